Background: an optimization exercise with open tools, aiming at a short achievable clock period and few clock cycles. Do not read the settings as production practice.
The RTL was checked by simulation tests, not by an equivalence proof against the original design.
The runs stand in the order in which they began. Some may have run side by side, so a run need not build on the results above it, and the first need not be the original design.
The series may have gaps, and a smaller design here may also do less where the tests do not look.
Power figures rest on the tool's default switching activity, not on a simulated workload.

===== flow/run.sh =====
#!/bin/bash
# synth_recipe.tcl (not shown) runs the flow's synth.tcl, then flattens the netlist and writes it again
# the make line also repeats each setting of config.mk as NAME=value (left out here)
make -C /OpenROAD-flow-scripts/flow DESIGN_CONFIG=/design/flow/config.mk WORK_HOME=/design/flow/orfs CLKGATE_MAP_FILE= SYNTH_SCRIPT=/design/flow/synth_recipe.tcl finish

===== flow/config.mk =====
export PLATFORM = sky130hd
export DESIGN_NAME = rv_core
export DESIGN_NICKNAME = rv_core
export VERILOG_FILES = /design/flow/design.v
export SDC_FILE = /design/flow/constraint.sdc
export NUM_CORES = 4
export LEC_CHECK = 0
export CAP_MARGIN = 20
export CORE_MARGIN = 2
export CORE_UTILIZATION = 40
export SLEW_MARGIN = 20

===== flow/constraint.sdc =====
create_clock -name core_clock -period 8.0 [get_ports {clock}]
set_input_delay 1.6000 -clock core_clock [delete_from_list [all_inputs] [get_ports {clock}]]
set_output_delay 1.6000 -clock core_clock [all_outputs]
set_load 0.01 [all_outputs]

===== flow/design.v =====
package rv_pkg;
    localparam int XLEN = 32;
    typedef logic [XLEN-1:0] word_t;
    typedef logic [4:0]      reg_addr_t;
    localparam word_t NOP_INSN = 32'h0000_0013;   
    typedef enum logic [6:0] {
        OP_LUI    = 7'b0110111,
        OP_AUIPC  = 7'b0010111,
        OP_JAL    = 7'b1101111,
        OP_JALR   = 7'b1100111,
        OP_BRANCH = 7'b1100011,
        OP_IMM    = 7'b0010011,
        OP_REG    = 7'b0110011,
        OP_FENCE  = 7'b0001111,
        OP_SYSTEM = 7'b1110011
    } opcode_e;
    typedef struct packed {
        logic [6:0] funct7;
        reg_addr_t  rs2;
        reg_addr_t  rs1;
        logic [2:0] funct3;
        reg_addr_t  rd;
        opcode_e    opcode;
    } insn_r_t;
    typedef struct packed {
        logic [11:0] imm;
        reg_addr_t   rs1;
        logic [2:0]  funct3;
        reg_addr_t   rd;
        opcode_e     opcode;
    } insn_i_t;
    typedef struct packed {
        logic [6:0] imm_hi;       
        reg_addr_t  rs2;
        reg_addr_t  rs1;
        logic [2:0] funct3;
        logic [4:0] imm_lo;       
        opcode_e    opcode;
    } insn_sb_t;
    typedef struct packed {
        logic [19:0] imm;
        reg_addr_t   rd;
        opcode_e     opcode;
    } insn_uj_t;
    typedef union packed {
        insn_r_t  r;
        insn_i_t  i;
        insn_sb_t sb;
        insn_uj_t uj;
    } insn_t;
    typedef enum logic [3:0] {
        ALU_ADD, ALU_SUB, ALU_AND, ALU_OR, ALU_XOR, ALU_SLL,
        ALU_SRL, ALU_SRA, ALU_SLT, ALU_SLTU, ALU_PASS_B
    } alu_op_e;
    typedef enum logic [2:0] {
        BR_NONE, BR_EQ, BR_NE, BR_LT, BR_GE, BR_LTU, BR_GEU, BR_ALWAYS
    } branch_e;
    typedef enum logic {A_REG, A_PC}  a_sel_e;
    typedef enum logic {B_REG, B_IMM} b_sel_e;
    typedef struct packed {
        word_t pc;
        insn_t insn;
    } if_id_t;
    typedef struct packed {
        word_t     pc;
        reg_addr_t rs1;
        reg_addr_t rs2;
        word_t     rs1_data;
        word_t     rs2_data;
        word_t     imm;
        reg_addr_t rd;            
        alu_op_e   alu_op;
        a_sel_e    a_sel;
        b_sel_e    b_sel;
        branch_e   branch;
        logic      jump_reg;      
        logic      link;          
    } id_ex_t;
    typedef struct packed {
        logic      valid;
        reg_addr_t rd;
        word_t     data;
    } result_t;
    typedef struct packed {
        logic  taken;
        word_t target;
    } redirect_t;
endpackage
module fetch_stage #(
    parameter rv_pkg::word_t RESET_PC = 32'h0100_0000
) (
    input  logic              clock,
    input  logic              reset,
    input  rv_pkg::redirect_t redirect,
    input  rv_pkg::word_t     fetch_insn,
    output rv_pkg::word_t     fetch_pc,
    output rv_pkg::if_id_t    if_id
);
    rv_pkg::word_t pc;
    rv_pkg::word_t pc_plus4;
    rv_pkg::word_t next_pc;
    assign pc_plus4 = pc + rv_pkg::word_t'(4);
    assign next_pc  = redirect.taken ? redirect.target : pc_plus4;
    assign fetch_pc = pc;
    always_ff @(posedge clock) begin
        if (reset) begin
            pc <= RESET_PC;
        end else begin
            pc <= next_pc;
        end
    end
    always_ff @(posedge clock) begin
        if (reset || redirect.taken) begin
            if_id.pc   <= '0;
            if_id.insn <= rv_pkg::NOP_INSN;
        end else begin
            if_id.pc   <= pc;
            if_id.insn <= fetch_insn;
        end
    end
endmodule
module decode_stage (
    input  logic                clock,
    input  logic                reset,
    input  rv_pkg::if_id_t      if_id,
    input  rv_pkg::redirect_t   redirect,
    output rv_pkg::reg_addr_t   rs1_addr,
    output rv_pkg::reg_addr_t   rs2_addr,
    input  rv_pkg::word_t       rs1_data,
    input  rv_pkg::word_t       rs2_data,
    output rv_pkg::id_ex_t      id_ex
);
    rv_pkg::insn_t  insn;
    rv_pkg::word_t  imm_i;
    rv_pkg::word_t  imm_b;
    rv_pkg::word_t  imm_u;
    rv_pkg::word_t  imm_j;
    rv_pkg::word_t  imm_shamt;
    rv_pkg::id_ex_t next;
    function automatic rv_pkg::alu_op_e alu_decode(logic [2:0] funct3, logic alt, logic is_reg);
        case (funct3)
            3'b000:  alu_decode = (alt && is_reg) ? rv_pkg::ALU_SUB : rv_pkg::ALU_ADD;
            3'b001:  alu_decode = rv_pkg::ALU_SLL;
            3'b010:  alu_decode = rv_pkg::ALU_SLT;
            3'b011:  alu_decode = rv_pkg::ALU_SLTU;
            3'b100:  alu_decode = rv_pkg::ALU_XOR;
            3'b101:  alu_decode = alt ? rv_pkg::ALU_SRA : rv_pkg::ALU_SRL;
            3'b110:  alu_decode = rv_pkg::ALU_OR;
            default: alu_decode = rv_pkg::ALU_AND;
        endcase
    endfunction
    assign insn = if_id.insn;
    assign imm_i = {{20{insn.i.imm[11]}}, insn.i.imm};
    assign imm_b = {{19{insn.sb.imm_hi[6]}}, insn.sb.imm_hi[6], insn.sb.imm_lo[0],
                    insn.sb.imm_hi[5:0], insn.sb.imm_lo[4:1], 1'b0};
    assign imm_u = {insn.uj.imm, 12'b0};
    assign imm_j = {{12{insn.uj.imm[19]}}, insn.uj.imm[7:0], insn.uj.imm[8],
                    insn.uj.imm[18:9], 1'b0};
    assign imm_shamt = {27'b0, insn.r.rs2};
    always_comb begin
        next    = '0;
        next.pc = if_id.pc;
        case (insn.r.opcode)
            rv_pkg::OP_REG: begin
                next.rs1    = insn.r.rs1;
                next.rs2    = insn.r.rs2;
                next.rd     = insn.r.rd;
                next.alu_op = alu_decode(insn.r.funct3, insn.r.funct7[5], 1'b1);
            end
            rv_pkg::OP_IMM: begin
                next.rs1    = insn.i.rs1;
                next.rd     = insn.i.rd;
                next.b_sel  = rv_pkg::B_IMM;
                next.alu_op = alu_decode(insn.i.funct3, insn.r.funct7[5], 1'b0);
                next.imm    = (insn.i.funct3[1:0] == 2'b01) ? imm_shamt : imm_i;
            end
            rv_pkg::OP_LUI: begin
                next.rd     = insn.uj.rd;
                next.b_sel  = rv_pkg::B_IMM;
                next.alu_op = rv_pkg::ALU_PASS_B;
                next.imm    = imm_u;
            end
            rv_pkg::OP_AUIPC: begin
                next.rd    = insn.uj.rd;
                next.a_sel = rv_pkg::A_PC;
                next.b_sel = rv_pkg::B_IMM;
                next.imm   = imm_u;
            end
            rv_pkg::OP_JAL: begin
                next.rd     = insn.uj.rd;
                next.imm    = imm_j;
                next.branch = rv_pkg::BR_ALWAYS;
                next.link   = 1'b1;
            end
            rv_pkg::OP_JALR: begin
                next.rs1      = insn.i.rs1;
                next.rd       = insn.i.rd;
                next.imm      = imm_i;
                next.branch   = rv_pkg::BR_ALWAYS;
                next.jump_reg = 1'b1;
                next.link     = 1'b1;
            end
            rv_pkg::OP_BRANCH: begin
                next.rs1 = insn.sb.rs1;
                next.rs2 = insn.sb.rs2;
                next.imm = imm_b;
                case (insn.sb.funct3)
                    3'b000:  next.branch = rv_pkg::BR_EQ;
                    3'b001:  next.branch = rv_pkg::BR_NE;
                    3'b100:  next.branch = rv_pkg::BR_LT;
                    3'b101:  next.branch = rv_pkg::BR_GE;
                    3'b110:  next.branch = rv_pkg::BR_LTU;
                    3'b111:  next.branch = rv_pkg::BR_GEU;
                    default: next.branch = rv_pkg::BR_NONE;
                endcase
            end
            rv_pkg::OP_FENCE, rv_pkg::OP_SYSTEM: ;    
            default: ;                
        endcase
    end
    assign rs1_addr = next.rs1;
    assign rs2_addr = next.rs2;
    always_ff @(posedge clock) begin
        if (reset || redirect.taken) begin
            id_ex <= '0;
        end else begin
            id_ex          <= next;
            id_ex.rs1_data <= rs1_data;
            id_ex.rs2_data <= rs2_data;
        end
    end
endmodule
module register_file (
    input  logic              clock,
    input  logic              reset,
    input  rv_pkg::reg_addr_t rs1_addr,
    input  rv_pkg::reg_addr_t rs2_addr,
    output rv_pkg::word_t     rs1_data,
    output rv_pkg::word_t     rs2_data,
    input  rv_pkg::result_t   wb
);
    rv_pkg::word_t regs [1:31];    
    always_comb begin
        if (rs1_addr == '0) begin
            rs1_data = '0;
        end else if (wb.valid && wb.rd == rs1_addr) begin
            rs1_data = wb.data;
        end else begin
            rs1_data = regs[rs1_addr];
        end
        if (rs2_addr == '0) begin
            rs2_data = '0;
        end else if (wb.valid && wb.rd == rs2_addr) begin
            rs2_data = wb.data;
        end else begin
            rs2_data = regs[rs2_addr];
        end
    end
    always_ff @(posedge clock) begin
        if (!reset && wb.valid) begin
            regs[wb.rd] <= wb.data;
        end
    end
endmodule
module execute_stage (
    input  rv_pkg::id_ex_t    id_ex,
    input  rv_pkg::result_t   mem_fwd,
    input  rv_pkg::result_t   wb,
    output rv_pkg::result_t   ex_result,
    output rv_pkg::redirect_t redirect
);
    rv_pkg::word_t rs1_val;
    rv_pkg::word_t rs2_val;
    rv_pkg::word_t op_a;
    rv_pkg::word_t op_b;
    rv_pkg::word_t alu_out;
    rv_pkg::word_t pc_plus4;
    rv_pkg::word_t jump_base;
    rv_pkg::word_t jump_sum;
    rv_pkg::word_t target;
    logic  taken;
    function automatic rv_pkg::word_t forward(rv_pkg::reg_addr_t addr, rv_pkg::word_t rf_data,
                                      rv_pkg::result_t near, rv_pkg::result_t far);
        if (near.valid && near.rd == addr) begin
            forward = near.data;
        end else if (far.valid && far.rd == addr) begin
            forward = far.data;
        end else begin
            forward = rf_data;
        end
    endfunction
    assign rs1_val = forward(id_ex.rs1, id_ex.rs1_data, mem_fwd, wb);
    assign rs2_val = forward(id_ex.rs2, id_ex.rs2_data, mem_fwd, wb);
    assign op_a = (id_ex.a_sel == rv_pkg::A_PC)  ? id_ex.pc  : rs1_val;
    assign op_b = (id_ex.b_sel == rv_pkg::B_IMM) ? id_ex.imm : rs2_val;
    always_comb begin
        case (id_ex.alu_op)
            rv_pkg::ALU_ADD:    alu_out = op_a + op_b;
            rv_pkg::ALU_SUB:    alu_out = op_a - op_b;
            rv_pkg::ALU_AND:    alu_out = op_a & op_b;
            rv_pkg::ALU_OR:     alu_out = op_a | op_b;
            rv_pkg::ALU_XOR:    alu_out = op_a ^ op_b;
            rv_pkg::ALU_SLL:    alu_out = op_a << op_b[4:0];
            rv_pkg::ALU_SRL:    alu_out = op_a >> op_b[4:0];
            rv_pkg::ALU_SRA:    alu_out = rv_pkg::word_t'($signed(op_a) >>> op_b[4:0]);
            rv_pkg::ALU_SLT:    alu_out = rv_pkg::word_t'($signed(op_a) < $signed(op_b));
            rv_pkg::ALU_SLTU:   alu_out = rv_pkg::word_t'(op_a < op_b);
            rv_pkg::ALU_PASS_B: alu_out = op_b;
            default:    alu_out = '0;
        endcase
    end
    always_comb begin
        case (id_ex.branch)
            rv_pkg::BR_EQ:     taken = (rs1_val == rs2_val);
            rv_pkg::BR_NE:     taken = (rs1_val != rs2_val);
            rv_pkg::BR_LT:     taken = ($signed(rs1_val) <  $signed(rs2_val));
            rv_pkg::BR_GE:     taken = ($signed(rs1_val) >= $signed(rs2_val));
            rv_pkg::BR_LTU:    taken = (rs1_val <  rs2_val);
            rv_pkg::BR_GEU:    taken = (rs1_val >= rs2_val);
            rv_pkg::BR_ALWAYS: taken = 1'b1;
            default:   taken = 1'b0;
        endcase
    end
    assign jump_base = id_ex.jump_reg ? rs1_val : id_ex.pc;
    assign jump_sum  = jump_base + id_ex.imm;
    assign target    = id_ex.jump_reg ? {jump_sum[rv_pkg::XLEN-1:1], 1'b0} : jump_sum;
    assign redirect.taken  = taken;
    assign redirect.target = target;
    assign pc_plus4 = id_ex.pc + rv_pkg::word_t'(4);
    assign ex_result.valid = (id_ex.rd != '0);
    assign ex_result.rd    = id_ex.rd;
    assign ex_result.data  = id_ex.link ? pc_plus4 : alu_out;
endmodule
module result_pipe (
    input  logic            clock,
    input  logic            reset,
    input  rv_pkg::result_t ex_result,
    output rv_pkg::result_t mem_fwd,
    output rv_pkg::result_t wb
);
    always_ff @(posedge clock) begin
        if (reset) begin
            mem_fwd <= '0;
        end else begin
            mem_fwd <= ex_result;
        end
    end
    always_ff @(posedge clock) begin
        if (reset) begin
            wb <= '0;
        end else begin
            wb <= mem_fwd;
        end
    end
endmodule
module rv_core #(
    parameter rv_pkg::word_t RESET_PC = 32'h0100_0000
) (
    input  logic            clock,
    input  logic            reset,
    output logic [31:0]     fetch_pc,
    input  logic [31:0]     fetch_insn,
    output logic            retire_valid,
    output logic [4:0]      retire_rd,
    output logic [31:0]     retire_data
);
    rv_pkg::if_id_t    if_id;
    rv_pkg::id_ex_t    id_ex;
    rv_pkg::redirect_t redirect;
    rv_pkg::reg_addr_t rs1_addr;
    rv_pkg::reg_addr_t rs2_addr;
    rv_pkg::word_t     rs1_data;
    rv_pkg::word_t     rs2_data;
    rv_pkg::result_t   ex_result;
    rv_pkg::result_t   mem_fwd;
    rv_pkg::result_t   wb;
    fetch_stage #(
        .RESET_PC (RESET_PC)
    ) u_fetch (
        .clock      (clock),
        .reset      (reset),
        .redirect   (redirect),
        .fetch_insn (fetch_insn),
        .fetch_pc   (fetch_pc),
        .if_id      (if_id)
    );
    decode_stage u_decode (
        .clock    (clock),
        .reset    (reset),
        .if_id    (if_id),
        .redirect (redirect),
        .rs1_addr (rs1_addr),
        .rs2_addr (rs2_addr),
        .rs1_data (rs1_data),
        .rs2_data (rs2_data),
        .id_ex    (id_ex)
    );
    register_file u_regs (
        .clock    (clock),
        .reset    (reset),
        .rs1_addr (rs1_addr),
        .rs2_addr (rs2_addr),
        .rs1_data (rs1_data),
        .rs2_data (rs2_data),
        .wb       (wb)
    );
    execute_stage u_execute (
        .id_ex     (id_ex),
        .mem_fwd   (mem_fwd),
        .wb        (wb),
        .ex_result (ex_result),
        .redirect  (redirect)
    );
    result_pipe u_results (
        .clock     (clock),
        .reset     (reset),
        .ex_result (ex_result),
        .mem_fwd   (mem_fwd),
        .wb        (wb)
    );
    assign retire_valid = wb.valid;
    assign retire_rd    = wb.rd;
    assign retire_data  = wb.data;
endmodule

==> results of run 1 <==
-- critical path, delay by kind of cell, from the launching register on --
family                   cells  cell delay [ns]
AO/OA/AOI/OAI               11             3.26
XOR/XNOR                     1             0.21
adder cells (fa/ha/maj)      1             0.52
multiplexers                 1             0.20
AND/OR/NAND/NOR              5             1.34
buffers and inverters        2             0.42
flip-flops                   1             0.66
-- logic make-up after synthesis --
kind of cell               Yosys count  share of synthesized area [%]
AOI/OAI and AO/OA                 1823                           17.3
and+or+nand+nor                   1776                           11.8
DFF                               1318                           49.9
muxes                              862                           12.8
buffers and inverters              668                           3.79
adders and majority gates          171                           2.97
xor gates and xnor gates           122                           1.50
-- power groups by stage --
stage               clock network [mW]  logic, mW  registers, mW
finish                            6.54       2.20           7.52
global route                      6.83       2.29           7.51
CTS                               6.58       2.12           7.51
detailed placement                   0       2.11           7.66
global placement                     0       2.11           7.66
floorplan                            0       1.27           7.63
-- cells in the mapped netlist, drive strengths merged (34+ instances only) --
cell and n:
a21oi 536, a221oi 211, nor2 412, xnor2 88
and2 122, dfxtp 326, nor3 265, a311oi 73
buf 147, inv 124, mux2i 420, and3 43
xor2 34, nand2 412, ha 168, nor2b 161
edfxtp 992, nor4 94, a21o 37, o21ai 235
a31oi 96, clkbuf 396, nand3 153, mux2 439
a211oi 192, o221ai 110
-- per-stage QoR --
step	setup slack (ns)	area, µm²
after floorplan	2.75	72800
after detailed placement	1.38	77000
final	1.20	81500
after global routing	0.796	81500
after global placement	1.52	76900
after CTS	1.38	81500
-- routing by layer --
metal / part of all wire [%] / GRT usage [%] / vias to the layer above / wire length (µm)
met3: 10 / 7.72 / 955 / 33100
met5: 0.013 / 0 / - / 42
met2: 44 / 49.9 / 3869 / 138000
li1: - / - / 25800 / -
met4: 7.0 / 20.2 / 6 / 22100
met1: 39 / 42.3 / 30700 / 122000
-- final timing paths --
kind,start,to
max,u_results.wb[35]$_SDFF_PP0_,u_results.mem_fwd[25]$_SDFF_PP0_
min,u_fetch.if_id[45]$_SDFF_PP0_,u_decode.id_ex[135]$_SDFF_PP0_
max reg2reg,u_results.wb[35]$_SDFF_PP0_,u_results.mem_fwd[25]$_SDFF_PP0_
min reg2reg,u_fetch.if_id[45]$_SDFF_PP0_,u_decode.id_ex[135]$_SDFF_PP0_
-- layout make-up --
cell class | instances | area [µm²] | share of cell area (%)
repair buffers | 331 | 2920 | 3.59
clock buffers | 197 | 3990 | 4.89
inverters | 125 | 484 | 0.594
diodes | 4 | 10.0 | 0.0123
multi-input cells | 4754 | 34300 | 42.0
well taps | 2370 | 2970 | 3.64
flip-flops and latches | 1318 | 36300 | 44.6
clock inverters | 60 | 539 | 0.662
==> impl_metrics.ini, run 1 <==
[outcome]
status = finished clean

[sta]
fmax_mhz = 147
setup_viol = 0
rsz0062_at_grt = no
period_share_pct = 85.0
final.setup_skew_ns = 0.0405
fin_crit_ns = 6.80
hold_viol = 0
tightestPinTransition_ns = 1.24
hold_ws_ns = 0.423
final-max-slew-violation-count = 0
finalSetupTns_ns = 0
maxSlewHeadroom_pct = 15.9

[pwr]
intPower_mw = 11.8
p_seq_share_pct = 46.3
power_mw = 16.3
switching_power_mw = 4.44
p_per_area_nw_per_um2 = 199
swShare_pct = 27.3
p_leak_nw = 28.2
pwr-share-comb_pct = 13.5
p_clk_share_pct = 40.2
vdd.ir_drop.worst_mv = 0.176

[routing]
drt_wl_total_mm = 315
ant_nets = 0
viasPerCell = 6.70
route.vias.total = 61300
drt_iter0_markers = 8557
first_pass_iters = 8
drc_errors = 0
routedWlPerCell_um = 34.4

[global_route]
antenna_found_initial = 14
grt_usage_pct = 32.9
grt_start_max_net_pins = 126
grt_overflow = 0
grt_pass1_vias = 58900
grt_pass1_wl_mm = 440

[placement]
place_inst = 8898
dp_hpwl_mm = 204
numPortBuffers = 103
gp_congestion = 1.05

[floorplanning]
initial_core_util_pct = 40.3
rows = 156
core_area_um2 = 181000
fp.dieH_um = 431
die-area_um2 = 186000
die_w_um = 431
pin_count = 104

[yosys]
syn_avg_cell_area_um2 = 10.8
synth_fp_nets = 6945
synth_cell_types = 105
ys.warnings.count = 5
synth_area_leaders = edfxtp_1 (41%), dfxtp_1 (9.0%), mux2_2 (6.8%), mux2i_1 (5.5%), a21oi_1 (3.7%)
synthCells = 6740
synth_edf_count = 992
syn-cell-area_um2 = 72800
ys_seq_area_share_pct = 49.9
ys_ff_latch = 1318
synth_top_cell_by_area = edfxtp_1
async_reset_ff_share_pct = 0
postSynth.topFlopCell = edfxtp_1
synth.top_cell.area_share_pct = 40.9

[layout]
largest_register_ffs = 992
largestRegisters = u_regs.regs x992, u_decode.id_ex x154, u_fetch.if_id x64
nets = 6874
final_cell_mix = edfxtp_1 (992), a21oi_1 (534), mux2_2 (437)
stdcell_count = 9159
mostFrequentLayoutCell = edfxtp_1
regMostFlops = u_regs.regs
post_route_cells_drive_above_1_share_pct = 15.3
syn_to_final_growth_pct = 11.9
final_util_pct = 45.1
nFillCells = 16500

[min_path]
min_path_type = register to register
worst_hold_path.num_cells = 1

[setup_path]
rr_worst_depth = 21
r2r_slack_ns = 1.20
cp.required_ns = 8.66
end_kind = register
cp_slowest_cell = a21oi_1
worst-setup-path-type = register to register
path_max_fanout = 18
cp_slowest_stage_delay_ns = 0.79
start_kind = register
crit_top_cell = a21oi_1
crit_arrival_ns = 7.46
cp_cell_sequence = xnor2_1 -> nand4_1 -> nor2_4 -> buf_12 -> mux2i_1 -> nor2_1 -> a21oi_1 -> nor2_1 -> a21oi_1 -> inv_1 -> ha_1 -> a31oi_1 -> a21oi_1 -> a211oi_1 -> nor3b_1 -> a221oi_1 -> o21bai_1 -> a2111oi_0 -> a221oi_1 -> o2111ai_1 -> a2bb2oi_1

[clocking]
cts_made_buffers = 139
clock-sinks = 1318
htreeDepth = 4
clk_latency_ns = 0.81
cts_tree = done
cts_hold_buffers = 0
cts_root_buf = clkbuf_16
cts_resized = 0
cts_setup_buffers = 0
clk_pin_slew_worst_paths_ns = 0.07
cts_buffer_depth = 3

[run]
cap_violations = 0
Testbench counts, summed over its fixed seeds: cycles 800,594.
==> run 2: changes to the inputs <==
==> flow/design.v (replaced) <==
package rv_pkg;
    localparam int XLEN = 32;
    typedef logic [XLEN-1:0] word_t;
    typedef logic [4:0]      reg_addr_t;
    localparam word_t NOP_INSN = 32'h0000_0013;   
    typedef enum logic [6:0] {
        OP_LUI    = 7'b0110111,
        OP_AUIPC  = 7'b0010111,
        OP_JAL    = 7'b1101111,
        OP_JALR   = 7'b1100111,
        OP_BRANCH = 7'b1100011,
        OP_IMM    = 7'b0010011,
        OP_REG    = 7'b0110011,
        OP_FENCE  = 7'b0001111,
        OP_SYSTEM = 7'b1110011
    } opcode_e;
    typedef struct packed {
        logic [6:0] funct7;
        reg_addr_t  rs2;
        reg_addr_t  rs1;
        logic [2:0] funct3;
        reg_addr_t  rd;
        opcode_e    opcode;
    } insn_r_t;
    typedef struct packed {
        logic [11:0] imm;
        reg_addr_t   rs1;
        logic [2:0]  funct3;
        reg_addr_t   rd;
        opcode_e     opcode;
    } insn_i_t;
    typedef struct packed {
        logic [6:0] imm_hi;       
        reg_addr_t  rs2;
        reg_addr_t  rs1;
        logic [2:0] funct3;
        logic [4:0] imm_lo;       
        opcode_e    opcode;
    } insn_sb_t;
    typedef struct packed {
        logic [19:0] imm;
        reg_addr_t   rd;
        opcode_e     opcode;
    } insn_uj_t;
    typedef union packed {
        insn_r_t  r;
        insn_i_t  i;
        insn_sb_t sb;
        insn_uj_t uj;
    } insn_t;
    typedef enum logic [3:0] {
        ALU_ADD, ALU_SUB, ALU_AND, ALU_OR, ALU_XOR, ALU_SLL,
        ALU_SRL, ALU_SRA, ALU_SLT, ALU_SLTU, ALU_PASS_B
    } alu_op_e;
    typedef enum logic [2:0] {
        BR_NONE, BR_EQ, BR_NE, BR_LT, BR_GE, BR_LTU, BR_GEU, BR_ALWAYS
    } branch_e;
    typedef enum logic {A_REG, A_PC}  a_sel_e;
    typedef enum logic {B_REG, B_IMM} b_sel_e;
    typedef struct packed {
        word_t pc;
        insn_t insn;
    } if_id_t;
    typedef struct packed {
        word_t     pc;
        reg_addr_t rs1;
        reg_addr_t rs2;
        word_t     rs1_data;
        word_t     rs2_data;
        word_t     imm;
        reg_addr_t rd;            
        alu_op_e   alu_op;
        a_sel_e    a_sel;
        b_sel_e    b_sel;
        branch_e   branch;
        logic      jump_reg;      
        logic      link;          
    } id_ex_t;
    typedef struct packed {
        logic      valid;
        reg_addr_t rd;
        word_t     data;
    } result_t;
    typedef struct packed {
        logic  taken;
        word_t target;
    } redirect_t;
endpackage
module rv_core #(
    parameter logic [31:0] RESET_PC = 32'h0100_0000
) (
    input  logic            clock,
    input  logic            reset,
    output logic [31:0]     fetch_pc,
    input  logic [31:0]     fetch_insn,
    output logic            retire_valid,
    output logic [4:0]      retire_rd,
    output logic [31:0]     retire_data
);
    localparam logic [6:0] OP_LUI    = 7'b0110111;
    localparam logic [6:0] OP_AUIPC  = 7'b0010111;
    localparam logic [6:0] OP_JAL    = 7'b1101111;
    localparam logic [6:0] OP_JALR   = 7'b1100111;
    localparam logic [6:0] OP_BRANCH = 7'b1100011;
    localparam logic [6:0] OP_IMM    = 7'b0010011;
    localparam logic [6:0] OP_REG    = 7'b0110011;
    localparam int BHT_BITS = 7;
    localparam int BHT_N    = 1 << BHT_BITS;
    localparam int LVT_N    = 4;
    logic        ex_redirect;
    logic [31:0] ex_redirect_pc;
    logic [31:0] pc;
    logic [31:0] insn;
    logic [6:0]  f_opc;
    logic [4:0]  f_rd;
    logic [4:0]  f_rs1;
    logic [31:0] f_imm_i, f_imm_b, f_imm_j, f_imm_u;
    logic        f_is_jal, f_is_jalr, f_is_br, f_is_auipc, f_writes;
    logic [31:0] pc_plus4, targ_b, targ_j, targ_r;
    logic        br_pred, jalr_hit, f_pred_taken;
    logic [31:0] f_next, f_alt;
    logic [BHT_N-1:0] bht_seen;
    logic [1:0]       bht_ctr [BHT_N];
    logic [BHT_BITS-1:0] f_bidx;
    logic [LVT_N-1:0] lv_valid;
    logic [4:0]       lv_reg [LVT_N];
    logic [31:0]      lv_val [LVT_N];
    logic [LVT_N-1:0] lv_hit;
    logic [LVT_N-1:0] lv_match_rd;
    logic [31:0]      lv_targ [LVT_N];
    logic [1:0]       lv_rr;
    logic             f_ins;
    logic [31:0]      f_ins_val;
    assign fetch_pc = pc;
    assign insn     = fetch_insn;
    assign f_opc    = insn[6:0];
    assign f_rd     = insn[11:7];
    assign f_rs1    = insn[19:15];
    assign f_imm_i  = {{20{insn[31]}}, insn[31:20]};
    assign f_imm_b  = {{19{insn[31]}}, insn[31], insn[7], insn[30:25], insn[11:8], 1'b0};
    assign f_imm_j  = {{11{insn[31]}}, insn[31], insn[19:12], insn[20], insn[30:21], 1'b0};
    assign f_imm_u  = {insn[31:12], 12'b0};
    assign f_is_jal   = (f_opc == OP_JAL);
    assign f_is_jalr  = (f_opc == OP_JALR);
    assign f_is_br    = (f_opc == OP_BRANCH) && (insn[14:13] != 2'b01);
    assign f_is_auipc = (f_opc == OP_AUIPC);
    assign f_writes   = (f_opc == OP_REG || f_opc == OP_IMM || f_opc == OP_LUI ||
                         f_opc == OP_AUIPC || f_opc == OP_JAL || f_opc == OP_JALR) &&
                        (f_rd != 5'd0);
    assign pc_plus4 = pc + 32'd4;
    assign targ_b   = pc + f_imm_b;
    assign targ_j   = pc + f_imm_j;
    assign f_bidx  = pc[BHT_BITS+1:2];
    assign br_pred = bht_seen[f_bidx] ? bht_ctr[f_bidx][1] : insn[31];
    always_comb begin
        targ_r = '0;
        for (int k = 0; k < LVT_N; k++) begin
            lv_hit[k]      = lv_valid[k] && (lv_reg[k] == f_rs1);
            lv_match_rd[k] = lv_valid[k] && (lv_reg[k] == f_rd);
            lv_targ[k]     = lv_val[k] + f_imm_i;
            if (lv_hit[k]) targ_r = targ_r | {lv_targ[k][31:1], 1'b0};
        end
    end
    assign jalr_hit = |lv_hit;
    assign f_pred_taken = f_is_jal || (f_is_br && br_pred) || (f_is_jalr && jalr_hit);
    always_comb begin
        if (f_is_jal)           f_next = targ_j;
        else if (f_is_jalr)     f_next = jalr_hit ? targ_r : pc_plus4;
        else if (f_is_br && br_pred) f_next = targ_b;
        else                    f_next = pc_plus4;
    end
    assign f_alt = br_pred ? pc_plus4 : targ_b;
    always_ff @(posedge clock) begin
        if (reset) begin
            pc <= RESET_PC;
        end else if (ex_redirect) begin
            pc <= ex_redirect_pc;
        end else begin
            pc <= f_next;
        end
    end
    assign f_ins     = (f_is_jal || f_is_jalr || f_is_auipc) && (f_rd != 5'd0);
    assign f_ins_val = f_is_auipc ? {pc[31:12] + insn[31:12], pc[11:0]} : pc_plus4;
    always_ff @(posedge clock) begin
        if (reset) begin
            lv_valid <= '0;
            lv_rr    <= '0;
        end else if (f_writes) begin
            for (int k = 0; k < LVT_N; k++) begin
                if (lv_match_rd[k]) begin
                    if (f_ins) lv_val[k] <= f_ins_val;
                    else       lv_valid[k] <= 1'b0;
                end
            end
            if (f_ins && !(|lv_match_rd)) begin
                lv_valid[lv_rr] <= 1'b1;
                lv_reg[lv_rr]   <= f_rd;
                lv_val[lv_rr]   <= f_ins_val;
                lv_rr           <= lv_rr + 2'd1;
            end
        end
    end
    logic        d_valid;
    logic [31:0] d_pc, d_pc4, d_insn, d_alt, d_pred_tgt;
    logic        d_pred_taken;
    always_ff @(posedge clock) begin
        if (reset || ex_redirect) begin
            d_valid <= 1'b0;
        end else begin
            d_valid <= 1'b1;
        end
        d_pc         <= pc;
        d_pc4        <= pc_plus4;
        d_insn       <= insn;
        d_alt        <= f_alt;
        d_pred_tgt   <= targ_r;
        d_pred_taken <= f_pred_taken;
    end
    logic [31:0] regs [1:31];
    logic [6:0]  d_opc;
    logic [2:0]  d_f3;
    logic [4:0]  d_rd, d_rs1, d_rs2;
    logic        d_alt30;
    logic [31:0] d_imm_i, d_imm_u;
    logic [31:0] rf1, rf2;
    logic        d_op, d_opimm, d_lui, d_auipc, d_jal, d_jalr, d_br;
    logic        e_valid;
    logic        e_we;
    logic [4:0]  e_rd;
    logic        w_we;
    logic [4:0]  w_rd;
    logic [31:0] w_data;
    assign d_opc   = d_insn[6:0];
    assign d_f3    = d_insn[14:12];
    assign d_rd    = d_insn[11:7];
    assign d_rs1   = d_insn[19:15];
    assign d_rs2   = d_insn[24:20];
    assign d_alt30 = d_insn[30];
    assign d_imm_i = {{20{d_insn[31]}}, d_insn[31:20]};
    assign d_imm_u = {d_insn[31:12], 12'b0};
    assign d_op    = (d_opc == OP_REG);
    assign d_opimm = (d_opc == OP_IMM);
    assign d_lui   = (d_opc == OP_LUI);
    assign d_auipc = (d_opc == OP_AUIPC);
    assign d_jal   = (d_opc == OP_JAL);
    assign d_jalr  = (d_opc == OP_JALR);
    assign d_br    = (d_opc == OP_BRANCH) && (d_f3[2:1] != 2'b01);
    always_comb begin
        if (d_rs1 == 5'd0)                   rf1 = '0;
        else if (w_we && w_rd == d_rs1)      rf1 = w_data;
        else                                 rf1 = regs[d_rs1];
        if (d_rs2 == 5'd0)                   rf2 = '0;
        else if (w_we && w_rd == d_rs2)      rf2 = w_data;
        else                                 rf2 = regs[d_rs2];
    end
    always_ff @(posedge clock) begin
        if (w_we) begin
            regs[w_rd] <= w_data;
        end
    end
    logic        n_we, n_fwd_a, n_fwd_b;
    logic [31:0] n_a, n_b;
    logic        n_sub, n_s_add, n_s_and, n_s_or, n_s_xor, n_s_sll, n_s_srl, n_s_slt,
                 n_s_sltu, n_s_b, n_s_link, n_sra;
    logic        n_uses1, n_uses2;
    always_comb begin
        n_we     = (d_op || d_opimm || d_lui || d_auipc || d_jal || d_jalr) && (d_rd != 5'd0);
        n_uses1  = d_op || d_opimm || d_jalr || d_br;
        n_uses2  = d_op || d_br;
        n_fwd_a  = n_uses1 && e_valid && e_we && (e_rd == d_rs1);
        n_fwd_b  = n_uses2 && e_valid && e_we && (e_rd == d_rs2);
        n_a      = d_auipc ? d_pc : rf1;
        if (d_op || d_br)            n_b = rf2;
        else if (d_opimm || d_jalr)  n_b = d_imm_i;
        else if (d_jal)              n_b = d_pc4;
        else                         n_b = d_imm_u;
        n_sub    = d_op && d_alt30 && (d_f3 == 3'b000);
        n_sra    = d_alt30;
        n_s_add  = ((d_op || d_opimm) && d_f3 == 3'b000) || d_auipc;
        n_s_sll  = (d_op || d_opimm) && d_f3 == 3'b001;
        n_s_slt  = (d_op || d_opimm) && d_f3 == 3'b010;
        n_s_sltu = (d_op || d_opimm) && d_f3 == 3'b011;
        n_s_xor  = (d_op || d_opimm) && d_f3 == 3'b100;
        n_s_srl  = (d_op || d_opimm) && d_f3 == 3'b101;
        n_s_or   = (d_op || d_opimm) && d_f3 == 3'b110;
        n_s_and  = (d_op || d_opimm) && d_f3 == 3'b111;
        n_s_b    = d_lui || d_jal;
        n_s_link = d_jalr;
    end
    logic [31:0] e_a, e_b, e_pc4, e_pc, e_alt, e_pred_tgt;
    logic        e_fwd_a, e_fwd_b, e_sub, e_sra;
    logic        e_s_add, e_s_and, e_s_or, e_s_xor, e_s_sll, e_s_srl, e_s_slt, e_s_sltu,
                 e_s_b, e_s_link;
    logic        e_br, e_jalr, e_pred_taken;
    logic [2:0]  e_f3;
    always_ff @(posedge clock) begin
        if (reset || ex_redirect) begin
            e_valid <= 1'b0;
        end else begin
            e_valid <= d_valid;
        end
        e_we         <= n_we;
        e_rd         <= d_rd;
        e_a          <= n_a;
        e_b          <= n_b;
        e_fwd_a      <= n_fwd_a;
        e_fwd_b      <= n_fwd_b;
        e_sub        <= n_sub;
        e_sra        <= n_sra;
        e_s_add      <= n_s_add;
        e_s_and      <= n_s_and;
        e_s_or       <= n_s_or;
        e_s_xor      <= n_s_xor;
        e_s_sll      <= n_s_sll;
        e_s_srl      <= n_s_srl;
        e_s_slt      <= n_s_slt;
        e_s_sltu     <= n_s_sltu;
        e_s_b        <= n_s_b;
        e_s_link     <= n_s_link;
        e_br         <= d_br;
        e_jalr       <= d_jalr;
        e_f3         <= d_f3;
        e_pc         <= d_pc;
        e_pc4        <= d_pc4;
        e_alt        <= d_alt;
        e_pred_tgt   <= d_pred_tgt;
        e_pred_taken <= d_pred_taken;
    end
    logic [31:0] a, b, b_add, sum, res;
    logic [31:0] sll_out, srl_out;
    logic        eq, lt, ltu, taken, tgt_ok;
    logic [31:0] chk_c, chk_carry;
    assign a     = e_fwd_a ? w_data : e_a;
    assign b     = e_fwd_b ? w_data : e_b;
    assign b_add = e_sub ? ~b : b;
    assign sum   = a + b_add + {31'b0, e_sub};
    assign sll_out = a << b[4:0];
    assign srl_out = 32'($signed({e_sra & a[31], a}) >>> b[4:0]);
    assign eq  = (a == b);
    assign lt  = ($signed(a) < $signed(b));
    assign ltu = (a < b);
    assign res = ({32{e_s_add}}  & sum) |
                 ({32{e_s_and}}  & (a & b)) |
                 ({32{e_s_or}}   & (a | b)) |
                 ({32{e_s_xor}}  & (a ^ b)) |
                 ({32{e_s_sll}}  & sll_out) |
                 ({32{e_s_srl}}  & srl_out) |
                 ({32{e_s_slt}}  & {31'b0, lt}) |
                 ({32{e_s_sltu}} & {31'b0, ltu}) |
                 ({32{e_s_b}}    & b) |
                 ({32{e_s_link}} & e_pc4);
    always_comb begin
        case (e_f3)
            3'b000:  taken = eq;
            3'b001:  taken = !eq;
            3'b100:  taken = lt;
            3'b101:  taken = !lt;
            3'b110:  taken = ltu;
            default: taken = !ltu;
        endcase
    end
    assign chk_c = e_pred_tgt;
    always_comb begin
        chk_carry[0] = 1'b0;
        chk_carry[1] = a[0] & b[0];
        for (int i = 2; i < 32; i++) begin
            chk_carry[i] = (a[i-1] & b[i-1]) | ((a[i-1] ^ b[i-1]) & !chk_c[i-1]);
        end
    end
    assign tgt_ok = ((a[31:1] ^ b[31:1] ^ chk_c[31:1]) == chk_carry[31:1]);
    assign ex_redirect = e_valid && ((e_br && (taken != e_pred_taken)) ||
                                     (e_jalr && !(e_pred_taken && tgt_ok)));
    assign ex_redirect_pc = e_jalr ? {sum[31:1], 1'b0} : e_alt;
    logic                u_valid, u_taken;
    logic [BHT_BITS-1:0] u_idx;
    always_ff @(posedge clock) begin
        if (reset) begin
            u_valid <= 1'b0;
        end else begin
            u_valid <= e_valid && e_br;
        end
        u_idx   <= e_pc[BHT_BITS+1:2];
        u_taken <= taken;
    end
    always_ff @(posedge clock) begin
        if (reset) begin
            bht_seen <= '0;
        end else if (u_valid) begin
            bht_seen[u_idx] <= 1'b1;
            if (!bht_seen[u_idx]) begin
                bht_ctr[u_idx] <= u_taken ? 2'b11 : 2'b00;
            end else if (u_taken) begin
                if (bht_ctr[u_idx] != 2'b11) bht_ctr[u_idx] <= bht_ctr[u_idx] + 2'd1;
            end else begin
                if (bht_ctr[u_idx] != 2'b00) bht_ctr[u_idx] <= bht_ctr[u_idx] - 2'd1;
            end
        end
    end
    always_ff @(posedge clock) begin
        if (reset) begin
            w_we <= 1'b0;
        end else begin
            w_we <= e_valid && e_we;
        end
        w_rd   <= e_rd;
        w_data <= res;
    end
    assign retire_valid = w_we;
    assign retire_rd    = w_rd;
    assign retire_data  = w_data;
endmodule
--- a/flow/config.mk
+++ b/flow/config.mk
@@ -6,6 +6,8 @@
 export NUM_CORES = 4
 export LEC_CHECK = 0
+export ABC_CLOCK_PERIOD_IN_PS = 3000
 export CAP_MARGIN = 20
 export CORE_MARGIN = 2
 export CORE_UTILIZATION = 40
+export SETUP_SLACK_MARGIN = 4.5
 export SLEW_MARGIN = 20
==> run 2 against run 1 <==
  * Setup slack gained 2.4 ns
  * Cell area increased by 56%
  * Power increased by 56%
  * Clock skew increased by 0.018 ns
  * Synthesized area is 38% higher
  * Sequential share of layout area fell by 2.7 points
  * Utilization rose by 5.8 points
  * Final cell count is 35% higher
  * Hold slack got worse by 0.11 ns
  * Non-clock buffer count grew 526
  * Critical endpoint is now pc[14]$_SDFF_PP0_
  * Largest cell class unchanged
  * Highest routed layer unchanged
==> impl_metrics.ini, run 2 <==
[setup_path]
crit_arrival_ns = 5.19
reg2reg_from = e_fwd_b$_DFF_P_
worst-setup-path-type = register to register
cp_slowest_cell = fa_1
cp_slowest_stage_delay_ns = 0.56
path_max_fanout = 54
r2r-end = pc[14]$_SDFF_PP0_
rr_worst_depth = 15
start_kind = register
cp_cell_sequence = buf_12 -> mux2i_4 -> buf_4 -> clkinv_1 -> buf_4 -> fa_1 -> xnor2_1 -> nor4_1 -> nand4_1 -> nor3_1 -> a31oi_1 -> or3b_4 -> buf_12 -> or4_1 -> o311ai_1
cp.required_ns = 8.78
end_kind = register
r2r_slack_ns = 3.59

[sta]
maxSlewHeadroom_pct = 18.8
period_share_pct = 55.1
final.setup_skew_ns = 0.0587
fmax_mhz = 227
hold_viol = 0
setup_viol = 0
rsz0062_at_grt = yes
tightestPinTransition_ns = 1.21
worst_slack_ns = 3.59
final-max-slew-violation-count = 0
finalSetupTns_ns = 0
fin_crit_ns = 4.41

[placement]
numPortBuffers = 103
pre_cts_ws_ns = 1.79
gp_congestion = 0.983
dp_hpwl_mm = 241

[layout]
syn_to_final_growth_pct = 26.5
largestRegisters = regs x992, bht_ctr x256
regMostFlops = regs
largest_register_ffs = 992
post_route_cells_drive_above_1_share_pct = 29.2
mostFrequentLayoutCell = edfxtp_1
nets = 9170
final_cell_mix = edfxtp_1 (1396), a21oi_1 (609), nor2_1 (593)

[min_path]
worst_hold_path.num_cells = 0
min_path_type = register to register
min-delay-start = d_pred_taken$_DFF_P_
min_to = e_pred_taken$_DFF_P_

[floorplanning]
initial_core_util_pct = 40.2
fp.dieH_um = 506
die_w_um = 506
pin_count = 104
die-area_um2 = 256000
core_area_um2 = 251000
rows = 184

[yosys]
synth_cell_types = 102
synth_edf_count = 1396
synth_top_cell_by_area = edfxtp_1
synth_fp_nets = 8612
ys.warnings.count = 2
postSynth.topFlopCell = edfxtp_1
syn-cell-area_um2 = 101000
synth_area_leaders = edfxtp_1 (42%), dfxtp_1 (11%), mux4_2 (11%), mux2i_1 (3.9%), ha_1 (3.9%)
ys_ff_latch = 1958
synthCells = 8228
yosys-top-cells-count = edfxtp_1 (1396), nor2_1 (783), a21oi_1 (701)
yosysMostFrequentCell = edfxtp_1
syn_avg_cell_area_um2 = 12.2
synth.top_cell.area_share_pct = 41.6
ys_seq_area_share_pct = 52.8
async_reset_ff_share_pct = 0

[clocking]
cts_made_buffers = 208
clock-sinks = 1958
cts_tree = done
cts_root_buf = clkbuf_16
cts_hold_buffers = 0
htreeDepth = 4
clk_pin_slew_worst_paths_ns = 0.07
cts_buffer_depth = 3
clk_latency_ns = 0.90

[routing]
drt_wl_total_mm = 407
drc_errors = 0
ant_nets = 0
routedWlPerCell_um = 33.0
drt_iter0_markers = 11200
viasPerCell = 6.46
route.vias.total = 79700
first_pass_iters = 9

[pwr]
vdd.ir_drop.worst_mv = 0.177
p_per_area_nw_per_um2 = 199
power_mw = 25.4
p_leak_nw = 45.0

[run]
cap_violations = 0

[global_route]
grt_start_max_net_pins = 89
grt_pass1_vias = 77400
antenna_found_initial = 21
grt_pass1_wl_mm = 567
grt_usage_pct = 30.4
grt_overflow = 0

[outcome]
status = finished clean
## run 2: worst max path at each step
| stage | startpoint | to | slack (ns) | cells past startpoint |
|---|---|---|---|---|
| 2_1_floorplan | fetch_insn[13] | lv_val[0][31]$_DFFE_PP_ | 3.63 | 13 |
| 3_3_place_gp | fetch_insn[21] | pc[27]$_SDFF_PP0_ | 1.90 | 15 |
| 3_5_place_dp | fetch_insn[21] | pc[27]$_SDFF_PP0_ | 1.79 | 15 |
| 4_1_cts | e_fwd_a$_DFF_P_ | pc[14]$_SDFF_PP0_ | 3.64 | 17 |
| 5_1_grt | e_fwd_b$_DFF_P_ | pc[29]$_SDFF_PP0_ | 3.53 | 16 |
| 6_report | e_fwd_b$_DFF_P_ | pc[14]$_SDFF_PP0_ | 3.59 | 15 |
## run 2: layer usage
layer,share of wire [%],routed length (µm),global-route usage (%)
met1,38,153000,40.1
met2,45,184000,47.6
met3,11,45400,6.71
met4,6.1,24800,14.7
met5,0.033,133,0
## run 2: cells by family (layout without fill, tap and decap cells)
kind of cell | Yosys count | in the layout | share of synthesized area (%)
buf+inv | 728 | 1447 | 2.84
mux | 937 | 937 | 15.3
xor+xnor | 379 | 379 | 3.29
other cells | 0 | 9 | 0
flops | 1958 | 1958 | 52.8
simple gates | 1813 | 1827 | 8.02
fa+ha+maj | 350 | 350 | 4.63
compound gates | 2063 | 2069 | 13.2
## run 2: repair_timing
action	CTS	global route
setup endpoints to repair	1077	743
pin swaps	258	218
gates cloned	79	26
setup buffers	343	122
gates resized for setup	1371	383
## run 2: layout make-up
type,instances,area (µm²)
fillers,21200,123000
flip-flops and latches,1958,53400
multi-input cells,5562,51300
repair buffers,857,10800
clock buffers,266,5670
well taps,3348,4190
clock inverters,125,1290
inverters,199,810
diodes,9,22.5
## run 2: worst max-delay path: cells and delay by family, from the launching register on
kind	cells	cell delay [ns]
buffers and inverters	5	1.10
adders and majority gates	1	0.56
and+or+nand+nor	5	1.55
DFF	1	0.40
muxes	1	0.21
xor gates and xnor gates	1	0.22
AOI/OAI and AO/OA	2	0.28
## run 2: where the power goes
| part | total, mW | internal [mW] | switching, mW |
|---|---|---|---|
| clock | 9.97 | 5.64 | 4.33 |
| sequential | 11.1 | 11.0 | 0.114 |
| combinational | 4.34 | 1.86 | 2.48 |
| total | 25.4 | 18.5 | 6.93 |
## run 2: per-stage QoR
| step | instances | cell area, µm² | utilization [%] | hold slack (ns) |
|---|---|---|---|---|
| 2_1_floorplan | 8228 | 102000 | - | 0.310 |
| 4_1_cts | 12200 | 124000 | 49.4 | 0.305 |
| 3_5_place_dp | 11400 | 107000 | 42.6 | 0.312 |
| 3_3_place_gp | 11400 | 107000 | 42.6 | 0.310 |
| 6_report | 12300 | 127000 | 50.8 | 0.314 |
| 5_1_grt | 12300 | 127000 | 50.8 | 0.322 |
Testbench counts for the RTL of run 2, summed over its fixed seeds: cycles 595,978.
==> run 3: changes to the inputs <==
--- a/flow/config.mk
+++ b/flow/config.mk
@@ -6,8 +6,7 @@
 export NUM_CORES = 4
 export LEC_CHECK = 0
-export ABC_CLOCK_PERIOD_IN_PS = 3000
 export CAP_MARGIN = 20
 export CORE_MARGIN = 2
 export CORE_UTILIZATION = 40
-export SETUP_SLACK_MARGIN = 4.5
+export SETUP_SLACK_MARGIN = 3.5
 export SLEW_MARGIN = 20
==> run 3 against run 2 <==
  * Still clean
  * Setup slack worse by 0.17 ns
  * First-iteration DRC count decreased by 11%
  * Routed wire length fell by 8.9%
  * Clock skew down 0.024 ns
  * Final cell count shrank 3.5%
  * Combinational power decreased by 27%
  * Largest cell class unchanged
  * Highest routed layer unchanged
==> impl_metrics.ini, run 3 <==
[sta]
period_share_pct = 57.2
final.setup_skew_ns = 0.0347
hold_viol = 0
hold_ws_ns = 0.325
setup_viol = 0
fmax_mhz = 219
final-max-slew-violation-count = 0
maxSlewHeadroom_pct = 23.7
tightestPinTransition_ns = 1.12
fin_crit_ns = 4.58
finalSetupTns_ns = 0
rsz0062_at_grt = yes

[pwr]
p_leak_nw = 40.8
p_per_area_nw_per_um2 = 205
vdd.ir_drop.worst_mv = 0.174

[clocking]
cts_buffer_depth = 3
cts_root_buf = clkbuf_16
cts_made_buffers = 205
clk_latency_ns = 0.89
htreeDepth = 4
clk_pin_slew_worst_paths_ns = 0.06
cts_tree = done
clock-sinks = 1958

[floorplanning]
core_area_um2 = 251000
pin_count = 104
die_w_um = 506
fp.dieH_um = 506
rows = 184
die-area_um2 = 256000
initial_core_util_pct = 40.2

[placement]
dp_hpwl_mm = 242
placed_area_um2 = 106000
gp_congestion = 0.980
numPortBuffers = 103
place_inst = 11400

[yosys]
postSynth.topFlopCell = edfxtp_1
synth.top_cell.area_share_pct = 41.6
synth_area_leaders = edfxtp_1 (42%), dfxtp_1 (11%), mux4_2 (11%), mux2i_1 (3.9%), ha_1 (3.9%)
synth_top_cell_by_area = edfxtp_1
yosysMostFrequentCell = edfxtp_1
ys_ff_latch = 1958
synth_cell_types = 102
syn-cell-area_um2 = 101000
synth_fp_nets = 8612
ys.warnings.count = 2
async_reset_ff_share_pct = 0
ys_seq_area_share_pct = 52.8
syn_avg_cell_area_um2 = 12.2
synth_edf_count = 1396
yosys-top-cells-count = edfxtp_1 (1396), nor2_1 (783), a21oi_1 (701)
synthCells = 8228

[layout]
final_cell_mix = edfxtp_1 (1396), a21oi_1 (673), nor2_1 (664)
final_util_pct = 46.5
seq_area_um2 = 53200
largest_register_ffs = 992
post_route_cells_drive_above_1_share_pct = 19.7
regMostFlops = regs
largestRegisters = regs x992, bht_ctr x256
stdcell_count = 11900
multiInputGateArea_um2 = 47400
mostFrequentLayoutCell = edfxtp_1
finish.instance_area_um2 = 117000
nFillCells = 22400
syn_to_final_growth_pct = 15.8
nets = 8745

[setup_path]
worst-setup-path-type = register to register
start_kind = register
cp.required_ns = 8.76
crit_arrival_ns = 5.33
r2r_slack_ns = 3.42
path_max_fanout = 7
end_kind = register

[global_route]
grt_start_max_net_pins = 114
grt_usage_pct = 27.9
grt_pass1_wl_mm = 523
grt_overflow = 0
grt_pass1_vias = 72700
antenna_found_initial = 13

[routing]
routedWlPerCell_um = 31.2
first_pass_iters = 6
drt_iter0_markers = 9993
ant_nets = 0
drc_errors = 0
viasPerCell = 6.34
drt_wl_total_mm = 371
route.vias.total = 75400

[min_path]
min_path_type = register to register

[outcome]
status = finished clean

[run]
cap_violations = 0
-- run 3: cell types whose count changed in the layout (fill, tap and decap cells not counted), sizes merged, moves of 3 or more --
cell           before  now
dlymetal6s2s        3    0
dlygate4sd2        28    3
diode               9    3
clkbuf            288  277
bufbuf             20    0
o21ai             352  348
clkinv             95   89
clkdlybuf4s15      22    6
nand2             478  472
clkdlybuf4s50      15   85
buf               745  342
-- run 3: what timing repair did --
item,CTS,global route
pin swaps,26,62
hold buffers,0,0
endpoints found under the setup margin,739,623
gates cloned,11,3
setup buffers,55,78
resized for setup,240,329
-- run 3: metrics by stage --
step	worst slack (ns)	power [mW]
2_1_floorplan	3.51	13.1
3_3_place_gp	1.50	14.1
3_5_place_dp	1.55	14.1
4_1_cts	3.41	23.9
5_1_grt	3.34	24.6
6_report	3.42	24.0
-- run 3: area by class of cell --
type | instances | share of cell area, %
flip-flops and latches | 1958 | 45.6
multi-input cells | 5552 | 40.6
clock buffers | 268 | 4.84
repair buffers | 445 | 3.68
well taps | 3348 | 3.59
clock inverters | 117 | 0.979
inverters | 199 | 0.653
diodes | 3 | 0.00643
-- run 3: power by group --
| part | switching [mW] | leakage (nW) | internal (mW) |
|---|---|---|---|
| Combinational | 2.03 | 20.0 | 1.12 |
| Sequential | 0.123 | 17.5 | 11.0 |
| Clock | 4.18 | 3.36 | 5.53 |
-- run 3: worst paths after layout --
| kind | endpoint | depth (start not counted) | from |
|---|---|---|---|
| setup / recovery | pc[31]$_SDFF_PP0_ | 17 | e_fwd_a$_DFF_P_ |
| hold reg to reg | e_pred_tgt[2]$_DFF_P_ | 0 | d_pred_tgt[2]$_DFF_P_ |
| hold / removal | e_pred_tgt[2]$_DFF_P_ | 0 | d_pred_tgt[2]$_DFF_P_ |
| setup reg to reg | pc[31]$_SDFF_PP0_ | 17 | e_fwd_a$_DFF_P_ |
-- run 3: metal layers --
layer / global-route usage, % / up-vias / share of wire (%)
met5: 0 / - / 0.015
li1: - / 32000 / -
met1: 37.9 / 38300 / 40
met2: 44.7 / 4281 / 46
met3: 4.96 / 758 / 9.2
met4: 10.5 / 8 / 4.2
-- run 3: kinds of logic after synthesis --
group,share of synthesized area [%]
DFF,52.8
adders and majority gates,4.63
muxes,15.3
xor gates and xnor gates,3.29
AOI/OAI and AO/OA,13.2
and+or+nand+nor,8.02
buffers and inverters,2.84
-- run 3: worst max-delay path: stages, from the launching register on --
cell and delay (ns):
dfxtp_4 0.41, buf_12 0.12, buf_12 0.14, buf_4 0.12, mux2i_2 0.41, inv_1 0.22
ha_1 0.42, a21oi_1 0.23, nor2_1 0.07, a211oi_1 0.29, o21ai_0 0.19, a21oi_4 0.22
o21ai_2 0.11, a2111o_1 0.44, a31oi_2 0.23, xnor2_2 0.24, o2111a_1 0.32, a211o_1 0.27
==> run 4: changes to the inputs <==
==> flow/design.v (replaced) <==
package rv_pkg;
    localparam int XLEN = 32;
    typedef logic [XLEN-1:0] word_t;
    typedef logic [4:0]      reg_addr_t;
    localparam word_t NOP_INSN = 32'h0000_0013;   
    typedef enum logic [6:0] {
        OP_LUI    = 7'b0110111,
        OP_AUIPC  = 7'b0010111,
        OP_JAL    = 7'b1101111,
        OP_JALR   = 7'b1100111,
        OP_BRANCH = 7'b1100011,
        OP_IMM    = 7'b0010011,
        OP_REG    = 7'b0110011,
        OP_FENCE  = 7'b0001111,
        OP_SYSTEM = 7'b1110011
    } opcode_e;
    typedef struct packed {
        logic [6:0] funct7;
        reg_addr_t  rs2;
        reg_addr_t  rs1;
        logic [2:0] funct3;
        reg_addr_t  rd;
        opcode_e    opcode;
    } insn_r_t;
    typedef struct packed {
        logic [11:0] imm;
        reg_addr_t   rs1;
        logic [2:0]  funct3;
        reg_addr_t   rd;
        opcode_e     opcode;
    } insn_i_t;
    typedef struct packed {
        logic [6:0] imm_hi;       
        reg_addr_t  rs2;
        reg_addr_t  rs1;
        logic [2:0] funct3;
        logic [4:0] imm_lo;       
        opcode_e    opcode;
    } insn_sb_t;
    typedef struct packed {
        logic [19:0] imm;
        reg_addr_t   rd;
        opcode_e     opcode;
    } insn_uj_t;
    typedef union packed {
        insn_r_t  r;
        insn_i_t  i;
        insn_sb_t sb;
        insn_uj_t uj;
    } insn_t;
    typedef enum logic [3:0] {
        ALU_ADD, ALU_SUB, ALU_AND, ALU_OR, ALU_XOR, ALU_SLL,
        ALU_SRL, ALU_SRA, ALU_SLT, ALU_SLTU, ALU_PASS_B
    } alu_op_e;
    typedef enum logic [2:0] {
        BR_NONE, BR_EQ, BR_NE, BR_LT, BR_GE, BR_LTU, BR_GEU, BR_ALWAYS
    } branch_e;
    typedef enum logic {A_REG, A_PC}  a_sel_e;
    typedef enum logic {B_REG, B_IMM} b_sel_e;
    typedef struct packed {
        word_t pc;
        insn_t insn;
    } if_id_t;
    typedef struct packed {
        word_t     pc;
        reg_addr_t rs1;
        reg_addr_t rs2;
        word_t     rs1_data;
        word_t     rs2_data;
        word_t     imm;
        reg_addr_t rd;            
        alu_op_e   alu_op;
        a_sel_e    a_sel;
        b_sel_e    b_sel;
        branch_e   branch;
        logic      jump_reg;      
        logic      link;          
    } id_ex_t;
    typedef struct packed {
        logic      valid;
        reg_addr_t rd;
        word_t     data;
    } result_t;
    typedef struct packed {
        logic  taken;
        word_t target;
    } redirect_t;
endpackage
module fetch_stage (
    input  logic [31:0] insn,
    output logic        is_jal,
    output logic        is_jalr,
    output logic        is_br,
    output logic        is_auipc,
    output logic        writes,      
    output logic        link_ins,    
    output logic        uses1,
    output logic        uses2,
    output logic [4:0]  rd,
    output logic [4:0]  rs1,
    output logic [4:0]  rs2,
    output logic [31:0] imm_i
);
    logic [6:0] opc;
    assign opc      = insn[6:0];
    assign rd       = insn[11:7];
    assign rs1      = insn[19:15];
    assign rs2      = insn[24:20];
    assign imm_i    = {{20{insn[31]}}, insn[31:20]};
    assign is_jal   = (opc == 7'b1101111);
    assign is_jalr  = (opc == 7'b1100111);
    assign is_br    = (opc == 7'b1100011) && (insn[14:13] != 2'b01);
    assign is_auipc = (opc == 7'b0010111);
    assign writes   = (opc == 7'b0110011 || opc == 7'b0010011 || opc == 7'b0110111 ||
                       opc == 7'b0010111 || opc == 7'b1101111 || opc == 7'b1100111) &&
                      (rd != 5'd0);
    assign link_ins = (is_jal || is_jalr || is_auipc) && (rd != 5'd0);
    assign uses1    = (opc == 7'b0110011 || opc == 7'b0010011 || opc == 7'b1100111 ||
                       opc == 7'b1100011);
    assign uses2    = (opc == 7'b0110011 || opc == 7'b1100011);
endmodule
module fetch_add #(
    parameter int L = 12
) (
    input  logic [31:0] base,
    input  logic [L:0]  imm,
    output logic [31:0] sum
);
    logic [L+1:0]  lo;
    logic [31-L-1:0] hi, hi_inc, hi_dec;
    ks_add #(.W (L+1)) u_lo (.a (base[L:0]), .b (imm), .cin (1'b0), .sum (lo[L:0]), .cout (lo[L+1]));
    assign hi     = base[31:L+1];
    ks_add #(.W (31-L)) u_inc (.a (hi), .b ('0), .cin (1'b1), .sum (hi_inc), .cout ());
    ks_add #(.W (31-L)) u_dec (.a (hi), .b ('1), .cin (1'b0), .sum (hi_dec), .cout ());
    always_comb begin
        case ({lo[L+1], imm[L]})
            2'b10:   sum = {hi_inc, lo[L:0]};
            2'b01:   sum = {hi_dec, lo[L:0]};
            default: sum = {hi, lo[L:0]};
        endcase
    end
endmodule
module decode_stage (
    input  logic [31:0] insn,
    input  logic [31:0] pc,
    input  logic [31:0] pc4,
    input  logic [31:0] rf1,
    input  logic [31:0] rf2,
    input  logic        x0_w,
    input  logic [4:0]  x0_rd,
    input  logic        x1_w,
    input  logic [4:0]  x1_rd,
    output logic        we,
    output logic [31:0] a,
    output logic [31:0] b,
    output logic        fa0,    
    output logic        fa1,    
    output logic        fan,    
    output logic        fb0,
    output logic        fb1,
    output logic        fbn,
    output logic        sub,
    output logic        sra,
    output logic        s_add,
    output logic        s_and,
    output logic        s_or,
    output logic        s_xor,
    output logic        s_sll,
    output logic        s_srl,
    output logic        s_slt,
    output logic        s_sltu,
    output logic        s_b,
    output logic        s_link,
    output logic        br,
    output logic        jalr
);
    logic [6:0]  opc;
    logic [2:0]  f3;
    logic [4:0]  rd, rs1, rs2;
    logic [31:0] imm_i, imm_u;
    logic        op, opimm, lui, auipc, jal, alu;
    logic        uses1, uses2, m1a, m0a, m1b, m0b;
    assign opc   = insn[6:0];
    assign f3    = insn[14:12];
    assign rd    = insn[11:7];
    assign rs1   = insn[19:15];
    assign rs2   = insn[24:20];
    assign imm_i = {{20{insn[31]}}, insn[31:20]};
    assign imm_u = {insn[31:12], 12'b0};
    assign op    = (opc == 7'b0110011);
    assign opimm = (opc == 7'b0010011);
    assign lui   = (opc == 7'b0110111);
    assign auipc = (opc == 7'b0010111);
    assign jal   = (opc == 7'b1101111);
    assign jalr  = (opc == 7'b1100111);
    assign br    = (opc == 7'b1100011) && (f3[2:1] != 2'b01);
    assign alu   = op || opimm;
    assign we    = (alu || lui || auipc || jal || jalr) && (rd != 5'd0);
    assign uses1 = alu || jalr || br;
    assign uses2 = op || br;
    assign m1a = uses1 && x1_w && (x1_rd == rs1);
    assign m0a = uses1 && x0_w && (x0_rd == rs1);
    assign m1b = uses2 && x1_w && (x1_rd == rs2);
    assign m0b = uses2 && x0_w && (x0_rd == rs2);
    assign fa1 = m1a;
    assign fa0 = m0a && !m1a;
    assign fan = !m1a && !m0a;
    assign fb1 = m1b;
    assign fb0 = m0b && !m1b;
    assign fbn = !m1b && !m0b;
    assign a = auipc ? pc : rf1;
    always_comb begin
        if (op || br)           b = rf2;
        else if (opimm || jalr) b = imm_i;
        else if (jal)           b = pc4;
        else                    b = imm_u;
    end
    assign sub    = op && insn[30] && (f3 == 3'b000);
    assign sra    = insn[30];
    assign s_add  = (alu && f3 == 3'b000) || auipc;
    assign s_sll  = alu && f3 == 3'b001;
    assign s_slt  = alu && f3 == 3'b010;
    assign s_sltu = alu && f3 == 3'b011;
    assign s_xor  = alu && f3 == 3'b100;
    assign s_srl  = alu && f3 == 3'b101;
    assign s_or   = alu && f3 == 3'b110;
    assign s_and  = alu && f3 == 3'b111;
    assign s_b    = lui || jal;
    assign s_link = jalr;
endmodule
module register_file (
    input  logic        clock,
    input  logic [4:0]  ra0,
    input  logic [4:0]  ra1,
    input  logic [4:0]  ra2,
    input  logic [4:0]  ra3,
    output logic [31:0] rd0,
    output logic [31:0] rd1,
    output logic [31:0] rd2,
    output logic [31:0] rd3,
    input  logic        we0,
    input  logic [4:0]  wa0,
    input  logic [31:0] wd0,
    input  logic        we1,
    input  logic [4:0]  wa1,
    input  logic [31:0] wd1
);
    logic [31:0] regs [1:31];
    function automatic logic [31:0] rd_port(logic [4:0] ra, logic [31:0] stored,
                                            logic we0, logic [4:0] wa0, logic [31:0] wd0,
                                            logic we1, logic [4:0] wa1, logic [31:0] wd1);
        if (ra == 5'd0)               rd_port = '0;
        else if (we1 && wa1 == ra)    rd_port = wd1;
        else if (we0 && wa0 == ra)    rd_port = wd0;
        else                          rd_port = stored;
    endfunction
    assign rd0 = rd_port(ra0, regs[ra0], we0, wa0, wd0, we1, wa1, wd1);
    assign rd1 = rd_port(ra1, regs[ra1], we0, wa0, wd0, we1, wa1, wd1);
    assign rd2 = rd_port(ra2, regs[ra2], we0, wa0, wd0, we1, wa1, wd1);
    assign rd3 = rd_port(ra3, regs[ra3], we0, wa0, wd0, we1, wa1, wd1);
    always_ff @(posedge clock) begin
        if (we0) regs[wa0] <= wd0;
        if (we1) regs[wa1] <= wd1;
    end
endmodule
module execute_stage (
    input  logic [31:0] e_a,
    input  logic [31:0] e_b,
    input  logic        fa0,
    input  logic        fa1,
    input  logic        fan,
    input  logic        fb0,
    input  logic        fb1,
    input  logic        fbn,
    input  logic [31:0] w0,
    input  logic [31:0] w1,
    input  logic        sub,
    input  logic        sra,
    input  logic        s_add,
    input  logic        s_and,
    input  logic        s_or,
    input  logic        s_xor,
    input  logic        s_sll,
    input  logic        s_srl,
    input  logic        s_slt,
    input  logic        s_sltu,
    input  logic        s_b,
    input  logic        s_link,
    input  logic [31:0] pc4,
    input  logic        br,
    input  logic        jalr,
    input  logic [2:0]  f3,
    input  logic        pred_taken,
    input  logic [31:0] pred_tgt,
    input  logic [31:0] alt,
    output logic [31:0] res,
    output logic        taken,
    output logic        mispredict,    
    output logic [31:0] redirect_pc,
    output logic        jalr_miss,     
    output logic [31:0] jalr_tgt,
    output logic [31:0] a_out,         
    output logic [31:0] b_out
);
    logic [31:0] a, b, b_add, sum, sll_out, srl_out;
    logic        eq, lt, ltu, tgt_ok;
    assign a     = ({32{fa1}} & w1) | ({32{fa0}} & w0) | ({32{fan}} & e_a);
    assign b     = ({32{fb1}} & w1) | ({32{fb0}} & w0) | ({32{fbn}} & e_b);
    assign b_add = sub ? ~b : b;
    assign a_out = a;
    assign b_out = b;
    ks_add #(.W (32)) u_add (.a (a), .b (b_add), .cin (sub), .sum (sum), .cout ());
    assign sll_out = a << b[4:0];
    assign srl_out = 32'($signed({sra & a[31], a}) >>> b[4:0]);
    logic [2:0] c_nn, c_n0, c_n1, c_0n, c_1n, c_01, c_10, c_sel;
    cmp_tree u_c_nn (.a (e_a), .b (e_b), .eq (c_nn[2]), .lt (c_nn[1]), .ltu (c_nn[0]));
    cmp_tree u_c_n0 (.a (e_a), .b (w0),  .eq (c_n0[2]), .lt (c_n0[1]), .ltu (c_n0[0]));
    cmp_tree u_c_n1 (.a (e_a), .b (w1),  .eq (c_n1[2]), .lt (c_n1[1]), .ltu (c_n1[0]));
    cmp_tree u_c_0n (.a (w0),  .b (e_b), .eq (c_0n[2]), .lt (c_0n[1]), .ltu (c_0n[0]));
    cmp_tree u_c_1n (.a (w1),  .b (e_b), .eq (c_1n[2]), .lt (c_1n[1]), .ltu (c_1n[0]));
    cmp_tree u_c_01 (.a (w0),  .b (w1),  .eq (c_01[2]), .lt (c_01[1]), .ltu (c_01[0]));
    cmp_tree u_c_10 (.a (w1),  .b (w0),  .eq (c_10[2]), .lt (c_10[1]), .ltu (c_10[0]));
    assign c_sel = ({3{fan & fbn}} & c_nn) | ({3{fan & fb0}} & c_n0) | ({3{fan & fb1}} & c_n1) |
                   ({3{fa0 & fbn}} & c_0n) | ({3{fa1 & fbn}} & c_1n) |
                   ({3{fa0 & fb1}} & c_01) | ({3{fa1 & fb0}} & c_10) |
                   ({3{(fa0 & fb0) | (fa1 & fb1)}} & 3'b100);
    assign eq  = c_sel[2];
    assign lt  = c_sel[1];
    assign ltu = c_sel[0];
    assign res = ({32{s_add}}  & sum) |
                 ({32{s_and}}  & (a & b)) |
                 ({32{s_or}}   & (a | b)) |
                 ({32{s_xor}}  & (a ^ b)) |
                 ({32{s_sll}}  & sll_out) |
                 ({32{s_srl}}  & srl_out) |
                 ({32{s_slt}}  & {31'b0, lt}) |
                 ({32{s_sltu}} & {31'b0, ltu}) |
                 ({32{s_b}}    & b) |
                 ({32{s_link}} & pc4);
    always_comb begin
        case (f3)
            3'b000:  taken = eq;
            3'b001:  taken = !eq;
            3'b100:  taken = lt;
            3'b101:  taken = !lt;
            3'b110:  taken = ltu;
            default: taken = !ltu;
        endcase
    end
    function automatic logic sum_is(logic [31:0] x, logic [31:0] y, logic [31:0] c);
        logic [31:0] k;
        k[0] = 1'b0;
        k[1] = x[0] & y[0];
        for (int i = 2; i < 32; i++) begin
            k[i] = (x[i-1] & y[i-1]) | ((x[i-1] ^ y[i-1]) & !c[i-1]);
        end
        sum_is = ((x[31:1] ^ y[31:1] ^ c[31:1]) == k[31:1]);
    endfunction
    assign tgt_ok = (fan & sum_is(e_a, e_b, pred_tgt)) | (fa0 & sum_is(w0, e_b, pred_tgt)) |
                    (fa1 & sum_is(w1, e_b, pred_tgt));
    assign mispredict  = br && (taken != pred_taken);
    assign redirect_pc = alt;
    assign jalr_miss   = jalr && !(pred_taken && tgt_ok);
    assign jalr_tgt    = {sum[31:1], 1'b0};
endmodule
module ks_add #(
    parameter int W = 32
) (
    input  logic [W-1:0] a,
    input  logic [W-1:0] b,
    input  logic         cin,
    output logic [W-1:0] sum,
    output logic         cout
);
    localparam int LV = (W <= 2) ? 1 : (W <= 4) ? 2 : (W <= 8) ? 3 : (W <= 16) ? 4 : (W <= 32) ? 5 : 6;
    logic [W-1:0] g [LV+1];
    logic [W-1:0] p [LV+1];
    logic [W-1:0] x;
    assign x    = a ^ b;
    assign g[0] = (a & b) | {{(W-1){1'b0}}, x[0] & cin};
    assign p[0] = x;
    for (genvar l = 0; l < LV; l++) begin : g_lv
        for (genvar i = 0; i < W; i++) begin : g_bit
            if (i >= (1 << l)) begin : g_op
                assign g[l+1][i] = g[l][i] | (p[l][i] & g[l][i - (1 << l)]);
                assign p[l+1][i] = p[l][i] & p[l][i - (1 << l)];
            end else begin : g_pass
                assign g[l+1][i] = g[l][i];
                assign p[l+1][i] = p[l][i];
            end
        end
    end
    assign sum  = x ^ {g[LV][W-2:0], cin};
    assign cout = g[LV][W-1];
endmodule
module cmp_tree (
    input  logic [31:0] a,
    input  logic [31:0] b,
    output logic        eq,
    output logic        lt,
    output logic        ltu
);
    logic [31:0] e [6];
    logic [31:0] l [6];
    logic        eq_lo, lt_lo, eq_top;
    assign e[0] = ~({a[30:0], 1'b0} ^ {b[30:0], 1'b0});
    assign l[0] = ~{a[30:0], 1'b0} & {b[30:0], 1'b0};
    for (genvar k = 1; k <= 5; k++) begin : g_lv
        for (genvar j = 0; j < 32; j++) begin : g_grp
            if (j < (32 >> k)) begin : g_op
                assign e[k][j] = e[k-1][2*j+1] & e[k-1][2*j];
                assign l[k][j] = l[k-1][2*j+1] | (e[k-1][2*j+1] & l[k-1][2*j]);
            end else begin : g_pad
                assign e[k][j] = 1'b0;
                assign l[k][j] = 1'b0;
            end
        end
    end
    assign eq_lo  = e[5][0];
    assign lt_lo  = l[5][0];
    assign eq_top = ~(a[31] ^ b[31]);
    assign eq     = eq_top & eq_lo;
    assign ltu    = (~a[31] & b[31]) | (eq_top & lt_lo);
    assign lt     = (a[31] & ~b[31]) | (eq_top & lt_lo);
endmodule
module result_pipe (
    input  logic        clock,
    input  logic        reset,
    input  logic        push0,
    input  logic [4:0]  rd0,
    input  logic [31:0] data0,
    input  logic        push1,
    input  logic [4:0]  rd1,
    input  logic [31:0] data1,
    output logic        retire_valid,
    output logic [4:0]  retire_rd,
    output logic [31:0] retire_data,
    output logic        high         
);
    localparam int N = 32;
    logic [4:0]  q_rd   [N];
    logic [31:0] q_data [N];
    logic [4:0]  wp, rp, wp1;
    logic [5:0]  cnt;
    logic        pop;
    assign pop = (cnt != 6'd0);
    always_ff @(posedge clock) begin
        if (reset) begin
            retire_valid <= 1'b0;
        end else begin
            retire_valid <= pop;
        end
        retire_rd   <= q_rd[rp];
        retire_data <= q_data[rp];
    end
    assign high         = (cnt >= 6'd24);
    assign wp1          = push0 ? wp + 5'd1 : wp;
    always_ff @(posedge clock) begin
        if (reset) begin
            wp  <= '0;
            rp  <= '0;
            cnt <= '0;
        end else begin
            wp  <= wp1 + {4'b0, push1};
            rp  <= rp + {4'b0, pop};
            cnt <= cnt + {5'b0, push0} + {5'b0, push1} - {5'b0, pop};
        end
    end
    always_ff @(posedge clock) begin
        for (int k = 0; k < N; k++) begin
            if (push0 && wp == 5'(k)) begin
                q_rd[k]   <= rd0;
                q_data[k] <= data0;
            end
            if (push1 && wp1 == 5'(k)) begin
                q_rd[k]   <= rd1;
                q_data[k] <= data1;
            end
        end
    end
endmodule
module rv_core #(
    parameter logic [31:0] RESET_PC = 32'h0100_0000
) (
    input  logic            clock,
    input  logic            reset,
    output logic [31:0]     fetch_pc,
    input  logic [31:0]     fetch_insn,
    output logic            retire_valid,
    output logic [4:0]      retire_rd,
    output logic [31:0]     retire_data
);
    localparam int BHT_BITS = 7;
    localparam int BHT_N    = 1 << BHT_BITS;
    localparam int LVT_N    = 4;
    localparam int NW_BITS  = 5;
    localparam int NW_N     = 1 << NW_BITS;
    localparam int TAG_W    = 32 - NW_BITS - 2 + 1;
    logic        ex_redirect;
    logic [31:0] ex_redirect_pc;
    logic        q_high;
    logic [31:0] pc, pc4, pc8;
    logic [31:0] i0, i1;
    logic        p0_jal, p0_jalr, p0_br, p0_auipc, p0_writes, p0_link, p0_uses1, p0_uses2;
    logic        p1_jal, p1_jalr, p1_br, p1_auipc, p1_writes, p1_link, p1_uses1, p1_uses2;
    logic [4:0]  p0_rd, p0_rs1, p0_rs2, p1_rd, p1_rs1, p1_rs2;
    logic [31:0] p0_imm_i, p1_imm_i;
    assign fetch_pc = pc;
    assign i0       = fetch_insn;
    ks_add #(.W (30)) u_pc4 (.a (pc[31:2]), .b (30'd1), .cin (1'b0), .sum (pc4[31:2]), .cout ());
    ks_add #(.W (30)) u_pc8 (.a (pc[31:2]), .b (30'd2), .cin (1'b0), .sum (pc8[31:2]), .cout ());
    assign pc4[1:0] = pc[1:0];
    assign pc8[1:0] = pc[1:0];
    fetch_stage u_pd0 (
        .insn (i0), .is_jal (p0_jal), .is_jalr (p0_jalr), .is_br (p0_br),
        .is_auipc (p0_auipc), .writes (p0_writes), .link_ins (p0_link),
        .uses1 (p0_uses1), .uses2 (p0_uses2), .rd (p0_rd), .rs1 (p0_rs1), .rs2 (p0_rs2),
        .imm_i (p0_imm_i)
    );
    logic [NW_N-1:0]  sc_valid;
    logic [NW_N-1:0]  sc_flag;
    logic [TAG_W-1:0] sc_tag  [NW_N];
    logic [31:0]      sc_insn [NW_N];
    logic [31:0]      sc_targ [NW_N];
    logic [1:0]       sc_ctr  [NW_N];
    logic [9:0]       sc_lpt  [NW_N];
    logic [NW_BITS-1:0] sc_idx;
    logic [TAG_W-1:0]   sc_ptag;
    logic               hit1, flag1;
    logic [31:0]        t1_cached, s1_pc, s1_pc4;
    logic               cu_valid, cu_taken;    
    logic [NW_BITS-1:0] cu_idx;
    assign sc_idx    = pc[NW_BITS+1:2];
    assign sc_ptag   = {pc[31:NW_BITS+2], pc[1]};
    assign hit1      = sc_valid[sc_idx] && (sc_tag[sc_idx] == sc_ptag);
    assign flag1     = sc_flag[sc_idx];
    assign i1        = sc_insn[sc_idx];
    assign t1_cached = sc_targ[sc_idx];
    assign br1_pred  = lp_use1 ? lp_pred1 : sc_ctr[sc_idx][1];
    fetch_stage u_pd1 (
        .insn (i1), .is_jal (p1_jal), .is_jalr (p1_jalr), .is_br (p1_br),
        .is_auipc (p1_auipc), .writes (p1_writes), .link_ins (p1_link),
        .uses1 (p1_uses1), .uses2 (p1_uses2), .rd (p1_rd), .rs1 (p1_rs1), .rs2 (p1_rs2),
        .imm_i (p1_imm_i)
    );
    logic [31:0] imm0_b, imm0_j, targ0_b, targ0_j, targ0_bj;
    assign imm0_b   = {{19{i0[31]}}, i0[31], i0[7], i0[30:25], i0[11:8], 1'b0};
    assign imm0_j   = {{11{i0[31]}}, i0[31], i0[19:12], i0[20], i0[30:21], 1'b0};
    fetch_add #(.L (12)) u_add_b (.base (pc), .imm (imm0_b[12:0]), .sum (targ0_b));
    fetch_add #(.L (20)) u_add_j (.base (pc), .imm (imm0_j[20:0]), .sum (targ0_j));
    assign targ0_bj = p0_jal ? targ0_j : targ0_b;
    logic [31:0] targ0_b4, targ0_j4;
    fetch_add #(.L (12)) u_add_b4 (.base (pc4), .imm (imm0_b[12:0]), .sum (targ0_b4));
    fetch_add #(.L (20)) u_add_j4 (.base (pc4), .imm (imm0_j[20:0]), .sum (targ0_j4));
    assign s1_pc  = flag1 ? targ0_bj : pc4;
    assign s1_pc4 = flag1 ? (p0_jal ? targ0_j4 : targ0_b4) : pc8;
    logic [BHT_N-1:0]    bht_seen, bht_hi, bht_lo;
    logic [BHT_BITS-1:0] bidx0;
    logic                br0_pred, br1_pred;
    assign bidx0    = pc[BHT_BITS+1:2];
    assign br0_pred = lp_use0 ? lp_pred0 : (bht_seen[bidx0] ? bht_hi[bidx0] : i0[31]);
    localparam int LP_N = 8;
    localparam int LP_W = 10;
    localparam int LP_T = 10;
    logic [LP_N-1:0] lp_valid, lp_conf;
    logic [LP_T-1:0] lp_tag   [LP_N];
    logic [LP_W-1:0] lp_trip  [LP_N];
    logic [LP_W-1:0] lp_spec  [LP_N];
    logic [LP_W-1:0] lp_arch  [LP_N];
    logic [2:0]      lp_rr;
    logic            rq;           
    logic [2:0]      lu_valid, lu_taken;
    logic [LP_T-1:0] lu_tag [3];
    logic [LP_N-1:0] n_lp_valid, n_lp_conf, lp_al, lp_h0, lp_h1, lp_go;
    logic [LP_T-1:0] n_lp_tag  [LP_N];
    logic [LP_W-1:0] n_lp_trip [LP_N];
    logic [LP_W-1:0] n_lp_arch [LP_N];
    logic [LP_W-1:0] n_lp_spec [LP_N];
    logic [LP_W-1:0] lp_seff   [LP_N];
    logic [2:0]      n_lp_rr;
    logic            lp_use0, lp_pred0, lp_use1, lp_pred1;
    logic [LP_T-1:0] lp_t1;
    logic [2:0]      lu_hit;
    logic [LP_W-1:0] lp_arch_inc [LP_N];
    for (genvar k = 0; k < LP_N; k++) begin : g_lp_inc
        ks_add #(.W (LP_W)) u_inc (.a (lp_arch[k]), .b ('0), .cin (1'b1), .sum (lp_arch_inc[k]), .cout ());
    end
    logic            al_v, al_taken;
    logic [LP_T-1:0] al_tag;
    always_comb begin
        for (int u = 0; u < 3; u++) begin
            lu_hit[u] = 1'b0;
            for (int k = 0; k < LP_N; k++) begin
                if (lp_valid[k] && lp_tag[k] == lu_tag[u]) lu_hit[u] = 1'b1;
            end
        end
        al_v     = 1'b0;
        al_taken = 1'b0;
        al_tag   = lu_tag[0];
        for (int u = 2; u >= 0; u--) begin
            if (lu_valid[u] && !lu_hit[u]) begin
                al_v     = 1'b1;
                al_taken = lu_taken[u];
                al_tag   = lu_tag[u];
            end
        end
        n_lp_valid = lp_valid;
        n_lp_conf  = lp_conf;
        n_lp_rr    = al_v ? lp_rr + 3'd1 : lp_rr;
        lp_al      = '0;
        for (int k = 0; k < LP_N; k++) begin
            logic upd, tk;
            upd = 1'b0;
            tk  = 1'b0;
            for (int u = 2; u >= 0; u--) begin
                if (lu_valid[u] && lp_valid[k] && lp_tag[k] == lu_tag[u]) begin
                    upd = 1'b1;
                    tk  = lu_taken[u];
                end
            end
            n_lp_tag[k]  = lp_tag[k];
            n_lp_trip[k] = lp_trip[k];
            n_lp_arch[k] = lp_arch[k];
            if (upd) begin
                if (tk) begin
                    if (lp_arch[k] != {LP_W{1'b1}}) n_lp_arch[k] = lp_arch_inc[k];
                end else begin
                    n_lp_conf[k] = (lp_arch[k] == lp_trip[k]);
                    n_lp_trip[k] = lp_arch[k];
                    n_lp_arch[k] = '0;
                end
            end
            if (al_v && lp_rr == 3'(k)) begin
                lp_al[k]      = 1'b1;
                n_lp_valid[k] = 1'b1;
                n_lp_tag[k]   = al_tag;
                n_lp_conf[k]  = 1'b0;
                n_lp_trip[k]  = '0;
                n_lp_arch[k]  = {{(LP_W-1){1'b0}}, al_taken};
            end
            lp_seff[k] = (rq || lp_al[k]) ? n_lp_arch[k] : lp_spec[k];
            lp_go[k]   = (lp_spec[k] < lp_trip[k]);
        end
    end
    assign lp_t1 = sc_lpt[sc_idx];
    always_comb begin
        lp_use0  = 1'b0;
        lp_pred0 = 1'b0;
        lp_use1  = 1'b0;
        lp_pred1 = 1'b0;
        for (int k = 0; k < LP_N; k++) begin
            lp_h0[k] = lp_valid[k] && (lp_tag[k] == pc[LP_T+1:2]);
            lp_h1[k] = lp_valid[k] && (lp_tag[k] == lp_t1);
            if (lp_h0[k] && lp_conf[k] && !rq) begin
                lp_use0  = 1'b1;
                lp_pred0 = lp_go[k];
            end
            if (lp_h1[k] && lp_conf[k] && !rq) begin
                lp_use1  = 1'b1;
                lp_pred1 = lp_go[k];
            end
        end
    end
    logic [LVT_N-1:0] lv_valid;
    logic [4:0]       lv_reg [LVT_N];
    logic [31:0]      lv_val [LVT_N];
    logic [1:0]       lv_rr;
    logic             jh0;
    logic [31:0]      tr0;
    logic [31:0] lv_s0 [LVT_N];
    for (genvar k = 0; k < LVT_N; k++) begin : g_lv_add
        fetch_add #(.L (11)) u_a0 (.base (lv_val[k]), .imm (p0_imm_i[11:0]), .sum (lv_s0[k]));
    end
    always_comb begin
        jh0 = 1'b0;
        tr0 = '0;
        for (int k = 0; k < LVT_N; k++) begin
            if (lv_valid[k] && lv_reg[k] == p0_rs1) begin
                jh0 = 1'b1;
                tr0 = tr0 | {lv_s0[k][31:1], 1'b0};
            end
        end
    end
    logic        t0, t1, dep, dep_a, dep_b, pair, late1;
    logic [31:0] tgt0, tgt1, f_next;
    assign t0   = p0_jal || (p0_br && br0_pred) || (p0_jalr && jh0);
    assign t1   = p1_jal || (p1_br && br1_pred);
    assign tgt0 = p0_jal ? targ0_j : (p0_jalr ? tr0 : targ0_b);
    assign tgt1 = t1_cached;
    assign dep_a = p0_writes && p1_uses1 && (p1_rs1 == p0_rd);
    assign dep_b = p0_writes && p1_uses2 && (p1_rs2 == p0_rd);
    assign dep   = dep_a || dep_b;
    assign late1 = dep && p1_br;
    assign pair = hit1 && (flag1 == t0) && !p0_jalr && !p1_jalr && (!dep || p1_br) && !(p1_auipc && p1_writes) &&
                  !(q_high && p0_writes && p1_writes);
    always_comb begin
        if (pair)    f_next = t1 ? tgt1 : s1_pc4;
        else if (t0) f_next = tgt0;
        else         f_next = pc4;
    end
    always_ff @(posedge clock) begin
        if (reset) begin
            pc <= RESET_PC;
        end else if (ex_redirect) begin
            pc <= ex_redirect_pc;
        end else begin
            pc <= f_next;
        end
    end
    logic                 f_seq, f_last_flag, f_last_back;
    logic [NW_BITS-1:0]   f_last_idx;
    logic [TAG_W-1:0]     f_last_tag;
    logic [31:0]          f_last_pc;
    assign f_last_pc = pair ? s1_pc : pc;
    always_ff @(posedge clock) begin
        if (reset) begin
            f_seq <= 1'b0;
        end else begin
            f_seq <= !ex_redirect;
        end
        f_last_idx  <= f_last_pc[NW_BITS+1:2];
        f_last_tag  <= {f_last_pc[31:NW_BITS+2], f_last_pc[1]};
        f_last_flag <= pair ? t1 : t0;
        f_last_back <= pair ? (p1_br && i1[31]) : (p0_br && i0[31]);
    end
    logic sc_fill;
    assign sc_fill = f_seq && !(f_last_back && !f_last_flag);
    always_ff @(posedge clock) begin
        if (reset) begin
            sc_valid <= '0;
        end else if (sc_fill) begin
            sc_valid[f_last_idx] <= 1'b1;
        end
        if (sc_fill) begin
            sc_flag[f_last_idx] <= f_last_flag;
            sc_tag[f_last_idx]  <= f_last_tag;
            sc_insn[f_last_idx] <= i0;
            sc_targ[f_last_idx] <= targ0_bj;
            sc_lpt[f_last_idx]  <= pc[11:2];
        end
        for (int k = 0; k < NW_N; k++) begin
            if (sc_fill && f_last_idx == NW_BITS'(k)) begin
                sc_ctr[k] <= br0_pred ? 2'b10 : 2'b01;
            end else if (cu_valid && cu_idx == NW_BITS'(k)) begin
                if (cu_taken) sc_ctr[k] <= (sc_ctr[k] == 2'b11) ? 2'b11 : sc_ctr[k] + 2'd1;
                else          sc_ctr[k] <= (sc_ctr[k] == 2'b00) ? 2'b00 : sc_ctr[k] - 2'd1;
            end
        end
    end
    logic        l1_we, l1_link;
    logic [4:0]  l1_rd;
    logic [31:0] l1_val;
    always_ff @(posedge clock) begin
        if (reset) begin
            l1_we <= 1'b0;
        end else begin
            l1_we <= pair && p1_writes;
        end
        l1_link <= p1_link;
        l1_rd   <= p1_rd;
        l1_val  <= s1_pc4;
    end
    logic [31:0] v0_ins;
    logic [LVT_N-1:0] n_lv_valid;
    logic [4:0]       n_lv_reg [LVT_N];
    logic [31:0]      n_lv_val [LVT_N];
    logic [1:0]       n_lv_rr;
    logic [19:0] auipc_hi;
    ks_add #(.W (20)) u_auipc (.a (pc[31:12]), .b (i0[31:12]), .cin (1'b0), .sum (auipc_hi), .cout ());
    assign v0_ins = p0_auipc ? {auipc_hi, pc[11:0]} : pc4;
    always_comb begin
        logic m;
        m          = 1'b0;
        n_lv_valid = lv_valid;
        n_lv_rr    = lv_rr;
        for (int k = 0; k < LVT_N; k++) begin
            n_lv_reg[k] = lv_reg[k];
            n_lv_val[k] = lv_val[k];
        end
        if (l1_we) begin
            m = 1'b0;
            for (int k = 0; k < LVT_N; k++) begin
                if (n_lv_valid[k] && n_lv_reg[k] == l1_rd) begin
                    m = 1'b1;
                    if (l1_link) n_lv_val[k] = l1_val;
                    else         n_lv_valid[k] = 1'b0;
                end
            end
            if (l1_link && !m) begin
                for (int k = 0; k < LVT_N; k++) begin
                    if (n_lv_rr == 2'(k)) begin
                        n_lv_valid[k] = 1'b1;
                        n_lv_reg[k]   = l1_rd;
                        n_lv_val[k]   = l1_val;
                    end
                end
                n_lv_rr = n_lv_rr + 2'd1;
            end
        end
        if (p0_writes) begin
            m = 1'b0;
            for (int k = 0; k < LVT_N; k++) begin
                if (n_lv_valid[k] && n_lv_reg[k] == p0_rd) begin
                    m = 1'b1;
                    if (p0_link) n_lv_val[k] = v0_ins;
                    else         n_lv_valid[k] = 1'b0;
                end
            end
            if (p0_link && !m) begin
                for (int k = 0; k < LVT_N; k++) begin
                    if (n_lv_rr == 2'(k)) begin
                        n_lv_valid[k] = 1'b1;
                        n_lv_reg[k]   = p0_rd;
                        n_lv_val[k]   = v0_ins;
                    end
                end
                n_lv_rr = n_lv_rr + 2'd1;
            end
        end
    end
    always_ff @(posedge clock) begin
        if (reset) begin
            lv_valid <= '0;
            lv_rr    <= '0;
        end else begin
            lv_valid <= n_lv_valid;
            lv_rr    <= n_lv_rr;
        end
        for (int k = 0; k < LVT_N; k++) begin
            lv_reg[k] <= n_lv_reg[k];
            lv_val[k] <= n_lv_val[k];
        end
    end
    logic        d0_valid, d1_valid;
    logic [31:0] d0_insn, d0_pc, d0_pc4, d0_alt, d0_ptgt;
    logic [31:0] d1_insn, d1_pc, d1_pc4, d1_alt, d1_ptgt;
    logic        d0_pt, d1_pt, d1_late, d1_depa, d1_depb;
    logic [NW_BITS-1:0] d1_key, e1_key;
    always_ff @(posedge clock) begin
        if (reset || ex_redirect) begin
            d0_valid <= 1'b0;
            d1_valid <= 1'b0;
        end else begin
            d0_valid <= 1'b1;
            d1_valid <= pair;
        end
        d0_insn <= i0;
        d0_pc   <= pc;
        d0_pc4  <= pc4;
        d0_alt  <= br0_pred ? pc4 : targ0_b;
        d0_ptgt <= tr0;
        d0_pt   <= t0;
        d1_insn <= i1;
        d1_pc   <= s1_pc;
        d1_key  <= sc_idx;
        d1_pc4  <= s1_pc4;
        d1_alt  <= br1_pred ? s1_pc4 : t1_cached;
        d1_ptgt <= '0;
        d1_pt   <= t1;
        d1_late <= late1;
        d1_depa <= dep_a;
        d1_depb <= dep_b;
    end
    logic [31:0] rf0a, rf0b, rf1a, rf1b;
    logic        w0_we, w1_we;
    logic [4:0]  w0_rd, w1_rd;
    logic [31:0] w0_data, w1_data;
    logic        e0_valid, e1_valid, e0_we, e1_we;
    logic [4:0]  e0_rd, e1_rd;
    register_file u_regs (
        .clock (clock),
        .ra0 (d0_insn[19:15]), .ra1 (d0_insn[24:20]),
        .ra2 (d1_insn[19:15]), .ra3 (d1_insn[24:20]),
        .rd0 (rf0a), .rd1 (rf0b), .rd2 (rf1a), .rd3 (rf1b),
        .we0 (w0_we), .wa0 (w0_rd), .wd0 (w0_data),
        .we1 (w1_we), .wa1 (w1_rd), .wd1 (w1_data)
    );
    logic        n0_we, n0_fa0, n0_fa1, n0_fan, n0_fb0, n0_fb1, n0_fbn, n0_sub, n0_sra;
    logic        n0_s_add, n0_s_and, n0_s_or, n0_s_xor, n0_s_sll, n0_s_srl, n0_s_slt,
                 n0_s_sltu, n0_s_b, n0_s_link, n0_br, n0_jalr;
    logic [31:0] n0_a, n0_b;
    logic        n1_we, n1_fa0, n1_fa1, n1_fan, n1_fb0, n1_fb1, n1_fbn, n1_sub, n1_sra;
    logic        n1_s_add, n1_s_and, n1_s_or, n1_s_xor, n1_s_sll, n1_s_srl, n1_s_slt,
                 n1_s_sltu, n1_s_b, n1_s_link, n1_br, n1_jalr;
    logic [31:0] n1_a, n1_b;
    decode_stage u_dec0 (
        .insn (d0_insn), .pc (d0_pc), .pc4 (d0_pc4), .rf1 (rf0a), .rf2 (rf0b),
        .x0_w (e0_valid && e0_we), .x0_rd (e0_rd), .x1_w (e1_valid && e1_we), .x1_rd (e1_rd),
        .we (n0_we), .a (n0_a), .b (n0_b),
        .fa0 (n0_fa0), .fa1 (n0_fa1), .fan (n0_fan), .fb0 (n0_fb0), .fb1 (n0_fb1), .fbn (n0_fbn),
        .sub (n0_sub), .sra (n0_sra), .s_add (n0_s_add), .s_and (n0_s_and), .s_or (n0_s_or),
        .s_xor (n0_s_xor), .s_sll (n0_s_sll), .s_srl (n0_s_srl), .s_slt (n0_s_slt),
        .s_sltu (n0_s_sltu), .s_b (n0_s_b), .s_link (n0_s_link), .br (n0_br), .jalr (n0_jalr)
    );
    decode_stage u_dec1 (
        .insn (d1_insn), .pc (d1_pc), .pc4 (d1_pc4), .rf1 (rf1a), .rf2 (rf1b),
        .x0_w (e0_valid && e0_we), .x0_rd (e0_rd), .x1_w (e1_valid && e1_we), .x1_rd (e1_rd),
        .we (n1_we), .a (n1_a), .b (n1_b),
        .fa0 (n1_fa0), .fa1 (n1_fa1), .fan (n1_fan), .fb0 (n1_fb0), .fb1 (n1_fb1), .fbn (n1_fbn),
        .sub (n1_sub), .sra (n1_sra), .s_add (n1_s_add), .s_and (n1_s_and), .s_or (n1_s_or),
        .s_xor (n1_s_xor), .s_sll (n1_s_sll), .s_srl (n1_s_srl), .s_slt (n1_s_slt),
        .s_sltu (n1_s_sltu), .s_b (n1_s_b), .s_link (n1_s_link), .br (n1_br), .jalr (n1_jalr)
    );
    logic [31:0] e0_a, e0_b, e0_pc, e0_pc4, e0_alt, e0_ptgt;
    logic        e0_fa0, e0_fa1, e0_fan, e0_fb0, e0_fb1, e0_fbn, e0_sub, e0_sra;
    logic        e0_s_add, e0_s_and, e0_s_or, e0_s_xor, e0_s_sll, e0_s_srl, e0_s_slt,
                 e0_s_sltu, e0_s_b, e0_s_link, e0_br, e0_jalr, e0_pt;
    logic [2:0]  e0_f3;
    logic [31:0] e1_a, e1_b, e1_pc, e1_pc4, e1_alt, e1_ptgt;
    logic        e1_fa0, e1_fa1, e1_fan, e1_fb0, e1_fb1, e1_fbn, e1_sub, e1_sra;
    logic        e1_s_add, e1_s_and, e1_s_or, e1_s_xor, e1_s_sll, e1_s_srl, e1_s_slt,
                 e1_s_sltu, e1_s_b, e1_s_link, e1_br, e1_jalr, e1_pt;
    logic [2:0]  e1_f3;
    logic        e1_late, e1_depa, e1_depb, e1_back;
    always_ff @(posedge clock) begin
        if (reset || ex_redirect) begin
            e0_valid <= 1'b0;
            e1_valid <= 1'b0;
        end else begin
            e0_valid <= d0_valid;
            e1_valid <= d1_valid;
        end
        e0_we <= n0_we;     e0_rd <= d0_insn[11:7];
        e0_a <= n0_a;       e0_b <= n0_b;
        e0_fa0 <= n0_fa0;   e0_fa1 <= n0_fa1;   e0_fan <= n0_fan;
        e0_fb0 <= n0_fb0;   e0_fb1 <= n0_fb1;   e0_fbn <= n0_fbn;
        e0_sub <= n0_sub;   e0_sra <= n0_sra;
        e0_s_add <= n0_s_add; e0_s_and <= n0_s_and; e0_s_or <= n0_s_or; e0_s_xor <= n0_s_xor;
        e0_s_sll <= n0_s_sll; e0_s_srl <= n0_s_srl; e0_s_slt <= n0_s_slt;
        e0_s_sltu <= n0_s_sltu; e0_s_b <= n0_s_b; e0_s_link <= n0_s_link;
        e0_br <= n0_br;     e0_jalr <= n0_jalr; e0_f3 <= d0_insn[14:12];
        e0_back <= d0_insn[31];
        e0_pc <= d0_pc;     e0_pc4 <= d0_pc4;   e0_alt <= d0_alt;
        e0_ptgt <= d0_ptgt; e0_pt <= d0_pt;
        e1_we <= n1_we;     e1_rd <= d1_insn[11:7];
        e1_a <= n1_a;       e1_b <= n1_b;
        e1_fa0 <= n1_fa0;   e1_fa1 <= n1_fa1;   e1_fan <= n1_fan;
        e1_fb0 <= n1_fb0;   e1_fb1 <= n1_fb1;   e1_fbn <= n1_fbn;
        e1_sub <= n1_sub;   e1_sra <= n1_sra;
        e1_s_add <= n1_s_add; e1_s_and <= n1_s_and; e1_s_or <= n1_s_or; e1_s_xor <= n1_s_xor;
        e1_s_sll <= n1_s_sll; e1_s_srl <= n1_s_srl; e1_s_slt <= n1_s_slt;
        e1_s_sltu <= n1_s_sltu; e1_s_b <= n1_s_b; e1_s_link <= n1_s_link;
        e1_br <= n1_br;     e1_jalr <= n1_jalr; e1_f3 <= d1_insn[14:12];
        e1_key <= d1_key;
        e1_late <= d1_late; e1_depa <= d1_depa; e1_depb <= d1_depb;
        e1_back <= d1_insn[31];
        e1_pc <= d1_pc;     e1_pc4 <= d1_pc4;   e1_alt <= d1_alt;
        e1_ptgt <= d1_ptgt; e1_pt <= d1_pt;
    end
    logic [31:0] res0, res1, rpc0, rpc1;
    logic        tk0, tk1, mp0, mp1, m0, m1;
    logic [31:0] x1_a, x1_b;
    logic        jmp0, jmp1, jm0, jm1;
    logic [31:0] jt0, jt1;
    execute_stage u_ex0 (
        .e_a (e0_a), .e_b (e0_b), .fa0 (e0_fa0), .fa1 (e0_fa1), .fan (e0_fan),
        .fb0 (e0_fb0), .fb1 (e0_fb1), .fbn (e0_fbn), .w0 (w0_data), .w1 (w1_data),
        .sub (e0_sub), .sra (e0_sra), .s_add (e0_s_add), .s_and (e0_s_and), .s_or (e0_s_or),
        .s_xor (e0_s_xor), .s_sll (e0_s_sll), .s_srl (e0_s_srl), .s_slt (e0_s_slt),
        .s_sltu (e0_s_sltu), .s_b (e0_s_b), .s_link (e0_s_link), .pc4 (e0_pc4),
        .br (e0_br), .jalr (e0_jalr), .f3 (e0_f3), .pred_taken (e0_pt), .pred_tgt (e0_ptgt),
        .alt (e0_alt), .res (res0), .taken (tk0), .mispredict (mp0), .redirect_pc (rpc0),
        .jalr_miss (jmp0), .jalr_tgt (jt0),
        .a_out (), .b_out ()
    );
    execute_stage u_ex1 (
        .e_a (e1_a), .e_b (e1_b), .fa0 (e1_fa0), .fa1 (e1_fa1), .fan (e1_fan),
        .fb0 (e1_fb0), .fb1 (e1_fb1), .fbn (e1_fbn), .w0 (w0_data), .w1 (w1_data),
        .sub (e1_sub), .sra (e1_sra), .s_add (e1_s_add), .s_and (e1_s_and), .s_or (e1_s_or),
        .s_xor (e1_s_xor), .s_sll (e1_s_sll), .s_srl (e1_s_srl), .s_slt (e1_s_slt),
        .s_sltu (e1_s_sltu), .s_b (e1_s_b), .s_link (e1_s_link), .pc4 (e1_pc4),
        .br (e1_br), .jalr (e1_jalr), .f3 (e1_f3), .pred_taken (e1_pt), .pred_tgt (e1_ptgt),
        .alt (e1_alt), .res (res1), .taken (tk1), .mispredict (mp1), .redirect_pc (rpc1),
        .jalr_miss (jmp1), .jalr_tgt (jt1),
        .a_out (x1_a), .b_out (x1_b)
    );
    assign m0  = e0_valid && mp0;
    assign m1  = e1_valid && mp1 && !e1_late;
    assign jm0 = e0_valid && jmp0;
    assign jm1 = e1_valid && jmp1 && !m0;
    logic        wl_valid, wl_pt, wl_depa, wl_depb, wl_back;
    logic [2:0]  wl_f3;
    logic [31:0] wl_alt, wl_a, wl_b;
    logic [BHT_BITS-1:0] wl_bidx;
    logic [NW_BITS-1:0]  wl_key;
    logic [LP_T-1:0]     wl_tag;
    logic [2:0]  wl_cx, wl_cy, wl_c;
    logic        wl_taken, late_mp, late_any;
    logic        jl_valid;
    logic [31:0] jl_pc;
    always_ff @(posedge clock) begin
        if (reset) begin
            wl_valid <= 1'b0;
        end else begin
            wl_valid <= e1_valid && e1_late && !m0 && !jm0 && !late_any;
        end
        wl_pt   <= e1_pt;
        wl_depa <= e1_depa;
        wl_depb <= e1_depb;
        wl_back <= e1_back;
        wl_f3   <= e1_f3;
        wl_alt  <= e1_alt;
        wl_a    <= x1_a;
        wl_b    <= x1_b;
        wl_bidx <= e1_pc[BHT_BITS+1:2];
        wl_key  <= e1_key;
        wl_tag  <= e1_pc[LP_T+1:2];
    end
    cmp_tree u_wl_cx (.a (w0_data), .b (wl_b), .eq (wl_cx[2]), .lt (wl_cx[1]), .ltu (wl_cx[0]));
    cmp_tree u_wl_cy (.a (wl_a), .b (w0_data), .eq (wl_cy[2]), .lt (wl_cy[1]), .ltu (wl_cy[0]));
    assign wl_c  = (wl_depa && wl_depb) ? 3'b100 : (wl_depa ? wl_cx : wl_cy);
    always_comb begin
        case (wl_f3)
            3'b000:  wl_taken = wl_c[2];
            3'b001:  wl_taken = !wl_c[2];
            3'b100:  wl_taken = wl_c[1];
            3'b101:  wl_taken = !wl_c[1];
            3'b110:  wl_taken = wl_c[0];
            default: wl_taken = !wl_c[0];
        endcase
    end
    assign late_mp = wl_valid && (wl_taken != wl_pt);
    always_ff @(posedge clock) begin
        if (reset) begin
            jl_valid <= 1'b0;
        end else begin
            jl_valid <= (jm0 || jm1) && !late_any;
        end
        jl_pc <= jm0 ? jt0 : jt1;
    end
    assign late_any       = late_mp || jl_valid;
    assign ex_redirect    = late_any || m0 || m1;
    assign ex_redirect_pc = jl_valid ? jl_pc : (late_mp ? wl_alt : (m0 ? rpc0 : rpc1));
    logic                u0_valid, u1_valid, u0_taken, u1_taken;
    logic [BHT_BITS-1:0] u0_idx, u1_idx;
    always_ff @(posedge clock) begin
        if (reset) begin
            u0_valid <= 1'b0;
            u1_valid <= 1'b0;
            cu_valid <= 1'b0;
        end else begin
            u0_valid <= e0_valid && e0_br && !late_any;
            u1_valid <= wl_valid || (e1_valid && e1_br && !e1_late && !m0 && !jm0 && !late_any);
            cu_valid <= wl_valid || (e1_valid && e1_br && !e1_late && !m0 && !jm0 && !late_any);
        end
        u0_idx   <= e0_pc[BHT_BITS+1:2];
        u1_idx   <= wl_valid ? wl_bidx : e1_pc[BHT_BITS+1:2];
        u0_taken <= tk0;
        u1_taken <= wl_valid ? wl_taken : tk1;
        cu_idx   <= wl_valid ? wl_key : e1_key;
        cu_taken <= wl_valid ? wl_taken : tk1;
    end
    always_ff @(posedge clock) begin
        if (reset) begin
            bht_seen <= '0;
        end else begin
            for (int k = 0; k < BHT_N; k++) begin
                logic       up, tk;
                logic [1:0] c;
                up = 1'b0;
                tk = 1'b0;
                if (u1_valid && u1_idx == BHT_BITS'(k)) begin
                    up = 1'b1;
                    tk = u1_taken;
                end else if (u0_valid && u0_idx == BHT_BITS'(k)) begin
                    up = 1'b1;
                    tk = u0_taken;
                end
                if (up) begin
                    bht_seen[k] <= 1'b1;
                    c = {bht_hi[k], bht_lo[k]};
                    if (!bht_seen[k])   c = tk ? 2'b11 : 2'b00;
                    else if (tk)        c = (c == 2'b11) ? c : c + 2'd1;
                    else                c = (c == 2'b00) ? c : c - 2'd1;
                    bht_hi[k] <= c[1];
                    bht_lo[k] <= c[0];
                end
            end
        end
    end
    logic e0_back;
    always_ff @(posedge clock) begin
        if (reset) begin
            lu_valid <= '0;
            rq       <= 1'b0;
        end else begin
            lu_valid[0] <= wl_valid && wl_back;
            lu_valid[1] <= e0_valid && e0_br && e0_back && !late_any;
            lu_valid[2] <= e1_valid && e1_br && e1_back && !e1_late && !m0 && !jm0 && !late_any;
            rq          <= ex_redirect;
        end
        lu_tag[0]   <= wl_tag;
        lu_tag[1]   <= e0_pc[LP_T+1:2];
        lu_tag[2]   <= e1_pc[LP_T+1:2];
        lu_taken[0] <= wl_taken;
        lu_taken[1] <= tk0;
        lu_taken[2] <= tk1;
    end
    logic [LP_W-1:0] lp_s1 [LP_N];
    logic [LP_W-1:0] lp_s2 [LP_N];
    for (genvar k = 0; k < LP_N; k++) begin : g_lp_spec
        ks_add #(.W (LP_W)) u_s1 (.a (lp_seff[k]), .b ('0), .cin (1'b1), .sum (lp_s1[k]), .cout ());
        ks_add #(.W (LP_W)) u_s2 (.a (lp_seff[k]), .b ({{(LP_W-2){1'b0}}, 2'd2}), .cin (1'b0),
                                  .sum (lp_s2[k]), .cout ());
    end
    always_comb begin
        for (int k = 0; k < LP_N; k++) begin
            logic f0, f1;
            f0 = lp_h0[k] && p0_br;
            f1 = pair && lp_h1[k] && p1_br;
            if (f0 && f1)
                n_lp_spec[k] = !br1_pred ? '0 : (br0_pred ? lp_s2[k] : {{(LP_W-1){1'b0}}, 1'b1});
            else if (f0)
                n_lp_spec[k] = br0_pred ? lp_s1[k] : '0;
            else if (f1)
                n_lp_spec[k] = br1_pred ? lp_s1[k] : '0;
            else
                n_lp_spec[k] = lp_seff[k];
        end
    end
    always_ff @(posedge clock) begin
        if (reset) begin
            lp_valid <= '0;
            lp_rr    <= '0;
        end else begin
            lp_valid <= n_lp_valid;
            lp_rr    <= n_lp_rr;
        end
        lp_conf <= n_lp_conf;
        for (int k = 0; k < LP_N; k++) begin
            lp_tag[k]  <= n_lp_tag[k];
            lp_trip[k] <= n_lp_trip[k];
            lp_arch[k] <= n_lp_arch[k];
            lp_spec[k] <= n_lp_spec[k];
        end
    end
    always_ff @(posedge clock) begin
        if (reset) begin
            w0_we <= 1'b0;
            w1_we <= 1'b0;
        end else begin
            w0_we <= e0_valid && e0_we && !late_any;
            w1_we <= e1_valid && e1_we && !m0 && !jm0 && !late_any;
        end
        w0_rd   <= e0_rd;
        w1_rd   <= e1_rd;
        w0_data <= res0;
        w1_data <= res1;
    end
    result_pipe u_retire (
        .clock (clock), .reset (reset),
        .push0 (w0_we), .rd0 (w0_rd), .data0 (w0_data),
        .push1 (w1_we), .rd1 (w1_rd), .data1 (w1_data),
        .retire_valid (retire_valid), .retire_rd (retire_rd), .retire_data (retire_data),
        .high (q_high)
    );
endmodule
--- a/flow/config.mk
+++ b/flow/config.mk
@@ -6,7 +6,11 @@
 export NUM_CORES = 4
 export LEC_CHECK = 0
+export ABC_CLOCK_PERIOD_IN_PS = 3000
 export CAP_MARGIN = 20
 export CORE_MARGIN = 2
 export CORE_UTILIZATION = 40
-export SETUP_SLACK_MARGIN = 3.5
+export PLACE_DENSITY = 0.5
+export SETUP_SLACK_MARGIN = 4.0
 export SLEW_MARGIN = 20
+export SYNTH_MEMORY_MAX_BITS = 16384
+export TNS_END_PERCENT = 5
==> run 4 against run 3 <==
  * Still clean on timing, DRC and antenna
  * Non-clock buffer count increased by 2001
  * Final cell count increased to 4.0 times the previous value
  * Global-route usage increased by 12 points
  * Fmax decreased by 24%
  * Critical path depth increased by 3
  * Critical endpoint is now lp_spec[5][5]$_DFF_P_
  * Largest power group unchanged
==> impl_metrics.ini, run 4 <==
[clocking]
cts_made_buffers = 851
clk_pin_slew_worst_paths_ns = 0.06
cts_root_buf = clkbuf_16
clock-sinks = 7425
clk_latency_ns = 1.20
htreeDepth = 6
cts_hold_buffers = 0
cts_tree = done
cts_buffer_depth = 5

[global_route]
grt_pass1_vias = 295000
grt_pass1_wl_mm = 2690
antenna_found_initial = 227
grt_usage_pct = 39.7
grt_start_max_net_pins = 169
grt_overflow = 0

[routing]
drt_iter0_markers = 53000
drc_errors = 0
drt_wl_total_mm = 2050
routedWlPerCell_um = 42.7
first_pass_iters = 9
ant_nets = 0
route.vias.total = 320000
viasPerCell = 6.67

[yosys]
synth.top_cell.area_share_pct = 44.2
synth_fp_nets = 34700
synth_top_cell_by_area = edfxtp_1
synth_area_leaders = edfxtp_1 (44%), mux4_2 (10%), dfxtp_1 (8.2%), o21ai_0 (4.0%), mux2i_1 (3.9%)
yosys-top-cells-count = edfxtp_1 (5808), nand2_1 (3992), o21ai_0 (3160)
yosysMostFrequentCell = edfxtp_1
postSynth.topFlopCell = edfxtp_1
syn-cell-area_um2 = 394000
ys_ff_latch = 7425
synthCells = 33500
ys_seq_area_share_pct = 52.5
synth_edf_count = 5808
async_reset_ff_share_pct = 0
syn_avg_cell_area_um2 = 11.8
synth_cell_types = 107
ys.warnings.count = 74

[sta]
fin_crit_ns = 6.03
finalSetupTns_ns = 0
final.setup_skew_ns = 0.172
hold_ws_ns = 0.250
fmax_mhz = 166
maxSlewHeadroom_pct = 4.45
period_share_pct = 75.4
tightestPinTransition_ns = 1.39
rsz0062_at_grt = yes
hold_viol = 0
setup_viol = 0
final-max-slew-violation-count = 0

[layout]
mostFrequentLayoutCell = edfxtp_1
final_cell_mix = edfxtp_1 (5808), nand2_1 (3897), o21ai_0 (2996)
nets = 35200
syn_to_final_growth_pct = 17.6
final_util_pct = 47.2
post_route_cells_drive_above_1_share_pct = 21.7
largestRegisters = sc_insn x1024, sc_targ x1024, u_retire.q_data x1024

[min_path]
worst_hold_path.num_cells = 0
min-delay-start = e1_pc[2]$_DFF_P_
min_to = wl_tag[0]$_DFF_P_
min_path_type = register to register

[placement]
numPortBuffers = 103
gp_congestion = 1.02
dp_hpwl_mm = 1320

[setup_path]
cp_cell_sequence = buf_12 -> buf_12 -> buf_16 -> buf_16 -> buf_4 -> buf_12 -> mux4_2 -> a22oi_2 -> nand4_1 -> xor2_2 -> nor4bb_4 -> o2111ai_2 -> or4b_4 -> nor4_4 -> buf_12 -> or4b_4 -> or3_4 -> a21o_1 -> a2111oi_4 -> a211o_1
end_kind = register
path_max_fanout = 7
r2r_slack_ns = 1.97
reg2reg_from = pc[2]$_SDFF_PP0_
cp_slowest_stage_delay_ns = 0.62
cp_slowest_cell = or4b_4
rr_worst_depth = 20
worst-setup-path-type = register to register
crit_top_cell = buf_12
r2r-end = lp_spec[5][5]$_DFF_P_
cp.required_ns = 9.02
crit_arrival_ns = 7.05
start_kind = register

[floorplanning]
fp.dieH_um = 997
die-area_um2 = 993000
rows = 364
pin_count = 104
die_w_um = 997
core_area_um2 = 982000
initial_core_util_pct = 40.1

[run]
cap_violations = 0

[pwr]
vdd.ir_drop.worst_mv = 0.249
p_leak_nw = 162
p_per_area_nw_per_um2 = 235

[outcome]
status = finished clean
-- run 4: kinds of logic (layout without fill, tap and decap cells) --
| kind of cell | after synthesis | in the layout | share of synthesized area [%] |
|---|---|---|---|
| buf+inv | 3648 | 4924 | 3.64 |
| compound gates | 7968 | 7973 | 12.5 |
| xor+xnor | 1301 | 1301 | 2.89 |
| simple gates | 8304 | 8310 | 9.43 |
| flops | 7425 | 7425 | 52.5 |
| mux | 3694 | 3694 | 15.2 |
| other cells | 0 | 217 | 0 |
| fa+ha+maj | 1162 | 1162 | 3.86 |
-- run 4: worst max path at each step --
| stage | startpoint | end | slack, ns | cells past startpoint |
|---|---|---|---|---|
| floorplan | pc[2]$_SDFF_PP0_ | pc[31]$_SDFF_PP0_ | 1.06 | 41 |
| global placement | fetch_insn[21] | pc[27]$_SDFF_PP0_ | 0.14 | 26 |
| detailed placement | fetch_insn[21] | pc[27]$_SDFF_PP0_ | 0.24 | 26 |
| CTS | pc[2]$_SDFF_PP0_ | lp_spec[5][5]$_DFF_P_ | 2.04 | 20 |
| global route | pc[2]$_SDFF_PP0_ | lp_spec[5][5]$_DFF_P_ | 1.96 | 20 |
| finish | pc[2]$_SDFF_PP0_ | lp_spec[5][5]$_DFF_P_ | 1.97 | 20 |
-- run 4: layout make-up --
cell class,instances,area (µm²)
antenna,217,543
clock buffer,1133,23200
clock inverter,442,4840
fill,87600,519000
inverter,900,3870
multi-input combinational,22400,181000
sequential,7425,207000
tap,13000,16300
timing repair buffer,2446,26100
timing repair inverter,3,30.0
-- run 4: power by group --
part	switching [mW]	internal, mW	leakage (nW)	total (mW)
registers	1.71	42.6	66.4	44.3
clock network	17.4	22.9	13.6	40.3
logic	16.3	8.25	81.8	24.5
-- run 4: stage by stage --
stage | worst slack (ns) | instances | total power, mW | area [µm²]
after global placement | 0.141 | 45300 | 66.2 | 416000
after detailed placement | 0.242 | 45300 | 66.2 | 416000
final | 1.97 | 48000 | 109 | 464000
after global routing | 1.96 | 47900 | 111 | 463000
after CTS | 2.04 | 47600 | 108 | 458000
after floorplan | 1.06 | 33500 | 55.4 | 395000
-- run 4: what timing repair did --
action,CTS,global route
cloned,92,18
setup buffers,582,206
gates resized for setup,1542,592
endpoints found under the setup margin,5152,5132
pin swaps,306,247
-- run 4: worst max-delay path: cells and delay by family (launching register included) --
| family | cells | cell delay [ns] |
|---|---|---|
| AO/OA/AOI/OAI | 5 | 0.98 |
| XOR/XNOR | 1 | 0.32 |
| buffers and inverters | 7 | 1.08 |
| flip-flops | 1 | 0.36 |
| multiplexers | 1 | 0.50 |
| AND/OR/NAND/NOR | 6 | 2.64 |
-- run 4: routing by layer --
metal  track usage [%]  wire (µm)
met1              52.7     784000
met2              56.7     848000
met3              12.6     261000
met4              24.5     158000
met5            0.0714        658
Testbench counts for the RTL of run 4, summed over its fixed seeds: cycles 385,613.
==> run 5: changes to the inputs <==
==> flow/design.v (replaced) <==
package rv_pkg;
    localparam int XLEN = 32;
    typedef logic [XLEN-1:0] word_t;
    typedef logic [4:0]      reg_addr_t;
    localparam word_t NOP_INSN = 32'h0000_0013;   
    typedef enum logic [6:0] {
        OP_LUI    = 7'b0110111,
        OP_AUIPC  = 7'b0010111,
        OP_JAL    = 7'b1101111,
        OP_JALR   = 7'b1100111,
        OP_BRANCH = 7'b1100011,
        OP_IMM    = 7'b0010011,
        OP_REG    = 7'b0110011,
        OP_FENCE  = 7'b0001111,
        OP_SYSTEM = 7'b1110011
    } opcode_e;
    typedef struct packed {
        logic [6:0] funct7;
        reg_addr_t  rs2;
        reg_addr_t  rs1;
        logic [2:0] funct3;
        reg_addr_t  rd;
        opcode_e    opcode;
    } insn_r_t;
    typedef struct packed {
        logic [11:0] imm;
        reg_addr_t   rs1;
        logic [2:0]  funct3;
        reg_addr_t   rd;
        opcode_e     opcode;
    } insn_i_t;
    typedef struct packed {
        logic [6:0] imm_hi;       
        reg_addr_t  rs2;
        reg_addr_t  rs1;
        logic [2:0] funct3;
        logic [4:0] imm_lo;       
        opcode_e    opcode;
    } insn_sb_t;
    typedef struct packed {
        logic [19:0] imm;
        reg_addr_t   rd;
        opcode_e     opcode;
    } insn_uj_t;
    typedef union packed {
        insn_r_t  r;
        insn_i_t  i;
        insn_sb_t sb;
        insn_uj_t uj;
    } insn_t;
    typedef enum logic [3:0] {
        ALU_ADD, ALU_SUB, ALU_AND, ALU_OR, ALU_XOR, ALU_SLL,
        ALU_SRL, ALU_SRA, ALU_SLT, ALU_SLTU, ALU_PASS_B
    } alu_op_e;
    typedef enum logic [2:0] {
        BR_NONE, BR_EQ, BR_NE, BR_LT, BR_GE, BR_LTU, BR_GEU, BR_ALWAYS
    } branch_e;
    typedef enum logic {A_REG, A_PC}  a_sel_e;
    typedef enum logic {B_REG, B_IMM} b_sel_e;
    typedef struct packed {
        word_t pc;
        insn_t insn;
    } if_id_t;
    typedef struct packed {
        word_t     pc;
        reg_addr_t rs1;
        reg_addr_t rs2;
        word_t     rs1_data;
        word_t     rs2_data;
        word_t     imm;
        reg_addr_t rd;            
        alu_op_e   alu_op;
        a_sel_e    a_sel;
        b_sel_e    b_sel;
        branch_e   branch;
        logic      jump_reg;      
        logic      link;          
    } id_ex_t;
    typedef struct packed {
        logic      valid;
        reg_addr_t rd;
        word_t     data;
    } result_t;
    typedef struct packed {
        logic  taken;
        word_t target;
    } redirect_t;
endpackage
module cmp_tree (
    input  logic [31:0] a,
    input  logic [31:0] b,
    output logic        eq,
    output logic        lt,
    output logic        ltu
);
    logic [31:0] e [6];
    logic [31:0] l [6];
    logic        eq_lo, lt_lo, eq_top;
    assign e[0] = ~({a[30:0], 1'b0} ^ {b[30:0], 1'b0});
    assign l[0] = ~{a[30:0], 1'b0} & {b[30:0], 1'b0};
    for (genvar k = 1; k <= 5; k++) begin : g_lv
        for (genvar j = 0; j < 32; j++) begin : g_grp
            if (j < (32 >> k)) begin : g_op
                assign e[k][j] = e[k-1][2*j+1] & e[k-1][2*j];
                assign l[k][j] = l[k-1][2*j+1] | (e[k-1][2*j+1] & l[k-1][2*j]);
            end else begin : g_pad
                assign e[k][j] = 1'b0;
                assign l[k][j] = 1'b0;
            end
        end
    end
    assign eq_lo  = e[5][0];
    assign lt_lo  = l[5][0];
    assign eq_top = ~(a[31] ^ b[31]);
    assign eq     = eq_top & eq_lo;
    assign ltu    = (~a[31] & b[31]) | (eq_top & lt_lo);
    assign lt     = (a[31] & ~b[31]) | (eq_top & lt_lo);
endmodule
module rv_core #(
    parameter logic [31:0] RESET_PC = 32'h0100_0000
) (
    input  logic            clock,
    input  logic            reset,
    output logic [31:0]     fetch_pc,
    input  logic [31:0]     fetch_insn,
    output logic            retire_valid,
    output logic [4:0]      retire_rd,
    output logic [31:0]     retire_data
);
    localparam logic [6:0] OP_LUI    = 7'b0110111;
    localparam logic [6:0] OP_AUIPC  = 7'b0010111;
    localparam logic [6:0] OP_JAL    = 7'b1101111;
    localparam logic [6:0] OP_JALR   = 7'b1100111;
    localparam logic [6:0] OP_BRANCH = 7'b1100011;
    localparam logic [6:0] OP_IMM    = 7'b0010011;
    localparam logic [6:0] OP_REG    = 7'b0110011;
    localparam int BHT_BITS = 7;
    localparam int BHT_N    = 1 << BHT_BITS;
    localparam int LVT_N    = 4;
    logic        ex_redirect;
    logic [31:0] ex_redirect_pc;
    logic [31:0] pc;
    logic [31:0] insn;
    logic [6:0]  f_opc;
    logic [4:0]  f_rd;
    logic [4:0]  f_rs1;
    logic [31:0] f_imm_i, f_imm_b, f_imm_j, f_imm_u;
    logic        f_is_jal, f_is_jalr, f_is_br, f_is_auipc, f_writes;
    logic [31:0] pc_plus4, targ_b, targ_j, targ_r;
    logic        br_pred, jalr_hit, f_pred_taken;
    logic [31:0] f_next, f_alt;
    logic [BHT_N-1:0] bht_seen;
    logic [1:0]       bht_ctr [BHT_N];
    logic [BHT_BITS-1:0] f_bidx;
    logic [LVT_N-1:0] lv_valid;
    logic [4:0]       lv_reg [LVT_N];
    logic [31:0]      lv_val [LVT_N];
    logic [LVT_N-1:0] lv_hit;
    logic [LVT_N-1:0] lv_match_rd;
    logic [31:0]      lv_targ [LVT_N];
    logic [1:0]       lv_rr;
    logic             f_ins;
    logic [31:0]      f_ins_val;
    assign fetch_pc = pc;
    assign insn     = fetch_insn;
    assign f_opc    = insn[6:0];
    assign f_rd     = insn[11:7];
    assign f_rs1    = insn[19:15];
    assign f_imm_i  = {{20{insn[31]}}, insn[31:20]};
    assign f_imm_b  = {{19{insn[31]}}, insn[31], insn[7], insn[30:25], insn[11:8], 1'b0};
    assign f_imm_j  = {{11{insn[31]}}, insn[31], insn[19:12], insn[20], insn[30:21], 1'b0};
    assign f_imm_u  = {insn[31:12], 12'b0};
    assign f_is_jal   = (f_opc == OP_JAL);
    assign f_is_jalr  = (f_opc == OP_JALR);
    assign f_is_br    = (f_opc == OP_BRANCH) && (insn[14:13] != 2'b01);
    assign f_is_auipc = (f_opc == OP_AUIPC);
    assign f_writes   = (f_opc == OP_REG || f_opc == OP_IMM || f_opc == OP_LUI ||
                         f_opc == OP_AUIPC || f_opc == OP_JAL || f_opc == OP_JALR) &&
                        (f_rd != 5'd0);
    assign pc_plus4 = pc + 32'd4;
    assign targ_b   = pc + f_imm_b;
    assign targ_j   = pc + f_imm_j;
    assign f_bidx  = pc[BHT_BITS+1:2];
    assign br_pred = bht_seen[f_bidx] ? bht_ctr[f_bidx][1] : insn[31];
    always_comb begin
        targ_r = '0;
        for (int k = 0; k < LVT_N; k++) begin
            lv_hit[k]      = lv_valid[k] && (lv_reg[k] == f_rs1);
            lv_match_rd[k] = lv_valid[k] && (lv_reg[k] == f_rd);
            lv_targ[k]     = lv_val[k] + f_imm_i;
            if (lv_hit[k]) targ_r = targ_r | {lv_targ[k][31:1], 1'b0};
        end
    end
    assign jalr_hit = |lv_hit;
    assign f_pred_taken = f_is_jal || (f_is_br && br_pred) || (f_is_jalr && jalr_hit);
    always_comb begin
        if (f_is_jal)           f_next = targ_j;
        else if (f_is_jalr)     f_next = jalr_hit ? targ_r : pc_plus4;
        else if (f_is_br && br_pred) f_next = targ_b;
        else                    f_next = pc_plus4;
    end
    assign f_alt = br_pred ? pc_plus4 : targ_b;
    always_ff @(posedge clock) begin
        if (reset) begin
            pc <= RESET_PC;
        end else if (ex_redirect) begin
            pc <= ex_redirect_pc;
        end else begin
            pc <= f_next;
        end
    end
    assign f_ins     = (f_is_jal || f_is_jalr || f_is_auipc) && (f_rd != 5'd0);
    assign f_ins_val = f_is_auipc ? {pc[31:12] + insn[31:12], pc[11:0]} : pc_plus4;
    always_ff @(posedge clock) begin
        if (reset) begin
            lv_valid <= '0;
            lv_rr    <= '0;
        end else if (f_writes) begin
            for (int k = 0; k < LVT_N; k++) begin
                if (lv_match_rd[k]) begin
                    if (f_ins) lv_val[k] <= f_ins_val;
                    else       lv_valid[k] <= 1'b0;
                end
            end
            if (f_ins && !(|lv_match_rd)) begin
                lv_valid[lv_rr] <= 1'b1;
                lv_reg[lv_rr]   <= f_rd;
                lv_val[lv_rr]   <= f_ins_val;
                lv_rr           <= lv_rr + 2'd1;
            end
        end
    end
    logic        d_valid;
    logic [31:0] d_pc, d_pc4, d_insn, d_alt, d_pred_tgt;
    logic        d_pred_taken;
    always_ff @(posedge clock) begin
        if (reset || ex_redirect) begin
            d_valid <= 1'b0;
        end else begin
            d_valid <= 1'b1;
        end
        d_pc         <= pc;
        d_pc4        <= pc_plus4;
        d_insn       <= insn;
        d_alt        <= f_alt;
        d_pred_tgt   <= targ_r;
        d_pred_taken <= f_pred_taken;
    end
    logic [31:0] regs [1:31];
    logic [6:0]  d_opc;
    logic [2:0]  d_f3;
    logic [4:0]  d_rd, d_rs1, d_rs2;
    logic        d_alt30;
    logic [31:0] d_imm_i, d_imm_u;
    logic [31:0] rf1, rf2;
    logic        d_op, d_opimm, d_lui, d_auipc, d_jal, d_jalr, d_br;
    logic        e_valid;
    logic        e_we;
    logic [4:0]  e_rd;
    logic        w_we;
    logic [4:0]  w_rd;
    logic [31:0] w_data;
    assign d_opc   = d_insn[6:0];
    assign d_f3    = d_insn[14:12];
    assign d_rd    = d_insn[11:7];
    assign d_rs1   = d_insn[19:15];
    assign d_rs2   = d_insn[24:20];
    assign d_alt30 = d_insn[30];
    assign d_imm_i = {{20{d_insn[31]}}, d_insn[31:20]};
    assign d_imm_u = {d_insn[31:12], 12'b0};
    assign d_op    = (d_opc == OP_REG);
    assign d_opimm = (d_opc == OP_IMM);
    assign d_lui   = (d_opc == OP_LUI);
    assign d_auipc = (d_opc == OP_AUIPC);
    assign d_jal   = (d_opc == OP_JAL);
    assign d_jalr  = (d_opc == OP_JALR);
    assign d_br    = (d_opc == OP_BRANCH) && (d_f3[2:1] != 2'b01);
    always_comb begin
        if (d_rs1 == 5'd0)                   rf1 = '0;
        else if (w_we && w_rd == d_rs1)      rf1 = w_data;
        else                                 rf1 = regs[d_rs1];
        if (d_rs2 == 5'd0)                   rf2 = '0;
        else if (w_we && w_rd == d_rs2)      rf2 = w_data;
        else                                 rf2 = regs[d_rs2];
    end
    always_ff @(posedge clock) begin
        if (w_we) begin
            regs[w_rd] <= w_data;
        end
    end
    logic        n_we, n_fwd_a, n_fwd_b;
    logic [31:0] n_a, n_b;
    logic        n_sub, n_s_add, n_s_and, n_s_or, n_s_xor, n_s_sll, n_s_srl, n_s_slt,
                 n_s_sltu, n_s_b, n_s_link, n_sra;
    logic        n_uses1, n_uses2;
    always_comb begin
        n_we     = (d_op || d_opimm || d_lui || d_auipc || d_jal || d_jalr) && (d_rd != 5'd0);
        n_uses1  = d_op || d_opimm || d_jalr || d_br;
        n_uses2  = d_op || d_br;
        n_fwd_a  = n_uses1 && e_valid && e_we && (e_rd == d_rs1);
        n_fwd_b  = n_uses2 && e_valid && e_we && (e_rd == d_rs2);
        n_a      = d_auipc ? d_pc : rf1;
        if (d_op || d_br)            n_b = rf2;
        else if (d_opimm || d_jalr)  n_b = d_imm_i;
        else if (d_jal)              n_b = d_pc4;
        else                         n_b = d_imm_u;
        n_sub    = d_op && d_alt30 && (d_f3 == 3'b000);
        n_sra    = d_alt30;
        n_s_add  = ((d_op || d_opimm) && d_f3 == 3'b000) || d_auipc;
        n_s_sll  = (d_op || d_opimm) && d_f3 == 3'b001;
        n_s_slt  = (d_op || d_opimm) && d_f3 == 3'b010;
        n_s_sltu = (d_op || d_opimm) && d_f3 == 3'b011;
        n_s_xor  = (d_op || d_opimm) && d_f3 == 3'b100;
        n_s_srl  = (d_op || d_opimm) && d_f3 == 3'b101;
        n_s_or   = (d_op || d_opimm) && d_f3 == 3'b110;
        n_s_and  = (d_op || d_opimm) && d_f3 == 3'b111;
        n_s_b    = d_lui || d_jal;
        n_s_link = d_jalr;
    end
    logic [31:0] e_a, e_b, e_pc4, e_pc, e_alt, e_pred_tgt;
    logic        e_fwd_a, e_fwd_b, e_sub, e_sra;
    logic        e_s_add, e_s_and, e_s_or, e_s_xor, e_s_sll, e_s_srl, e_s_slt, e_s_sltu,
                 e_s_b, e_s_link;
    logic        e_br, e_jalr, e_pred_taken;
    logic [2:0]  e_f3;
    always_ff @(posedge clock) begin
        if (reset || ex_redirect) begin
            e_valid <= 1'b0;
        end else begin
            e_valid <= d_valid;
        end
        e_we         <= n_we;
        e_rd         <= d_rd;
        e_a          <= n_a;
        e_b          <= n_b;
        e_fwd_a      <= n_fwd_a;
        e_fwd_b      <= n_fwd_b;
        e_sub        <= n_sub;
        e_sra        <= n_sra;
        e_s_add      <= n_s_add;
        e_s_and      <= n_s_and;
        e_s_or       <= n_s_or;
        e_s_xor      <= n_s_xor;
        e_s_sll      <= n_s_sll;
        e_s_srl      <= n_s_srl;
        e_s_slt      <= n_s_slt;
        e_s_sltu     <= n_s_sltu;
        e_s_b        <= n_s_b;
        e_s_link     <= n_s_link;
        e_br         <= d_br;
        e_jalr       <= d_jalr;
        e_f3         <= d_f3;
        e_pc         <= d_pc;
        e_pc4        <= d_pc4;
        e_alt        <= d_alt;
        e_pred_tgt   <= d_pred_tgt;
        e_pred_taken <= d_pred_taken;
    end
    logic [31:0] a, b, b_add, sum, res;
    logic [31:0] sll_out, srl_out;
    logic        eq, lt, ltu, taken, tgt_ok;
    logic [31:0] chk_c, chk_carry;
    assign a     = e_fwd_a ? w_data : e_a;
    assign b     = e_fwd_b ? w_data : e_b;
    assign b_add = e_sub ? ~b : b;
    assign sum   = a + b_add + {31'b0, e_sub};
    assign sll_out = a << b[4:0];
    assign srl_out = 32'($signed({e_sra & a[31], a}) >>> b[4:0]);
    logic [2:0] c_nn, c_wn, c_nw, c_sel;
    cmp_tree u_c_nn (.a (e_a), .b (e_b), .eq (c_nn[2]), .lt (c_nn[1]), .ltu (c_nn[0]));
    cmp_tree u_c_wn (.a (w_data), .b (e_b), .eq (c_wn[2]), .lt (c_wn[1]), .ltu (c_wn[0]));
    cmp_tree u_c_nw (.a (e_a), .b (w_data), .eq (c_nw[2]), .lt (c_nw[1]), .ltu (c_nw[0]));
    assign c_sel = (e_fwd_a && e_fwd_b) ? 3'b100 : (e_fwd_a ? c_wn : (e_fwd_b ? c_nw : c_nn));
    assign eq  = c_sel[2];
    assign lt  = c_sel[1];
    assign ltu = c_sel[0];
    assign res = ({32{e_s_add}}  & sum) |
                 ({32{e_s_and}}  & (a & b)) |
                 ({32{e_s_or}}   & (a | b)) |
                 ({32{e_s_xor}}  & (a ^ b)) |
                 ({32{e_s_sll}}  & sll_out) |
                 ({32{e_s_srl}}  & srl_out) |
                 ({32{e_s_slt}}  & {31'b0, lt}) |
                 ({32{e_s_sltu}} & {31'b0, ltu}) |
                 ({32{e_s_b}}    & b) |
                 ({32{e_s_link}} & e_pc4);
    always_comb begin
        case (e_f3)
            3'b000:  taken = eq;
            3'b001:  taken = !eq;
            3'b100:  taken = lt;
            3'b101:  taken = !lt;
            3'b110:  taken = ltu;
            default: taken = !ltu;
        endcase
    end
    assign chk_c = e_pred_tgt;
    always_comb begin
        chk_carry[0] = 1'b0;
        chk_carry[1] = a[0] & b[0];
        for (int i = 2; i < 32; i++) begin
            chk_carry[i] = (a[i-1] & b[i-1]) | ((a[i-1] ^ b[i-1]) & !chk_c[i-1]);
        end
    end
    assign tgt_ok = ((a[31:1] ^ b[31:1] ^ chk_c[31:1]) == chk_carry[31:1]);
    assign ex_redirect = e_valid && ((e_br && (taken != e_pred_taken)) ||
                                     (e_jalr && !(e_pred_taken && tgt_ok)));
    assign ex_redirect_pc = e_jalr ? {sum[31:1], 1'b0} : e_alt;
    logic                u_valid, u_taken;
    logic [BHT_BITS-1:0] u_idx;
    always_ff @(posedge clock) begin
        if (reset) begin
            u_valid <= 1'b0;
        end else begin
            u_valid <= e_valid && e_br;
        end
        u_idx   <= e_pc[BHT_BITS+1:2];
        u_taken <= taken;
    end
    always_ff @(posedge clock) begin
        if (reset) begin
            bht_seen <= '0;
        end else if (u_valid) begin
            bht_seen[u_idx] <= 1'b1;
            if (!bht_seen[u_idx]) begin
                bht_ctr[u_idx] <= u_taken ? 2'b11 : 2'b00;
            end else if (u_taken) begin
                if (bht_ctr[u_idx] != 2'b11) bht_ctr[u_idx] <= bht_ctr[u_idx] + 2'd1;
            end else begin
                if (bht_ctr[u_idx] != 2'b00) bht_ctr[u_idx] <= bht_ctr[u_idx] - 2'd1;
            end
        end
    end
    always_ff @(posedge clock) begin
        if (reset) begin
            w_we <= 1'b0;
        end else begin
            w_we <= e_valid && e_we;
        end
        w_rd   <= e_rd;
        w_data <= res;
    end
    assign retire_valid = w_we;
    assign retire_rd    = w_rd;
    assign retire_data  = w_data;
endmodule
--- a/flow/config.mk
+++ b/flow/config.mk
@@ -10,7 +10,4 @@
 export CORE_MARGIN = 2
 export CORE_UTILIZATION = 40
-export PLACE_DENSITY = 0.5
-export SETUP_SLACK_MARGIN = 4.0
+export SETUP_SLACK_MARGIN = 4.5
 export SLEW_MARGIN = 20
-export SYNTH_MEMORY_MAX_BITS = 16384
-export TNS_END_PERCENT = 5
==> run 5 against run 4 <==
  * Hold slack gained 0.042 ns
  * Clock skew shrank 0.068 ns
  * Still clean
  * Power fell by 77%
  * Via count is 75% lower
  * Synthesized area shrank 74%
  * Sequential share of layout area fell by 3.0 points
  * Die area decreased by 74%
  * Register-to-register slack improved by 1.9 ns
  * Utilization is 3.1 points higher
  * Setup slack better by 1.9 ns
==> impl_metrics.ini, run 5 <==
[floorplanning]
pin_count = 104
fp.dieH_um = 510
rows = 185
die_w_um = 510
die-area_um2 = 261000
initial_core_util_pct = 40.3
core_area_um2 = 255000

[global_route]
grt_overflow = 0
grt_pass1_wl_mm = 560
antenna_found_initial = 24
grt_pass1_vias = 78100
grt_usage_pct = 29.7
grt_start_max_net_pins = 113

[pwr]
swShare_pct = 27.2
p_seq_share_pct = 44.8
p_per_area_nw_per_um2 = 194
p_leak_nw = 45.2
p_clk_share_pct = 39.8
switching_power_mw = 6.75
pwr-share-comb_pct = 15.4
intPower_mw = 18.0
vdd.ir_drop.worst_mv = 0.197

[clocking]
clk_pin_slew_worst_paths_ns = 0.06
cts_buffer_depth = 3
cts_made_buffers = 207
clock-sinks = 1958
cts_root_buf = clkbuf_16
cts_hold_buffers = 0
clk_latency_ns = 0.92
htreeDepth = 4
cts_tree = done

[yosys]
async_reset_ff_share_pct = 0
synth_edf_count = 1396
synth_cell_types = 90
synthCells = 8565
ys_ff_latch = 1958
synth_top_cell_by_area = edfxtp_1
synth.top_cell.area_share_pct = 40.9
yosys-top-cells-count = edfxtp_1 (1396), nor2_1 (804), a21oi_1 (736)
syn-cell-area_um2 = 103000
ys_seq_area_share_pct = 51.8
synth_area_leaders = edfxtp_1 (41%), dfxtp_1 (11%), mux4_2 (10%), ha_1 (4.6%), mux2i_1 (4.4%)
postSynth.topFlopCell = edfxtp_1
yosysMostFrequentCell = edfxtp_1
ys.warnings.count = 5
syn_avg_cell_area_um2 = 12.0
synth_fp_nets = 9016

[routing]
drt_wl_total_mm = 402
viasPerCell = 6.43
drt_iter0_markers = 11100
first_pass_iters = 7
drc_errors = 0
routedWlPerCell_um = 31.9
route.vias.total = 81100
ant_nets = 0

[min_path]
min_path_type = register to register

[sta]
setup_viol = 0
hold_viol = 0
final.setup_skew_ns = 0.104
maxSlewHeadroom_pct = 20.2
final-max-slew-violation-count = 0
fmax_mhz = 242
period_share_pct = 51.7
fin_crit_ns = 4.14
rsz0062_at_grt = yes
finalSetupTns_ns = 0
tightestPinTransition_ns = 1.20

[setup_path]
start_kind = register
path_max_fanout = 13
end_kind = register
crit_arrival_ns = 4.74
cp.required_ns = 8.60
worst-setup-path-type = register to register

[placement]
gp_congestion = 0.990
numPortBuffers = 103
placed_area_um2 = 109000
dp_hpwl_mm = 239

[outcome]
status = finished clean

[layout]
finish.instance_area_um2 = 128000
largestRegisters = regs x992, bht_ctr x256
nets = 9515
largest_register_ffs = 992
post_route_cells_drive_above_1_share_pct = 27.1
nFillCells = 21700
final_cell_mix = edfxtp_1 (1396), nor2_1 (669), a21oi_1 (649)
mostFrequentLayoutCell = edfxtp_1
syn_to_final_growth_pct = 24.9
regMostFlops = regs

[run]
cap_violations = 0
[run 5: cell types whose count changed after synthesis, sizes merged, moves of 618 or more]
cell    delta
edfxtp  -4412
inv      -618
mux2i   -1078
nand2   -3500
clkbuf  -1772
dfxtp   -1055
nor2     -895
a21oi    -901
mux4    -1341
xnor2    -699
o21ai   -2851
ha       -646
[run 5: power by group through the flow]
stage | logic, mW | clock network [mW] | registers (mW)
finish | 3.82 | 9.87 | 11.1
global route | 3.99 | 10.3 | 11.1
CTS | 3.44 | 9.95 | 11.1
detailed placement | 2.81 | 0 | 11.4
global placement | 2.78 | 0 | 11.4
floorplan | 1.90 | 0 | 11.3
[run 5: what timing repair did]
item	in CTS	in global routing
cloned	70	20
setup buffers	316	140
setup endpoints to repair	1066	763
gates resized for setup	1210	436
pin swaps	230	211
[run 5: path summary, 6_finish.rpt]
kind	slack, ns	startpoint	endpoint	cells after the start
min reg2reg	0.29	d_pred_taken$_DFF_P_	e_pred_taken$_DFF_P_	0
max reg2reg	3.86	u_idx[0]$_DFF_P_	bht_ctr[55][1]$_DFFE_PP_	16
max	3.86	u_idx[0]$_DFF_P_	bht_ctr[55][1]$_DFFE_PP_	16
min	0.29	d_pred_taken$_DFF_P_	e_pred_taken$_DFF_P_	0
[run 5: stage by stage]
stage	utilization (%)	total power [mW]	hold WS, ns	setup slack, ns	std cells
after floorplan	-	13.2	0.309	3.61	8565
after global placement	42.6	14.1	0.310	1.78	11700
after detailed placement	42.7	14.2	0.312	1.74	11700
after CTS	48.9	24.5	0.286	3.92	12400
after global routing	50.3	25.4	0.294	3.81	12600
final	50.3	24.8	0.292	3.86	12600
[run 5: routing by layer]
| metal | share of wire (%) | global-route usage [%] | routed length [µm] |
|---|---|---|---|
| met4 | 5.2 | 12.9 | 20800 |
| met5 | 0.081 | 0.658 | 325 |
| met1 | 39 | 40.6 | 158000 |
| met2 | 45 | 46.2 | 181000 |
| met3 | 10 | 5.28 | 41300 |
[run 5: cell type report]
| type | count | area (µm²) | share of cell area, % |
|---|---|---|---|
| Timing Repair Buffer | 827 | 10100 | 7.89 |
| Multi-Input combinational cell | 5809 | 52300 | 40.9 |
| Tap cell | 3366 | 4210 | 3.29 |
| Clock buffer | 260 | 5550 | 4.33 |
| Clock inverter | 127 | 1400 | 1.09 |
| Inverter | 261 | 1030 | 0.803 |
| Antenna cell | 6 | 15.0 | 0.0117 |
| Sequential cell | 1958 | 53500 | 41.7 |
[run 5: kinds of logic (layout without fill, tap and decap cells)]
| kind of cell | Yosys count | in the layout | share of synthesized area [%] |
|---|---|---|---|
| AO/OA/AOI/OAI | 2191 | 2191 | 13.8 |
| XOR/XNOR | 366 | 366 | 3.12 |
| adder cells (fa/ha/maj) | 417 | 417 | 5.36 |
| buffers and inverters | 820 | 1475 | 3.13 |
| flip-flops | 1958 | 1958 | 51.8 |
| multiplexers | 928 | 928 | 14.6 |
| other | 0 | 6 | 0 |
| AND/OR/NAND/NOR | 1885 | 1907 | 8.17 |
[run 5: critical path, stage by stage (launching register included)]
cell and delay (ns):
dfxtp_4 0.42, buf_12 0.15, and3_4 0.22, buf_12 0.16
a22o_1 0.23, a221oi_2 0.20, a31oi_2 0.16, or4_1 0.54
nor2_2 0.14, o2111a_2 0.25, buf_4 0.13, ha_4 0.19
nand2b_4 0.15, nand2_4 0.30, nand3_4 0.23, buf_4 0.21
buf_16 0.14
Testbench counts for the RTL of run 5, summed over its fixed seeds: cycles 595,978.

-- port drivers added, routing unchanged --
No port has a modelled driver above. Below, the same layouts with a new extraction and two added sets of constraints.
Step 1 assumes that a clkbuf_16 drives the clock port and a buf_2 every other input.
Step 2 adds t to the input delays and takes it off the output delays; t is the mean of the earliest and latest rising clock arrival at the registers after step 1. Input paths then give back, and output paths get back, about the clock's delay inside the block.
a / b / c = ideal / step 1 / step 2; a / b = the first two.
| run | shift t [ns] | slack for setup (ns) | worst register clock-pin slew, ns |
|---|---|---|---|
| run 1 | 0.872 | 1.200 / 1.200 / 1.200 | 0.07 / 0.07 |
| run 2 | 0.965 | 3.590 / 3.590 / 2.951 | 0.07 / 0.07 |
| run 3 | 0.962 | 3.424 / 3.424 / 2.533 | 0.07 / 0.07 |
| run 4 | 1.283 | 1.965 / 1.965 / 0.691 | 0.08 / 0.08 |
| run 5 | 0.972 | 3.862 / 3.862 / 3.061 | 0.07 / 0.07 |
After both steps setup and hold are still met in every run listed. For run 4, which loses most, drivers alone change the setup slack by 0.000 ns; drivers and shift together by -1.274 ns.
